Source: an optimization exercise on an open RTL-to-GDS flow (aim: small area and a short achievable clock period). Production flows keep margins and buffers that such runs may drop. Where RTL was checked, it was by simulation tests only, not by an equivalence proof against the original. Order is by start time. A run may have started before the one above it ended, and the first run may already hold edits. Some runs may be left out. An edit can pass the tests and still lose a function that they never use. The RTL of runs 2 to 4 was laid out without a check of its function.

===== flow/run.sh =====
#!/bin/bash
# synth_recipe.tcl (not shown) runs the flow's synth.tcl, then flattens the netlist and writes it again
# the make line also repeats each setting of config.mk as NAME=value (left out here)
make -C /OpenROAD-flow-scripts/flow DESIGN_CONFIG=/design/flow/config.mk WORK_HOME=/design/flow/orfs CLKGATE_MAP_FILE= SYNTH_SCRIPT=/design/flow/synth_recipe.tcl finish

===== flow/config.mk =====
export PLATFORM = sky130hd
export DESIGN_NAME = out_port_arbiter_s
export DESIGN_NICKNAME = out_port_arbiter_s
export VERILOG_FILES = /design/flow/design.v
export SDC_FILE = /design/flow/constraint.sdc
export NUM_CORES = 4
export LEC_CHECK = 0
export CAP_MARGIN = 20
export CORE_MARGIN = 2
export CORE_UTILIZATION = 40
export PLACE_DENSITY = 0.6
export SLEW_MARGIN = 20

===== flow/constraint.sdc =====
create_clock -name core_clock -period 5.0 [get_ports {clk}]
set_input_delay 1.0000 -clock core_clock [delete_from_list [all_inputs] [get_ports {clk}]]
set_output_delay 1.0000 -clock core_clock [all_outputs]
set_load 0.01 [all_outputs]

===== flow/design.v =====
module out_port_arbiter_s #(
    parameter int DEPTH = 8,
    parameter int PW    = 64
) (
    input  logic          clk,
    input  logic          reset,
    input  logic          N_req,
    input  logic [PW-1:0] N_packet,
    input  logic          E_req,
    input  logic [PW-1:0] E_packet,
    input  logic          W_req,
    input  logic [PW-1:0] W_packet,
    input  logic          PE_req,
    input  logic [PW-1:0] PE_packet,
    output logic          full_N,
    output logic          full_E,
    output logic          full_W,
    output logic          full_PE,
    output logic [PW-1:0] out_packet,
    output logic          out_wr,
    input  logic          down_full,
    output logic          err_overflow
);
    localparam int AW = $clog2(DEPTH);
    localparam int CW = $clog2(DEPTH + 1);
    logic [PW-1:0] r_mem [DEPTH];
    logic [AW-1:0] r_rd_ptr;
    logic [AW-1:0] r_wr_ptr;
    logic [CW-1:0] r_count;
    logic          r_full;
    logic          r_err;
    logic [3:0]    w_req;
    logic [3:0]    w_acc;
    logic [PW-1:0] w_pkt  [4];
    logic [2:0]    w_off  [4];
    logic [AW-1:0] w_slot [4];
    logic [2:0]    w_nw;
    logic          w_rd;
    logic [CW-1:0] w_count_next;
    logic          w_full_next;
    assign w_req    = {PE_req, W_req, E_req, N_req};
    assign w_pkt[0] = N_packet;
    assign w_pkt[1] = E_packet;
    assign w_pkt[2] = W_packet;
    assign w_pkt[3] = PE_packet;
    generate
        for (genvar gi = 0; gi < 4; gi++) begin : g_lane
            assign w_acc[gi]  = w_req[gi] & ~r_full;
            assign w_slot[gi] = r_wr_ptr + AW'(w_off[gi]);
        end
    endgenerate
    always_comb begin
        w_nw = 3'd0;
        for (int i = 0; i < 4; i++) begin
            w_off[i] = w_nw;
            w_nw     = w_nw + {2'b00, w_acc[i]};
        end
    end
    assign w_rd         = (r_count != '0) && !down_full;
    assign w_count_next = r_count + CW'(w_nw) - CW'(w_rd);
    assign w_full_next  = (w_count_next > CW'(DEPTH - 4));
    always_ff @(posedge clk) begin
        for (int i = 0; i < 4; i++) begin
            if (w_acc[i]) begin
                r_mem[w_slot[i]] <= w_pkt[i];
            end
        end
    end
    always_ff @(posedge clk) begin
        if (!reset) begin
            r_rd_ptr <= '0;
            r_wr_ptr <= '0;
            r_count  <= '0;
            r_full   <= 1'b0;
            r_err    <= 1'b0;
        end else begin
            r_wr_ptr <= r_wr_ptr + AW'(w_nw);
            if (w_rd) begin
                r_rd_ptr <= r_rd_ptr + AW'(1);
            end
            r_count <= w_count_next;
            r_full  <= w_full_next;
            if ((w_req & {4{r_full}}) != 4'b0000) begin
                r_err <= 1'b1;
            end
        end
    end
    assign full_N       = r_full;
    assign full_E       = r_full;
    assign full_W       = r_full;
    assign full_PE      = r_full;
    assign out_packet   = r_mem[r_rd_ptr];
    assign out_wr       = w_rd;
    assign err_overflow = r_err;
endmodule

==> results of run 1 <==
[state kept, by name (all words and copies together) (netlist names), named ones only]
signal    count
r_count       4
r_mem       512
r_err         1
r_rd_ptr      3
r_full        1
r_wr_ptr      3
[layer usage]
layer | vias to the layer above | share of wire (%) | routed length [µm] | global-route usage [%]
li1 | 14700 | - | - | -
met1 | 17000 | 37 | 59000 | 42.9
met2 | 3055 | 45 | 72300 | 51.8
met3 | 577 | 13 | 21200 | 8.09
met4 | 18 | 4.8 | 7640 | 14.8
met5 | - | 0.069 | 110 | 0
[Yosys cell counts, types with 11 or more instances]
cell / number / area (µm²)
and2_1: 11 / 68.8
nand2b_1: 74 / 463
buf_2: 222 / 1110
mux2_2: 64 / 721
buf_1: 62 / 233
nand2_1: 578 / 2170
edfxtp_1: 512 / 15400
clkbuf_2: 43 / 215
mux4_2: 128 / 2880
clkbuf_1: 264 / 991
nor2_1: 779 / 2920
buf_4: 23 / 173
dfxtp_1: 15 / 300
a221oi_1: 512 / 4480
o31ai_1: 514 / 3860
ha_1: 13 / 163
inv_1: 14 / 52.6
[final cells by class]
cell class	count	area, µm²	area share (%)
diodes	8	20.0	0.0463
flip-flops and latches	527	15700	36.3
multi-input cells	2750	18700	43.2
repair buffers	472	5230	12.1
well taps	1186	1480	3.43
clock buffers	76	1600	3.71
clock inverters	40	470	1.09
inverters	14	52.6	0.122
[final timing paths]
kind	startpoint	to	slack, ns	cells past startpoint
max	E_req	r_mem[1][35]	0.76	10
min	r_err	r_err	0.48	1
max reg2reg	r_full	r_mem[7][35]	0.98	8
min reg2reg	r_err	r_err	0.48	1
[worst max-delay path, delay by kind of cell]
| family | cells | cell delay, ns |
|---|---|---|
| simple gates | 4 | 1.08 |
| xor+xnor | 2 | 0.85 |
| buf+inv | 2 | 0.80 |
| fa+ha+maj | 2 | 0.75 |
[logic make-up after synthesis]
kind of cell,count (synthesis)
multiplexers,193
AO/OA/AOI/OAI,1039
XOR/XNOR,16
AND/OR/NAND/NOR,1484
buffers and inverters,628
flip-flops,527
adder cells (fa/ha/maj),18
[metrics by stage]
stage | hold slack (ns) | area [µm²]
floorplan | 0.480 | 36900
finish | 0.479 | 43200
detailed placement | 0.463 | 41100
global route | 0.505 | 43200
CTS | 0.482 | 43200
global placement | 0.455 | 41100
==> impl_metrics.json, run 1 <==
{
  "tightestPinTransition_ns": 1.08,
  "maxCapViolCount": 0,
  "dp_slack_ns": 0.134,
  "synthArstFlopShare_pct": 0,
  "clk_latency_ns": 0.69,
  "synth-simple-area-share_pct": 16.1,
  "cts_resized": 0,
  "end_kind": "register",
  "synth_xor_area_share_pct": 0.539,
  "drc": 0,
  "syn-num-nets": 4186,
  "synth_seq_cells": 527,
  "h-tree-depth": 2,
  "grt-ovfl-total": 0,
  "yosysWarningCount": 4,
  "status": "timing/DRC/antenna clean",
  "cts_buffer_depth": 3,
  "hold_class": "reg -> reg",
  "setup_viol": 0,
  "synthFlopType": "edfxtp_1",
  "cp_max_fo": 43,
  "synth_comb_area_leader": "compound AO/OA/AOI/OAI gates",
  "clock.fmax_mhz": 236,
  "tns_ns": 0,
  "max_stage_delay_ns": 0.54,
  "num_vias": 35300,
  "cts.clk_slew.worst_paths_ns": 0.06,
  "slew_headroom_pct": 27.7,
  "io_pins": 333,
  "fill_cells": 8303,
  "postLayoutCoreUtil_pct": 47.2,
  "drt_iter0_markers": 5930,
  "clockRootBuffer": "clkbuf_16",
  "post_cts_buffers": 0,
  "cts_tree": "done",
  "finalHoldViolations": 0,
  "fin_skew_ns": 0.0382,
  "coreArea_um2": 91500,
  "port_buffers": 332,
  "seq_area_frac_synth_pct": 42.5,
  "synth_adder_area_share_pct": 0.712,
  "most-common-layout-cells": "nor2_1 (770), nand2_1 (578), o31ai_1 (514)",
  "synth.area.mux_share_pct": 9.79,
  "cp.required_ns": 5.30,
  "placed_cells": 4949,
  "synthesis.area_um2": 36900,
  "hold_buffers": 0,
  "place_congestion": 0.845,
  "grt_max_degree": 85,
  "drt_first_pass_iters": 7,
  "drv_slew": 0,
  "min_period_over_period_pct": 84.9,
  "final_common_cell": "nor2_1",
  "synth-compound-area-share_pct": 22.8,
  "grt_pass1_wl_mm": 231,
  "synthToLayoutAreaGrowth_pct": 17.2,
  "worst-setup-path-type": "in -> reg",
  "setup_slack_ns": 0.757,
  "fin_cells": 5073,
  "arrival_ns": 4.54,
  "layout-drive-gt1-share_pct": 12.0,
  "die_h_um": 308,
  "ant_nets": 0,
  "finalNetCount": 4107,
  "antenna_found_initial": 16,
  "synthesis.instances": 3905,
  "routed_via_density": 6.96,
  "clock-sinks": 527,
  "cts_buffers": 61,
  "path_cells": "clkdlybuf4s50_1 > xnor2_1 > nor2_1 > and2_1 > ha_1 > fa_1 > xor3_1 > nor3_2 > or3_4 > buf_12",
  "grt_pass1_vias": 33900,
  "synth_edf_count": 512,
  "track_usage_pct": 32.9,
  "fin_crit_ns": 4.24,
  "start_util_pct": 40.3,
  "dp_hpwl_mm": 92.8,
  "critPathSlowestCell": "xor3_1",
  "rsz0062_at_grt": "false",
  "synthDistinctLibCells": 48,
  "worstSetupStartpointType": "input port",
  "wire_per_inst_um": 31.6,
  "drt-total-wl_mm": 160,
  "rows": 111,
  "synth_area_per_cell_um2": 9.45,
  "fp.dieArea_um2": 94700,
  "die_w_um": 308
}
Power of run 1 is not shown: the default activity estimate is doubtful for this run.
==> inputs of run 2 (changes only) <==
==> flow/design.v (replaced) <==
module out_port_arbiter_s #(
    parameter int DEPTH = 8,
    parameter int PW    = 64
) (
    input  logic          clk,
    input  logic          reset,
    input  logic          N_req,
    input  logic [PW-1:0] N_packet,
    input  logic          E_req,
    input  logic [PW-1:0] E_packet,
    input  logic          W_req,
    input  logic [PW-1:0] W_packet,
    input  logic          PE_req,
    input  logic [PW-1:0] PE_packet,
    output logic          full_N,
    output logic          full_E,
    output logic          full_W,
    output logic          full_PE,
    output logic [PW-1:0] out_packet,
    output logic          out_wr,
    input  logic          down_full,
    output logic          err_overflow
);
    logic [PW-1:0] r_mem [8];
    logic [2:0]    r_wr_ptr;
    logic [7:0]    r_rd_oh;
    logic [3:0]    r_count;
    logic          r_full;
    logic          r_err;
    logic [3:0]    w_req;
    logic [PW-1:0] w_pkt  [4];
    logic [1:0]    w_off  [4];
    logic [2:0]    w_nw;
    logic [3:0]    w_dsel [4];    
    logic [PW-1:0] w_bank [4];
    logic [7:0]    w_we;
    logic          w_rd;
    logic [3:0]    w_count_next;
    assign w_req    = {PE_req, W_req, E_req, N_req};
    assign w_pkt[0] = N_packet;
    assign w_pkt[1] = E_packet;
    assign w_pkt[2] = W_packet;
    assign w_pkt[3] = PE_packet;
    assign w_off[0] = 2'd0;
    assign w_off[1] = {1'b0, w_req[0]};
    assign w_off[2] = {w_req[0] & w_req[1], w_req[0] ^ w_req[1]};
    assign w_off[3] = {(w_req[0] & w_req[1]) | (w_req[2] & (w_req[0] | w_req[1])),
                       w_req[0] ^ w_req[1] ^ w_req[2]};
    assign w_nw = r_full ? 3'd0 : 3'({2'b00, w_req[0]} + {2'b00, w_req[1]} +
                                     {2'b00, w_req[2]} + {2'b00, w_req[3]});
    always_comb begin
        for (int b = 0; b < 4; b++) begin
            for (int k = 0; k < 4; k++) begin
                w_dsel[b][k] = w_req[k] && (2'(r_wr_ptr[1:0] + w_off[k]) == 2'(b));
            end
        end
    end
    generate
        for (genvar b = 0; b < 4; b++) begin : g_bank
            assign w_bank[b] = ({PW{w_dsel[b][0]}} & w_pkt[0]) |
                               ({PW{w_dsel[b][1]}} & w_pkt[1]) |
                               ({PW{w_dsel[b][2]}} & w_pkt[2]) |
                               ({PW{w_dsel[b][3]}} & w_pkt[3]);
        end
    endgenerate
    always_comb begin
        for (int s = 0; s < 8; s++) begin
            w_we[s] = (3'(3'(s) - r_wr_ptr) < w_nw);
        end
    end
    always_ff @(posedge clk) begin
        for (int s = 0; s < 8; s++) begin
            if (w_we[s]) begin
                r_mem[s] <= w_bank[s % 4];
            end
        end
    end
    assign w_rd         = (r_count != 4'd0) && !down_full;
    assign w_count_next = r_count + 4'(w_nw) - 4'(w_rd);
    always_ff @(posedge clk) begin
        if (!reset) begin
            r_rd_oh  <= 8'd1;
            r_wr_ptr <= '0;
            r_count  <= '0;
            r_full   <= 1'b0;
            r_err    <= 1'b0;
        end else begin
            r_wr_ptr <= r_wr_ptr + w_nw;
            if (w_rd) begin
                r_rd_oh <= {r_rd_oh[6:0], r_rd_oh[7]};
            end
            r_count <= w_count_next;
            r_full  <= (w_count_next > 4'd4);
            if ((w_req & {4{r_full}}) != 4'b0000) begin
                r_err <= 1'b1;
            end
        end
    end
    always_comb begin
        out_packet = '0;
        for (int s = 0; s < 8; s++) begin
            out_packet = out_packet | ({PW{r_rd_oh[s]}} & r_mem[s]);
        end
    end
    assign full_N       = r_full;
    assign full_E       = r_full;
    assign full_W       = r_full;
    assign full_PE      = r_full;
    assign out_wr       = w_rd;
    assign err_overflow = r_err;
endmodule
==> run 2 against run 1 <==
Clock-buffer cell count down 13. Still clean. Clock skew down 0.010 ns. Wire length down 37%. Via count down 38%. Die area down 29%. Sequential cell count up 2.
==> impl_metrics.json, run 2 <==
{
  "status": "timing/DRC/antenna clean",
  "fill_cells": 5546,
  "drt_first_pass_iters": 6,
  "maxCapViolCount": 0,
  "clockRootBuffer": "clkbuf_16",
  "layout-drive-gt1-share_pct": 10.5,
  "final_common_cell": "edfxtp_1",
  "cts_buffer_depth": 3,
  "synth_edf_count": 512,
  "worst-setup-path-type": "reg -> out",
  "most-common-layout-cells": "edfxtp_1 (512), clkdlybuf4s50_1 (328), a22oi_1 (256)",
  "synth_seq_cells": 529,
  "met1_length_mm": 38.7,
  "end_kind": "output port",
  "clock.fmax_mhz": 255,
  "fin_crit_ns": 3.93,
  "rsz0062_at_grt": "false",
  "synthToLayoutAreaGrowth_pct": 22.6,
  "drt_iter0_markers": 3397,
  "h-tree-depth": 2,
  "fp.dieArea_um2": 67400,
  "largest_reg_flops": 512,
  "placed_cells": 3009,
  "setup_viol": 0,
  "start_util_pct": 40.5,
  "highest_layer": "met4",
  "wire_per_inst_um": 32.2,
  "synthesis.area_um2": 26100,
  "slew_headroom_pct": 19.1,
  "tns_ns": 0,
  "synthArstFlopShare_pct": 0,
  "antenna_cells": 0,
  "grt_pass1_wl_mm": 144,
  "finalNetCount": 2512,
  "routed_via_density": 7.02,
  "cts_resized": 0,
  "ant_nets": 0,
  "drc": 0,
  "dr_wl_met3_mm": 11.0,
  "cp_max_fo": 66,
  "rows": 93,
  "hold_class": "reg -> reg",
  "syn-num-nets": 2300,
  "drt-total-wl_mm": 100,
  "synth_area_per_cell_um2": 13.1,
  "track_usage_pct": 28.7,
  "coreArea_um2": 64500,
  "die_w_um": 260,
  "cts.clk_slew.worst_paths_ns": 0.06,
  "fin_skew_ns": 0.0280,
  "post_cts_buffers": 0,
  "cp.required_ns": 4.00,
  "dp_hpwl_mm": 58.1,
  "finalHoldViolations": 0,
  "cts_buffers": 54,
  "wl_met2_mm": 47.6,
  "worstSetupStartpointType": "register",
  "max_stage_delay_ns": 1.12,
  "path_cells": "a22oi_1 > nand4_1 > clkdlybuf4s50_1",
  "fin_cells": 3108,
  "antenna_found_initial": 0,
  "die_h_um": 260,
  "drv_slew": 0,
  "port_buffers": 332,
  "synthFlopType": "edfxtp_1",
  "cts_tree": "done",
  "tightestPinTransition_ns": 1.21,
  "synthesis.instances": 1999,
  "synth_top_area_share_pct": 58.9,
  "hold_buffers": 0,
  "ys_top_cells_by_count": "edfxtp_1 (512), a22oi_1 (256), clkbuf_1 (143)",
  "critPathSlowestCell": "dfxtp_4",
  "grt_max_degree": 111,
  "yosys-top-cells-area": "edfxtp_1 (59%), a22oi_1 (7.4%), o221ai_1 (4.4%)",
  "yosysWarningCount": 6,
  "yosysTopAreaCell": "edfxtp_1",
  "clock-sinks": 529,
  "min_period_over_period_pct": 78.5,
  "place_congestion": 0.859,
  "grt_pass1_vias": 21700,
  "synthDistinctLibCells": 44,
  "seq_area_frac_synth_pct": 60.2,
  "arrival_ns": 2.93,
  "grt-ovfl-total": 0,
  "synth_most_common_cell": "edfxtp_1",
  "clk_latency_ns": 0.61,
  "io_pins": 333,
  "num_vias": 21800
}
==> run 2: cell types whose count changed after synthesis, moves of 132 or more <==
cell	previous run	this run
a221oi_1	512	0
nor2_1	779	7
buf_2	222	39
o31ai_1	514	0
o221ai_1	0	132
nand2_1	578	91
a22oi_1	0	256
==> run 2: worst paths after layout <==
check	from	to	slack (ns)	cells after the start
worst min-delay path	r_err	r_err	0.45	2
worst max-delay path	r_rd_oh[2]	out_packet[0]	1.07	3
worst max register to register	r_wr_ptr[1]	r_mem[7][50]	1.97	5
worst min register to register	r_err	r_err	0.45	2
==> run 2: per-stage QoR <==
stage / util, % / setup WS, ns / hold WS (ns) / cell area (µm²)
2_1_floorplan: - / -1.23 / 0.470 / 26100
3_3_place_gp: 47.0 / 0.729 / 0.439 / 30300
3_5_place_dp: 47.0 / 0.672 / 0.443 / 30300
4_1_cts: 49.6 / 1.12 / 0.454 / 32000
5_1_grt: 49.7 / 1.03 / 0.462 / 32000
6_report: 49.7 / 1.07 / 0.454 / 32000
==> run 2: per-layer routing <==
metal	vias to the layer above	global-route usage, %
met2	1713	47.3
met3	215	4.77
li1	9064	-
met5	-	0
met1	10800	38.4
met4	0	9.79
==> run 2: kinds of logic after synthesis <==
kind of cell    synth area share (%)
compound gates                  25.6
xor+xnor                       0.445
fa+ha+maj                       1.93
buf+inv                         4.27
flops                           60.2
simple gates                    7.56
==> run 2: layout make-up <==
class	count	area, µm²	share of cell area [%]
Sequential cell	529	15700	49.2
Clock inverter	35	292	0.911
Timing Repair Buffer	388	3980	12.4
Clock buffer	63	1390	4.33
Tap cell	855	1070	3.34
Inverter	24	90.1	0.281
Multi-Input combinational cell	1214	9460	29.5
==> run 2: worst max-delay path: cells and delay by family, from the launching register on <==
kind | cells | cell delay, ns
flops | 1 | 1.12
simple gates | 1 | 0.33
compound gates | 1 | 0.23
buf+inv | 1 | 0.61
Power of run 2 is not shown: the default activity estimate is doubtful for this run.
==> inputs of run 3 (changes only) <==
--- a/flow/design.v
+++ b/flow/design.v
@@ -1,3 +1,17 @@
+module opa_s_steer_bit (
+    input  logic [3:0] sel,
+    input  logic [3:0] d,
+    output logic       y
+);
+    assign y = |(sel & d);
+endmodule
+module opa_s_read_bit (
+    input  logic [7:0] sel,
+    input  logic [7:0] d,
+    output logic       y
+);
+    assign y = |(sel & d);
+endmodule
 module out_port_arbiter_s #(
     parameter int DEPTH = 8,
     parameter int PW    = 64
@@ -25,10 +39,10 @@
     logic [2:0]    r_wr_ptr;
     logic [7:0]    r_rd_oh;
     logic [3:0]    r_count;
+    logic          r_ne;
     logic          r_full;
     logic          r_err;
     logic [3:0]    w_req;
-    logic [PW-1:0] w_pkt  [4];
     logic [1:0]    w_off  [4];
     logic [2:0]    w_nw;
     logic [3:0]    w_dsel [4];    
@@ -36,11 +50,7 @@
     logic [7:0]    w_we;
     logic          w_rd;
     logic [3:0]    w_count_next;
-    assign w_req    = {PE_req, W_req, E_req, N_req};
-    assign w_pkt[0] = N_packet;
-    assign w_pkt[1] = E_packet;
-    assign w_pkt[2] = W_packet;
-    assign w_pkt[3] = PE_packet;
+    assign w_req = {PE_req, W_req, E_req, N_req};
     assign w_off[0] = 2'd0;
     assign w_off[1] = {1'b0, w_req[0]};
     assign w_off[2] = {w_req[0] & w_req[1], w_req[0] ^ w_req[1]};
@@ -57,10 +67,13 @@
     end
     generate
         for (genvar b = 0; b < 4; b++) begin : g_bank
-            assign w_bank[b] = ({PW{w_dsel[b][0]}} & w_pkt[0]) |
-                               ({PW{w_dsel[b][1]}} & w_pkt[1]) |
-                               ({PW{w_dsel[b][2]}} & w_pkt[2]) |
-                               ({PW{w_dsel[b][3]}} & w_pkt[3]);
+            for (genvar i = 0; i < PW; i++) begin : g_bit
+                opa_s_steer_bit u_steer (
+                    .sel (w_dsel[b]),
+                    .d   ({PE_packet[i], W_packet[i], E_packet[i], N_packet[i]}),
+                    .y   (w_bank[b][i])
+                );
+            end
         end
     endgenerate
     always_comb begin
@@ -75,13 +88,14 @@
             end
         end
     end
-    assign w_rd         = (r_count != 4'd0) && !down_full;
+    assign w_rd         = r_ne && !down_full;
     assign w_count_next = r_count + 4'(w_nw) - 4'(w_rd);
     always_ff @(posedge clk) begin
         if (!reset) begin
             r_rd_oh  <= 8'd1;
             r_wr_ptr <= '0;
             r_count  <= '0;
+            r_ne     <= 1'b0;
             r_full   <= 1'b0;
             r_err    <= 1'b0;
         end else begin
@@ -90,18 +104,23 @@
                 r_rd_oh <= {r_rd_oh[6:0], r_rd_oh[7]};
             end
             r_count <= w_count_next;
+            r_ne    <= (w_count_next != 4'd0);
             r_full  <= (w_count_next > 4'd4);
             if ((w_req & {4{r_full}}) != 4'b0000) begin
                 r_err <= 1'b1;
             end
         end
     end
-    always_comb begin
-        out_packet = '0;
-        for (int s = 0; s < 8; s++) begin
-            out_packet = out_packet | ({PW{r_rd_oh[s]}} & r_mem[s]);
+    generate
+        for (genvar i = 0; i < PW; i++) begin : g_out
+            opa_s_read_bit u_read (
+                .sel (r_rd_oh),
+                .d   ({r_mem[7][i], r_mem[6][i], r_mem[5][i], r_mem[4][i],
+                       r_mem[3][i], r_mem[2][i], r_mem[1][i], r_mem[0][i]}),
+                .y   (out_packet[i])
+            );
         end
-    end
+    endgenerate
     assign full_N       = r_full;
     assign full_E       = r_full;
     assign full_W       = r_full;
--- a/flow/config.mk
+++ b/flow/config.mk
@@ -7,6 +7,8 @@
 export LEC_CHECK = 0
 export CAP_MARGIN = 20
 export CORE_MARGIN = 2
-export CORE_UTILIZATION = 40
-export PLACE_DENSITY = 0.6
+export CORE_UTILIZATION = 60
+export CTS_BUF_LIST = sky130_fd_sc_hd__clkbuf_4 sky130_fd_sc_hd__clkbuf_8
+export PLACE_DENSITY = 0.7
 export SLEW_MARGIN = 20
+export SYNTH_HIERARCHICAL = 1
==> run 3 against run 2 <==
Clock skew up 0.0014 ns. Die area down 38%. Worst hold slack better by 0.024 ns. Register-to-register slack worse by 0.19 ns. Clock-buffer cell count up 59. Worst setup slack worse by 0.30 ns. Synthesized area down 8.1%. Synthesized cell count down 11%. Core utilization up 27 points. Sequential share of layout area up 2.9 points. Global-route usage up 12 points. Via count down 4.4%.
==> impl_metrics.json, run 3 <==
{
  "cts_buffer_depth": 3,
  "status": "timing/DRC/antenna clean",
  "layout-drive-gt1-share_pct": 9.05,
  "finalHoldViolations": 0,
  "syn-num-nets": 2079,
  "synth_edf_count": 512,
  "coreArea_um2": 39600,
  "drt-total-wl_mm": 85.7,
  "placed_area_um2": 28600,
  "cts_resized": 0,
  "finalNetCount": 2535,
  "worstSetupStartpointType": "input port",
  "critPathSlowestCell": "nor2_4",
  "wire_per_inst_um": 30.4,
  "hold_class": "reg -> reg",
  "fp.dieArea_um2": 41600,
  "grt_pass1_vias": 20900,
  "fin_crit_ns": 4.23,
  "grt-ovfl-total": 0,
  "die_w_um": 204,
  "cts_tree": "done",
  "tightestPinTransition_ns": 1.24,
  "synthDistinctLibCells": 27,
  "cp_max_fo": 38,
  "clk_latency_ns": 0.65,
  "antenna_found_initial": 0,
  "drc": 0,
  "yosys-top-cells-area": "edfxtp_1 (64%), a22oi_1 (24%), nand2_1 (4.3%)",
  "stdcell_area_um2": 30200,
  "synth_top_area_share_pct": 64.1,
  "clock-sinks": 530,
  "yosysWarningCount": 14,
  "rows": 73,
  "io_pins": 333,
  "most-common-layout-cells": "a22oi_1 (768), edfxtp_1 (512), clkdlybuf4s50_1 (332)",
  "drt_iter0_markers": 3201,
  "arrival_ns": 4.70,
  "synth_seq_cells": 530,
  "cp.required_ns": 5.47,
  "final_common_cell": "a22oi_1",
  "crit_top_cell": "xnor2_1",
  "yosysTopAreaCell": "edfxtp_1",
  "path_cells": "clkdlybuf4s50_1 > fa_1 > ha_1 > xnor2_1 > xnor2_1 > nor2_4 > buf_4 > a22oi_1 > nand2_1",
  "h-tree-depth": 3,
  "min_period_over_period_pct": 84.6,
  "grt_pass1_wl_mm": 124,
  "dp_hpwl_mm": 49.2,
  "synthToLayoutAreaGrowth_pct": 26.0,
  "synthesis.area_um2": 24000,
  "grt_max_degree": 65,
  "drv_slew": 0,
  "maxCapViolCount": 0,
  "track_usage_pct": 40.5,
  "die_h_um": 204,
  "drt_first_pass_iters": 6,
  "cts_buffers": 85,
  "ant_nets": 0,
  "place_congestion": 0.855,
  "port_buffers": 332,
  "worst-setup-path-type": "in -> reg",
  "synthesis.instances": 1778,
  "hold_buffers": 0,
  "antenna_cells": 0,
  "synth_most_common_cell": "a22oi_1",
  "setup_viol": 0,
  "cts.clk_slew.worst_paths_ns": 0.06,
  "synthFlopType": "edfxtp_1",
  "max_stage_delay_ns": 0.80,
  "start_util_pct": 60.5,
  "synth_area_per_cell_um2": 13.5,
  "seq_area_frac_synth_pct": 65.6,
  "end_kind": "register",
  "largest_reg_flops": 512,
  "routed_via_density": 7.39,
  "fin_skew_ns": 0.0294,
  "ys_top_cells_by_count": "a22oi_1 (768), edfxtp_1 (512), nand2_1 (275)",
  "rsz0062_at_grt": "false",
  "clock.fmax_mhz": 236,
  "synthArstFlopShare_pct": 0,
  "slew_headroom_pct": 17.4,
  "num_vias": 20900,
  "clockRootBuffer": "clkbuf_8",
  "post_cts_buffers": 0
}
run 3: logic make-up after synthesis:
kind of cell / Yosys count / synth area share, %
compound gates: 794 / 24.6
flops: 530 / 65.6
buf+inv: 28 / 0.495
xor+xnor: 14 / 0.511
simple gates: 374 / 6.70
fa+ha+maj: 38 / 2.11
run 3: cell type report:
class	count	area (µm²)
inverter	22	82.6
fill	2499	9390
clock buffer	122	1470
timing repair buffer	375	3830
multi-input combinational	1220	8330
sequential	530	15700
tap	525	657
clock inverter	29	134
run 3: modules after synthesis (local to each module, per instance):
module	flip-flops and latches	copies in the design	area, µm²	cells
opa_s_read_bit	0	64	36.3	5
opa_s_steer_bit	0	256	18.8	3
out_port_arbiter_s	530	1	16900	690
run 3: metrics by stage:
stage / setup WS, ns / hold WS (ns) / utilization [%] / TNS [ns] / std cells
global placement: 0.362 / 0.460 / 72.2 / 0 / 2671
CTS: 0.907 / 0.486 / 76.2 / 0 / 2822
global route: 0.705 / 0.514 / 76.3 / 0 / 2823
floorplan: -1.23 / 0.502 / - / -315.57 / 1778
finish: 0.770 / 0.478 / 76.3 / 0 / 2823
detailed placement: 0.231 / 0.467 / 72.2 / 0 / 2671
run 3: path summary, 6_finish.rpt:
path | cells after the start | to | from | slack, ns
max | 9 | r_mem[5][48] | N_req | 0.77
min reg2reg | 2 | r_err | r_err | 0.48
max reg2reg | 6 | r_mem[6][23] | r_wr_ptr[1] | 1.78
min | 2 | r_err | r_err | 0.48
run 3: worst max-delay path, delay by kind of cell:
kind	cells	cell delay [ns]
AOI/OAI and AO/OA	1	0.15
xor gates and xnor gates	2	0.45
adders and majority gates	2	0.66
buffers and inverters	2	1.42
and+or+nand+nor	2	0.97
run 3: routing by layer:
layer | share of wire (%) | GRT usage (%) | up-vias
met5 | 0 | 0.238 | -
met3 | 15 | 12.2 | 346
met4 | 4.7 | 20.8 | 0
met2 | 45 | 61.6 | 2082
met1 | 35 | 53.0 | 9871
li1 | - | - | 8558
Power of run 3 is not shown: the default activity estimate is doubtful for this run.
==> inputs of run 4 (changes only) <==
==> flow/flow/run.sh (new file) <==
#!/bin/bash
# Standard ORFS layout, except that the port buffers are the small sky130 buffer
# instead of the resizer's default pick (a delay cell). Every tool's output is kept in
# a log file in the work folder.
set -euo pipefail
export BUFFER_PORTS_ARGS="-buffer_cell sky130_fd_sc_hd__buf_1"
bash standard.sh finish "BUFFER_PORTS_ARGS=$BUFFER_PORTS_ARGS" > standard_flow.log 2>&1
cp orfs/logs/*/out_port_arbiter_s/base/*.log . 2>/dev/null || true
==> flow/standard.sh (new file) <==
#!/bin/bash
# synth_recipe.tcl (not shown) runs the flow's synth.tcl, then flattens the netlist and writes it again
# the make line also repeats each setting of config.mk as NAME=value (left out here)
make -C /OpenROAD-flow-scripts/flow DESIGN_CONFIG=/design/flow/config.mk WORK_HOME=/design/flow/orfs CLKGATE_MAP_FILE= SYNTH_SCRIPT=/design/flow/synth_recipe.tcl "${@:-finish}"
--- a/flow/config.mk
+++ b/flow/config.mk
@@ -10,5 +10,6 @@
 export CORE_UTILIZATION = 60
 export CTS_BUF_LIST = sky130_fd_sc_hd__clkbuf_4 sky130_fd_sc_hd__clkbuf_8
 export PLACE_DENSITY = 0.7
+export SETUP_SLACK_MARGIN = 2.5
 export SLEW_MARGIN = 20
 export SYNTH_HIERARCHICAL = 1
removed: flow/run.sh
==> run 4 against run 3 <==
The run now fails in 5_1_grt. Synthesized cell count unchanged. Synthesized area unchanged.
==> impl_metrics.json, run 4 <==
{
  "status": "did not finish",
  "lastStage": "5_1_grt",
  "tool.error": "[ERROR GRT-0232] Routing congestion too high. Check the congestion heatmap in the GUI.",
  "grt_max_degree": 65,
  "rows": 73,
  "grt-worst-endpoint": "out_packet[28]",
  "grt-ovfl-total": 84,
  "dp_slack_ns": 0.837,
  "syn-num-nets": 2079,
  "synthArstFlopShare_pct": 0,
  "synthDistinctLibCells": 27,
  "h-tree-depth": 3,
  "synth_xor_area_share_pct": 0.511,
  "track_usage_pct": 84.2,
  "synth.area.mux_share_pct": 0,
  "io_pins": 333,
  "die_h_um": 204,
  "port_buffers": 332,
  "start_util_pct": 60.5,
  "synth_edf_count": 512,
  "yosys-top-cells-area": "edfxtp_1 (64%), a22oi_1 (24%), nand2_1 (4.3%)",
  "synth_comb_area_leader": "compound AO/OA/AOI/OAI gates",
  "cts_buffer_depth": 3,
  "synthesis.area_um2": 24000,
  "seq_area_frac_synth_pct": 65.6,
  "synth_top_area_share_pct": 64.1,
  "dp_hpwl_mm": 47.0,
  "clockRootBuffer": "clkbuf_8",
  "synth-simple-area-share_pct": 6.70,
  "synthFlopType": "edfxtp_1",
  "synth_seq_cells": 530,
  "place_congestion": 0.830,
  "synth-compound-area-share_pct": 24.6,
  "placed_area_um2": 26700,
  "synth_area_per_cell_um2": 13.5,
  "ys_top_cells_by_count": "a22oi_1 (768), edfxtp_1 (512), nand2_1 (275)",
  "clock-sinks": 530,
  "worstEpCategory": "top-level output",
  "synthesis.instances": 1778,
  "hold_buffers": 0,
  "yosysTopAreaCell": "edfxtp_1",
  "synth_adder_area_share_pct": 2.11,
  "cts_buffers": 85,
  "die_w_um": 204,
  "synth_most_common_cell": "a22oi_1",
  "yosysWarningCount": 14
}
-- run 4: cell counts after synthesis --
No cell type changed its count.
-- run 4: routing by layer --
metal  GRT overflow  track usage [%]
met5              0             52.3
met4             34             82.0
met3              0             74.8
met2             45             95.3
met1              5             84.6
-- run 4: per-module statistics from Yosys (local to each module, per instance) --
module / area [µm²] / copies in the design / flops+latches / cells inside
out_port_arbiter_s: 16900 / 1 / 530 / 690
opa_s_read_bit: 36.3 / 64 / 0 / 5
opa_s_steer_bit: 18.8 / 256 / 0 / 3
-- run 4: timing repair --
item                                    4_1_cts
endpoints found under the setup margin     1097
gates resized for setup                     355
pin swaps                                   111
cloned                                       85
setup buffers                               123
-- run 4: how the worst max path moves through the flow --
| stage | to | slack [ns] | from |
|---|---|---|---|
| floorplan | r_mem[0][0] | 0.98 | N_req |
| global placement | r_mem[0][5] | 0.88 | N_req |
| detailed placement | r_mem[5][44] | 0.84 | N_req |
| CTS | out_packet[57] | 2.08 | r_rd_oh[3] |
-- run 4: stage by stage --
step	util [%]	cells
2_1_floorplan	-	1778
3_5_place_dp	67.3	2672
4_1_cts	84.2	3032
3_3_place_gp	67.3	2672
-- run 4: cell families after synthesis --
kind of cell,Yosys count
flops,530
simple gates,374
buf+inv,28
xor+xnor,14
compound gates,794
fa+ha+maj,38
==> inputs of run 5 (changes only) <==
==> flow/design.v (replaced) <==
module opa_s_req_rank (
    input  logic [3:0]  req,
    output logic [15:0] rank,    
    output logic [3:0]  nge
);
    logic n, e, w, p;
    assign {p, w, e, n} = req;
    assign rank[0]  = n;
    assign rank[1]  = ~n & e;
    assign rank[2]  = ~n & ~e & w;
    assign rank[3]  = ~n & ~e & ~w;
    assign rank[4]  = 1'b0;
    assign rank[5]  = n & e;
    assign rank[6]  = (n ^ e) & w;
    assign rank[7]  = (n & ~e & ~w) | (~n & e & ~w) | (~n & ~e & w);
    assign rank[8]  = 1'b0;
    assign rank[9]  = 1'b0;
    assign rank[10] = n & e & w;
    assign rank[11] = (n & e & ~w) | (n & ~e & w) | (~n & e & w);
    assign rank[12] = 1'b0;
    assign rank[13] = 1'b0;
    assign rank[14] = 1'b0;
    assign rank[15] = n & e & w;
    assign nge[0] = n | e | w | p;
    assign nge[1] = (n & (e | w | p)) | (e & (w | p)) | (w & p);
    assign nge[2] = (n & e & (w | p)) | (w & p & (n | e));
    assign nge[3] = n & e & w & p;
endmodule
module opa_s_bank_sel (
    input  logic [3:0]  prel,
    input  logic [15:0] rank,
    output logic [3:0]  sel
);
    always_comb begin
        for (int k = 0; k < 4; k++) begin
            sel[k] = 1'b0;
            for (int j = 0; j < 4; j++) begin
                if (j <= k) begin
                    sel[k] = sel[k] | (prel[j] & rank[4 * j + k]);
                end
            end
        end
    end
endmodule
module opa_s_steer_bit (
    input  logic [3:0] sel,
    input  logic [3:0] d,
    output logic       y
);
    assign y = |(sel & d);
endmodule
module opa_s_read_bit (
    input  logic [7:0] sel,
    input  logic [7:0] d,
    output logic       y
);
    assign y = |(sel & d);
endmodule
module opa_s_and_not (
    input  logic a,
    input  logic b,
    output logic y
);
    assign y = a & ~b;
endmodule
module opa_s_count_next (
    input  logic [8:1] t,
    input  logic [3:0] nge,
    input  logic       rd,
    output logic [8:1] t_next
);
    logic [4:0] eq;      
    logic [9:1] ta;      
    assign eq[0] = ~t[1];
    assign eq[1] = t[1] & ~t[2];
    assign eq[2] = t[2] & ~t[3];
    assign eq[3] = t[3] & ~t[4];
    assign eq[4] = t[4] & ~t[5];
    always_comb begin
        for (int k = 1; k <= 9; k++) begin
            ta[k] = (k <= 8) ? t[k] : 1'b0;
            for (int c = 0; c <= 4; c++) begin
                if (k - c >= 1 && k - c <= 4) begin
                    ta[k] = ta[k] | (eq[c] & nge[k - c - 1]);
                end
            end
        end
    end
    assign t_next = rd ? ta[9:2] : ta[8:1];
endmodule
module out_port_arbiter_s #(
    parameter int DEPTH = 8,
    parameter int PW    = 64
) (
    input  logic          clk,
    input  logic          reset,
    input  logic          N_req,
    input  logic [PW-1:0] N_packet,
    input  logic          E_req,
    input  logic [PW-1:0] E_packet,
    input  logic          W_req,
    input  logic [PW-1:0] W_packet,
    input  logic          PE_req,
    input  logic [PW-1:0] PE_packet,
    output logic          full_N,
    output logic          full_E,
    output logic          full_W,
    output logic          full_PE,
    output logic [PW-1:0] out_packet,
    output logic          out_wr,
    input  logic          down_full,
    output logic          err_overflow
);
    localparam int NSC = 2;         
    logic [PW-1:0] r_mem [8];
    logic [7:0]    r_free;          
    logic [7:0]    r_wr_oh;         
    logic [7:0]    r_rd_oh;         
    logic [7:0]    r_rd_sel [4];    
    logic [8:1]    r_cnt_t;         
    logic          r_err;
    logic [15:0]   w_rank;
    logic [3:0]    w_nge;           
    logic [3:0]    w_acc_ge;        
    logic [4:0]    w_nw_oh;         
    logic [3:0]    w_p_oh;          
    logic [3:0]    w_dsel [4][NSC];  
    logic [PW-1:0] w_bank [4];
    logic [7:0]    w_written;
    logic [8:1]    w_cnt_next;
    logic          w_full;
    logic          w_ne;
    logic          w_rd;
    opa_s_req_rank u_rank (
        .req  ({PE_req, W_req, E_req, N_req}),
        .rank (w_rank),
        .nge  (w_nge)
    );
    assign w_full   = r_cnt_t[5];
    assign w_ne     = r_cnt_t[1];
    opa_s_and_not u_rd     (.a(w_ne), .b(down_full), .y(w_rd));
    opa_s_and_not u_out_wr (.a(w_ne), .b(down_full), .y(out_wr));
    assign w_acc_ge = w_full ? 4'b0000 : w_nge;
    assign w_nw_oh  = {w_acc_ge[3], w_acc_ge[2] & ~w_acc_ge[3], w_acc_ge[1] & ~w_acc_ge[2],
                       w_acc_ge[0] & ~w_acc_ge[1], ~w_acc_ge[0]};
    assign w_p_oh = r_wr_oh[3:0] | r_wr_oh[7:4];
    generate
        for (genvar b = 0; b < 4; b++) begin : g_bank
            for (genvar c = 0; c < NSC; c++) begin : g_sel
                opa_s_bank_sel u_sel (
                    .prel ({w_p_oh[(b + 1) % 4], w_p_oh[(b + 2) % 4], w_p_oh[(b + 3) % 4],
                            w_p_oh[b]}),
                    .rank (w_rank),
                    .sel  (w_dsel[b][c])
                );
            end
            for (genvar i = 0; i < PW; i++) begin : g_bit
                opa_s_steer_bit u_steer (
                    .sel (w_dsel[b][i / (PW / NSC)]),
                    .d   ({PE_packet[i], W_packet[i], E_packet[i], N_packet[i]}),
                    .y   (w_bank[b][i])
                );
            end
        end
    endgenerate
    always_comb begin
        for (int s = 0; s < 8; s++) begin
            w_written[s] = (r_wr_oh[s]           & w_acc_ge[0]) |
                           (r_wr_oh[(s + 7) % 8] & w_acc_ge[1]) |
                           (r_wr_oh[(s + 6) % 8] & w_acc_ge[2]) |
                           (r_wr_oh[(s + 5) % 8] & w_acc_ge[3]);
        end
    end
    always_ff @(posedge clk) begin
        for (int s = 0; s < 8; s++) begin
            if (r_free[s]) begin
                r_mem[s] <= w_bank[s % 4];
            end
        end
    end
    opa_s_count_next u_count (
        .t      (r_cnt_t),
        .nge    (w_nge),
        .rd     (w_rd),
        .t_next (w_cnt_next)
    );
    always_ff @(posedge clk) begin
        if (!reset) begin
            r_free   <= 8'hff;
            r_wr_oh  <= 8'd1;
            r_rd_oh  <= 8'd1;
            for (int c = 0; c < 4; c++) begin
                r_rd_sel[c] <= 8'd1;
            end
            r_cnt_t  <= '0;
            r_err    <= 1'b0;
        end else begin
            r_free <= (r_free & ~w_written) | (r_rd_oh & {8{w_rd}});
            r_wr_oh <= ({8{w_nw_oh[0]}} & r_wr_oh) |
                       ({8{w_nw_oh[1]}} & {r_wr_oh[6:0], r_wr_oh[7]}) |
                       ({8{w_nw_oh[2]}} & {r_wr_oh[5:0], r_wr_oh[7:6]}) |
                       ({8{w_nw_oh[3]}} & {r_wr_oh[4:0], r_wr_oh[7:5]}) |
                       ({8{w_nw_oh[4]}} & {r_wr_oh[3:0], r_wr_oh[7:4]});
            if (w_rd) begin
                r_rd_oh <= {r_rd_oh[6:0], r_rd_oh[7]};
                for (int c = 0; c < 4; c++) begin
                    r_rd_sel[c] <= {r_rd_sel[c][6:0], r_rd_sel[c][7]};
                end
            end
            r_cnt_t <= w_cnt_next;
            if (w_full && w_nge[0]) begin
                r_err <= 1'b1;
            end
        end
    end
    generate
        for (genvar i = 0; i < PW; i++) begin : g_out
            opa_s_read_bit u_read (
                .sel (r_rd_sel[i / 16]),
                .d   ({r_mem[7][i], r_mem[6][i], r_mem[5][i], r_mem[4][i],
                       r_mem[3][i], r_mem[2][i], r_mem[1][i], r_mem[0][i]}),
                .y   (out_packet[i])
            );
        end
    endgenerate
    assign full_N       = w_full;
    assign full_E       = w_full;
    assign full_W       = w_full;
    assign full_PE      = w_full;
    assign err_overflow = r_err;
endmodule
==> flow/flow/run.sh (replaced) <==
#!/bin/bash
# The standard ORFS layout (standard.sh: unchanged synthesis, floorplan, power grid
# and tap cells), with these changes to how the layout is made:
#  - port buffers are the small sky130 buffer instead of the resizer's default pick (a
#    delay cell); every input and output port still gets its own buffer;
#  - clock tree synthesis uses large clock buffers, bigger sink clusters and no dummy loads;
#  - the resizer may pick any cell of the right function, not only same-footprint ones.
# Each tool's full output stays in orfs/logs/; make's output is in standard_flow.log.
set -euo pipefail
export BUFFER_PORTS_ARGS="-buffer_cell sky130_fd_sc_hd__buf_1"
export CTS_ARGS="-sink_clustering_enable -repair_clock_nets -dont_use_dummy_load -buf_list {sky130_fd_sc_hd__clkbuf_16} -root_buf sky130_fd_sc_hd__clkbuf_16 -sink_clustering_size 20 -sink_clustering_max_diameter 60"
export MATCH_CELL_FOOTPRINT=0
bash standard.sh finish "BUFFER_PORTS_ARGS=$BUFFER_PORTS_ARGS" "CTS_ARGS=$CTS_ARGS" \
    MATCH_CELL_FOOTPRINT=0 > standard_flow.log 2>&1
--- a/flow/config.mk
+++ b/flow/config.mk
@@ -7,9 +7,9 @@
 export LEC_CHECK = 0
 export CAP_MARGIN = 20
 export CORE_MARGIN = 2
-export CORE_UTILIZATION = 60
-export CTS_BUF_LIST = sky130_fd_sc_hd__clkbuf_4 sky130_fd_sc_hd__clkbuf_8
-export PLACE_DENSITY = 0.7
+export CORE_UTILIZATION = 50
+export PLACE_DENSITY = 0.65
 export SETUP_SLACK_MARGIN = 2.5
 export SLEW_MARGIN = 20
 export SYNTH_HIERARCHICAL = 1
+export TNS_END_PERCENT = 0
==> run 5 against run 4 <==
Now clean on timing, DRC and antenna. Synthesized cell count increased by 13%. Synthesized area rose by 9.3%.
==> impl_metrics.json, run 5 <==
{
  "routed_via_density": 7.18,
  "die_w_um": 233,
  "fin_skew_ns": 0.0527,
  "clk_latency_ns": 0.61,
  "grt-ovfl-total": 0,
  "grt_max_degree": 52,
  "final_common_cell": "a22oi_1",
  "start_util_pct": 50.8,
  "cts_buffer_depth": 3,
  "port_buffers": 332,
  "drt_iter0_markers": 3306,
  "ant_nets": 0,
  "slew_headroom_pct": 19.7,
  "status": "timing/DRC/antenna clean",
  "setup_viol": 0,
  "arrival_ns": 1.71,
  "largest_reg_flops": 512,
  "yosysWarningCount": 15,
  "end_kind": "output port",
  "finalHoldViolations": 0,
  "drc": 0,
  "dp_hpwl_mm": 50.8,
  "layout-drive-gt1-share_pct": 12.6,
  "syn-num-nets": 2275,
  "wire_per_inst_um": 31.3,
  "hold_buffers": 0,
  "finalNetCount": 2710,
  "fill_cells": 4158,
  "grt_pass1_wl_mm": 136,
  "drv_slew": 0,
  "drt_first_pass_iters": 7,
  "clock-sinks": 577,
  "rows": 83,
  "antenna_found_initial": 16,
  "clock.fmax_mhz": 369,
  "h-tree-depth": 2,
  "worst-setup-path-type": "reg -> out",
  "cp.required_ns": 4.00,
  "synth_area_per_cell_um2": 13.1,
  "placed_cells": 2995,
  "worstSetupStartpointType": "register",
  "most-common-layout-cells": "a22oi_1 (757), edfxtp_1 (512), buf_1 (310)",
  "cts.clk_slew.worst_paths_ns": 0.05,
  "tightestPinTransition_ns": 1.20,
  "grt_pass1_vias": 21800,
  "rsz0062_at_grt": "true",
  "num_vias": 22500,
  "synthToLayoutAreaGrowth_pct": 18.0,
  "place_congestion": 0.817,
  "tns_ns": 0,
  "io_pins": 333,
  "cp_max_fo": 18,
  "drt-total-wl_mm": 97.9,
  "coreArea_um2": 51600,
  "synthesis.instances": 2008,
  "die_h_um": 233,
  "maxCapViolCount": 0,
  "cts_buffers": 42,
  "track_usage_pct": 34.2,
  "hold_class": "reg -> reg",
  "min_period_over_period_pct": 54.1,
  "clockRootBuffer": "clkbuf_16",
  "fin_crit_ns": 2.71,
  "fin_cells": 3132,
  "synthesis.area_um2": 26200,
  "fp.dieArea_um2": 54300,
  "cts_tree": "done"
}
-- run 5: worst paths after layout --
path | from | end | slack (ns) | cells past startpoint
worst max-delay path | r_rd_sel[1][5] | out_packet[17] | 2.29 | 3
worst min-delay path | r_rd_oh[0] | r_rd_oh[0] | 0.48 | 2
worst max register to register | r_wr_oh[0] | r_mem[5][58] | 2.31 | 4
worst min register to register | r_rd_oh[0] | r_rd_oh[0] | 0.48 | 2
-- run 5: worst max-delay path, stage by stage (launching register included) --
cell and delay (ns):
dfxtp_4 0.45, a22oi_1 0.26, nand4_1 0.22, buf_1 0.18
-- run 5: metal layers --
metal | vias to the layer above | part of all wire [%] | global-route usage, %
met1 | 10900 | 36 | 43.7
met5 | - | 0.14 | 0
li1 | 9379 | - | -
met2 | 1744 | 47 | 55.0
met4 | 24 | 4.6 | 16.6
met3 | 380 | 12 | 7.84
-- run 5: metrics by stage --
stage               utilization (%)  hold WS (ns)  cell area, µm²  setup slack, ns
finish                         60.0         0.478           31000             2.29
global route                   59.9         0.501           30900             2.22
CTS                            59.1         0.468           30500             2.33
detailed placement             55.1         0.452           28400             1.53
global placement               55.1         0.449           28400             1.66
floorplan                         -         0.430           26400             2.50
-- run 5: layout make-up --
cell class	count	area (µm²)	share of cell area [%]
multi-input cells	1377	9730	31.4
clock buffers	42	1050	3.40
inverters	23	185	0.598
well taps	680	851	2.75
diodes	11	27.5	0.0889
flip-flops and latches	577	16800	54.4
repair buffers	422	2280	7.37
-- run 5: timing repair --
item	in CTS	in global routing
gates resized for setup	177	9
setup endpoints to repair	601	597
cloned	1	6
pin swaps	23	26
setup buffers	45	31
Power of run 5 is not shown: the default activity estimate is doubtful for this run.
==> inputs of run 6 (changes only) <==
==> flow/flow/run.sh (replaced) <==
#!/bin/bash
# The standard ORFS layout (standard.sh: unchanged synthesis, floorplan, power grid
# and tap cells), with these changes to how the layout is made:
#  - port buffers are the small sky130 buffer instead of the resizer's default pick (a
#    delay cell); every input and output port still gets its own buffer;
#  - clock tree synthesis uses mid-size clock buffers and no dummy loads;
#  - the resizer may pick any cell of the right function, not only same-footprint ones.
# Each tool's full output stays in orfs/logs/; make's output is in standard_flow.log.
set -euo pipefail
export BUFFER_PORTS_ARGS="-buffer_cell sky130_fd_sc_hd__buf_1"
export CTS_ARGS="-sink_clustering_enable -repair_clock_nets -dont_use_dummy_load -buf_list {sky130_fd_sc_hd__clkbuf_8} -root_buf sky130_fd_sc_hd__clkbuf_16 -sink_clustering_size 15 -sink_clustering_max_diameter 50"
export MATCH_CELL_FOOTPRINT=0
bash standard.sh finish "BUFFER_PORTS_ARGS=$BUFFER_PORTS_ARGS" "CTS_ARGS=$CTS_ARGS" \
    MATCH_CELL_FOOTPRINT=0 > standard_flow.log 2>&1
==> run 6 against run 5 <==
Still clean on timing, DRC and antenna. Sequential share of layout area grew 0.85 points. Worst setup slack got worse by 0.039 ns. Clock-buffer cell count grew 12. Critical path depth is 1 higher. Die area did not move. Worst hold slack got worse by 0.0018 ns. Cell area down 1.5%. Critical path type unchanged.
==> impl_metrics.json, run 6 <==
{
  "placed_cells": 2995,
  "holdPathEnd": "r_rd_oh[3]",
  "drc": 0,
  "fin_hold_ws_ns": 0.476,
  "coreArea_um2": 51600,
  "hold_class": "reg -> reg",
  "grt-ovfl-total": 0,
  "cts_tree": "done",
  "worst-setup-path-type": "reg -> out",
  "met3_usage_pct": 7.63,
  "layout-drive-gt1-share_pct": 11.5,
  "worstSetupStartpointType": "register",
  "tns_ns": 0,
  "setup_viol": 0,
  "die_w_um": 233,
  "fin_cells": 3132,
  "arrival_ns": 1.75,
  "routed_via_density": 7.13,
  "wire_per_inst_um": 30.7,
  "fin_skew_ns": 0.0456,
  "cts.clk_slew.worst_paths_ns": 0.09,
  "hold_depth": 2,
  "grt_pass1_vias": 21700,
  "cts_buffers": 54,
  "dp_slack_ns": 1.53,
  "drt_first_pass_iters": 7,
  "port_buffers": 332,
  "min_period_over_period_pct": 54.9,
  "setup_slack_ns": 2.25,
  "most-common-layout-cells": "a22oi_1 (777), edfxtp_1 (512), buf_1 (317)",
  "drt_iter0_markers": 3088,
  "drv_slew": 0,
  "finalNetCount": 2709,
  "grt_pass1_wl_mm": 135,
  "h-tree-depth": 2,
  "critPathSlowestCell": "dfxtp_4",
  "final_common_cell": "a22oi_1",
  "grt_util_met1_pct": 42.6,
  "ant_nets": 0,
  "max_stage_delay_ns": 0.38,
  "cts_buffer_depth": 3,
  "yosysWarningCount": 15,
  "rr_startpoint": "r_wr_oh[2]",
  "clockRootBuffer": "clkbuf_16",
  "hold_buffers": 0,
  "dp_hpwl_mm": 50.8,
  "largest_reg_flops": 512,
  "tightestPinTransition_ns": 1.20,
  "slew_headroom_pct": 20.1,
  "track_usage_pct": 33.7,
  "start_util_pct": 50.8,
  "clk_latency_ns": 0.59,
  "synthesis.instances": 2008,
  "drt-total-wl_mm": 96.2,
  "finalHoldViolations": 0,
  "fin_crit_ns": 2.75,
  "antenna_found_initial": 14,
  "r2r_end": "r_mem[2][7]",
  "rr_worst_depth": 4,
  "clock-sinks": 577,
  "io_pins": 333,
  "end_kind": "output port",
  "syn-num-nets": 2275,
  "path_cells": "buf_4 > a22oi_1 > nand4_1 > clkbuf_2",
  "rows": 83,
  "top_usage_layer": "met2",
  "clock.fmax_mhz": 364,
  "maxCapViolCount": 0,
  "cp.required_ns": 4.00,
  "cp_max_fo": 5,
  "synthToLayoutAreaGrowth_pct": 16.2,
  "grt_max_degree": 52,
  "rsz0062_at_grt": "true",
  "fp.dieArea_um2": 54300,
  "critical_path.n_buffers_inverters": 2,
  "num_vias": 22300,
  "met2_usage_pct": 54.7,
  "r2r_setup_slack_ns": 2.33,
  "synth_area_per_cell_um2": 13.1,
  "place_congestion": 0.817,
  "critPathTopFamily": "flip-flops",
  "holdCritStartpoint": "r_rd_oh[2]",
  "die_h_um": 233,
  "synthesis.area_um2": 26200,
  "status": "timing/DRC/antenna clean"
}
-- run 6: how the worst max path moves through the flow --
stage | startpoint | to | slack, ns | depth (start not counted)
finish | r_rd_sel[2][2] | out_packet[38] | 2.25 | 4
floorplan | E_req | r_mem[0][32] | 2.50 | 7
global placement | N_req | r_mem[3][10] | 1.66 | 9
CTS | r_rd_sel[0][5] | out_packet[10] | 2.31 | 4
detailed placement | N_req | r_mem[1][5] | 1.53 | 9
global route | r_rd_sel[2][2] | out_packet[38] | 2.18 | 4
-- run 6: routing by layer --
layer / part of all wire (%) / up-vias / routed length, µm
li1: - / 9371 / -
met3: 12 / 353 / 11700
met2: 47 / 1722 / 45500
met1: 36 / 10900 / 34400
met4: 4.5 / 20 / 4370
met5: 0.13 / - / 123
-- run 6: worst reg2reg max path, delay by kind of cell, from the launching register on --
| family | cells | cell delay, ns |
|---|---|---|
| AOI/OAI and AO/OA | 1 | 0.30 |
| DFF | 1 | 0.58 |
| and+or+nand+nor | 3 | 1.62 |
-- run 6: metrics by stage --
step	util, %	instance area (µm²)
finish	59.1	30500
global route	59.0	30500
CTS	58.0	29900
detailed placement	55.1	28400
global placement	55.1	28400
floorplan	-	26400
-- run 6: layout make-up --
class	count	area, µm²
Fill cell	4223	21100
Sequential cell	577	16800
Multi-Input combinational cell	1375	9610
Timing Repair Buffer	411	2170
Tap cell	680	851
Clock buffer	54	800
Inverter	23	185
Antenna cell	12	30.0
-- run 6: what timing repair did --
item                       in CTS  in global routing
resized for setup             126                 22
setup buffers                  36                 30
setup endpoints to repair     601                597
pin swaps                      11                 19
cloned                          0                  4
Power of run 6 is not shown: the default activity estimate is doubtful for this run.
==> inputs of run 7 (changes only) <==
--- a/flow/design.v
+++ b/flow/design.v
@@ -1,46 +1,28 @@
-module opa_s_req_rank (
-    input  logic [3:0]  req,
-    output logic [15:0] rank,    
-    output logic [3:0]  nge
+module opa_s_req_count (
+    input  logic [3:0] req,
+    output logic [3:0] nge
 );
     logic n, e, w, p;
     assign {p, w, e, n} = req;
-    assign rank[0]  = n;
-    assign rank[1]  = ~n & e;
-    assign rank[2]  = ~n & ~e & w;
-    assign rank[3]  = ~n & ~e & ~w;
-    assign rank[4]  = 1'b0;
-    assign rank[5]  = n & e;
-    assign rank[6]  = (n ^ e) & w;
-    assign rank[7]  = (n & ~e & ~w) | (~n & e & ~w) | (~n & ~e & w);
-    assign rank[8]  = 1'b0;
-    assign rank[9]  = 1'b0;
-    assign rank[10] = n & e & w;
-    assign rank[11] = (n & e & ~w) | (n & ~e & w) | (~n & e & w);
-    assign rank[12] = 1'b0;
-    assign rank[13] = 1'b0;
-    assign rank[14] = 1'b0;
-    assign rank[15] = n & e & w;
     assign nge[0] = n | e | w | p;
     assign nge[1] = (n & (e | w | p)) | (e & (w | p)) | (w & p);
     assign nge[2] = (n & e & (w | p)) | (w & p & (n | e));
     assign nge[3] = n & e & w & p;
 endmodule
 module opa_s_bank_sel (
-    input  logic [3:0]  prel,
-    input  logic [15:0] rank,
-    output logic [3:0]  sel
-);
-    always_comb begin
-        for (int k = 0; k < 4; k++) begin
-            sel[k] = 1'b0;
-            for (int j = 0; j < 4; j++) begin
-                if (j <= k) begin
-                    sel[k] = sel[k] | (prel[j] & rank[4 * j + k]);
-                end
-            end
-        end
-    end
+    input  logic [3:0] prel,
+    input  logic [3:0] req,
+    output logic [3:0] sel
+);
+    logic n, e, w;
+    assign n = req[0];
+    assign e = req[1];
+    assign w = req[2];
+    assign sel[0] = n & prel[0];
+    assign sel[1] = e & (n ? prel[1] : prel[0]);
+    assign sel[2] = w & (n ? (e ? prel[2] : prel[1]) : (e ? prel[1] : prel[0]));
+    assign sel[3] = n ? (e ? (w ? prel[3] : prel[2]) : (w ? prel[2] : prel[1]))
+                      : (e ? (w ? prel[2] : prel[1]) : (w ? prel[1] : prel[0]));
 endmodule
 module opa_s_steer_bit (
     input  logic [3:0] sel,
@@ -111,7 +93,7 @@
     input  logic          down_full,
     output logic          err_overflow
 );
-    localparam int NSC = 2;         
+    localparam int NSC = 1;         
     logic [PW-1:0] r_mem [8];
     logic [7:0]    r_free;          
     logic [7:0]    r_wr_oh;         
@@ -119,7 +101,6 @@
     logic [7:0]    r_rd_sel [4];    
     logic [8:1]    r_cnt_t;         
     logic          r_err;
-    logic [15:0]   w_rank;
     logic [3:0]    w_nge;           
     logic [3:0]    w_acc_ge;        
     logic [4:0]    w_nw_oh;         
@@ -131,10 +112,9 @@
     logic          w_full;
     logic          w_ne;
     logic          w_rd;
-    opa_s_req_rank u_rank (
-        .req  ({PE_req, W_req, E_req, N_req}),
-        .rank (w_rank),
-        .nge  (w_nge)
+    opa_s_req_count u_req_count (
+        .req ({PE_req, W_req, E_req, N_req}),
+        .nge (w_nge)
     );
     assign w_full   = r_cnt_t[5];
     assign w_ne     = r_cnt_t[1];
@@ -150,7 +130,7 @@
                 opa_s_bank_sel u_sel (
                     .prel ({w_p_oh[(b + 1) % 4], w_p_oh[(b + 2) % 4], w_p_oh[(b + 3) % 4],
                             w_p_oh[b]}),
-                    .rank (w_rank),
+                    .req  ({PE_req, W_req, E_req, N_req}),
                     .sel  (w_dsel[b][c])
                 );
             end
==> run 7 against run 6 <==
Critical path type unchanged. Worst setup slack improved by 0.026 ns. Register-to-register slack improved by 0.07 ns. Still clean on timing, DRC and antenna. Core utilization fell by 0.51 points. Cell area fell by 1.1%.
==> impl_metrics.json, run 7 <==
{
  "port_buffers": 332,
  "routed_via_density": 7.15,
  "ys_top_cells_by_count": "a22oi_1 (787), edfxtp_1 (512), nand2_1 (276)",
  "synth_edf_count": 512,
  "synthFlopType": "edfxtp_1",
  "cts_tree": "done",
  "hold_class": "reg -> reg",
  "cts_buffer_depth": 3,
  "clockRootBuffer": "clkbuf_16",
  "fp.dieArea_um2": 54100,
  "cp_max_fo": 18,
  "cts.clk_slew.worst_paths_ns": 0.09,
  "clock.fmax_mhz": 368,
  "track_usage_pct": 33.9,
  "yosysWarningCount": 14,
  "num_vias": 22100,
  "h-tree-depth": 2,
  "synthArstFlopShare_pct": 0,
  "arrival_ns": 1.72,
  "place_congestion": 0.823,
  "dp_hpwl_mm": 50.4,
  "grt_max_degree": 65,
  "seqCellArea_um2": 16800,
  "tightestPinTransition_ns": 1.10,
  "max_stage_delay_ns": 0.57,
  "min_period_over_period_pct": 54.4,
  "synthesis.instances": 1984,
  "maxCapViolCount": 0,
  "path_cells": "a22oi_1 > nand4_1 > buf_1",
  "seq_area_frac_synth_pct": 63.8,
  "status": "timing/DRC/antenna clean",
  "tns_ns": 0,
  "worstSetupStartpointType": "register",
  "worst-setup-path-type": "reg -> out",
  "start_util_pct": 50.7,
  "yosysTopAreaCell": "edfxtp_1",
  "rows": 83,
  "layout-drive-gt1-share_pct": 10.2,
  "synth_seq_cells": 577,
  "rsz0062_at_grt": "true",
  "antenna_found_initial": 19,
  "critical_path.n_buffers_inverters": 1,
  "slew_headroom_pct": 26.5,
  "yosys-top-cells-area": "edfxtp_1 (59%), a22oi_1 (23%), dfxtp_1 (5.0%)",
  "synthDistinctLibCells": 44,
  "dp_slack_ns": 1.23,
  "io_pins": 333,
  "critPathTopFamily": "flip-flops",
  "setup_viol": 0,
  "ant_nets": 0,
  "most-common-layout-cells": "a22oi_1 (775), edfxtp_1 (512), buf_1 (317)",
  "fill_cells": 4260,
  "cp.required_ns": 4.00,
  "wire_per_inst_um": 30.8,
  "multi_input_area_um2": 9460,
  "synth_top_area_share_pct": 58.9,
  "synth_most_common_cell": "a22oi_1",
  "synthesis.area_um2": 26100,
  "setup_slack_ns": 2.28,
  "grt_pass1_vias": 21300,
  "syn-num-nets": 2247,
  "stdcell_area_um2": 30200,
  "drt_iter0_markers": 3378,
  "synth_area_per_cell_um2": 13.2,
  "synthToLayoutAreaGrowth_pct": 15.4,
  "fin_skew_ns": 0.0583,
  "final_common_cell": "a22oi_1",
  "cts_buffers": 54,
  "grt-ovfl-total": 0,
  "drc": 0,
  "clock-sinks": 577,
  "die_h_um": 233,
  "end_kind": "output port",
  "critPathSlowestCell": "dfxtp_4",
  "grt_pass1_wl_mm": 134,
  "drv_slew": 0,
  "fin_crit_ns": 2.72,
  "die_w_um": 233,
  "finalHoldViolations": 0,
  "drt_first_pass_iters": 7,
  "finalNetCount": 2672,
  "drt-total-wl_mm": 95.3,
  "placed_area_um2": 28700,
  "coreArea_um2": 51500,
  "clk_latency_ns": 0.59,
  "largest_reg_flops": 512,
  "postLayoutCoreUtil_pct": 58.5
}
[run 7: cell families (layout without fill, tap and decap cells)]
kind of cell | Yosys count | in the layout | synth area share (%)
buf+inv | 45 | 468 | 0.901
mux | 58 | 58 | 2.26
other cells | 0 | 9 | 0
compound gates | 858 | 858 | 24.7
simple gates | 446 | 446 | 8.32
flops | 577 | 577 | 63.8
[run 7: worst min-delay path, stage by stage (launching register included)]
cell and delay (ns):
dfxtp_1 0.33, inv_1 0.05, o21ai_0 0.06
[run 7: path summary, 6_finish.rpt]
kind	from	to	slack [ns]	cells past startpoint
max	r_rd_sel[3][3]	out_packet[62]	2.28	3
min	r_rd_oh[0]	r_rd_oh[0]	0.47	2
max reg2reg	r_wr_oh[2]	r_mem[7][62]	2.40	7
min reg2reg	r_rd_oh[0]	r_rd_oh[0]	0.47	2
[run 7: cell type report]
type / instances / share of cell area, %
sequential: 577 / 55.8
multi-input combinational: 1362 / 31.4
timing repair buffer: 403 / 7.15
tap: 680 / 2.82
clock buffer: 54 / 2.65
inverter: 11 / 0.137
antenna: 9 / 0.0747
[run 7: through the flow]
stage               cells  hold WS (ns)
finish               3096         0.471
global placement     2995         0.448
global route         3091         0.504
CTS                  3050         0.471
detailed placement   2996         0.458
floorplan            1984         0.430
[run 7: per-module statistics from Yosys, one instance, submodules excluded]
module,flops+latches,cells inside,times used
out_port_arbiter_s,577,796,1
opa_s_read_bit,0,5,64
opa_s_bank_sel,0,13,4
opa_s_steer_bit,0,3,256
opa_s_count_next,0,38,1
opa_s_req_count,0,8,1
opa_s_and_not,0,1,2
[run 7: timing repair]
item	in CTS	in global routing
gates resized for setup	67	55
hold buffers	0	0
setup buffers	0	37
setup endpoints to repair	603	492
pin swaps	0	13
[run 7: metal layers]
layer | GRT usage, % | routed length [µm] | part of all wire, %
met5 | 0 | 169 | 0.18
met2 | 52.4 | 44000 | 46
met3 | 9.20 | 13200 | 14
met4 | 12.7 | 2780 | 2.9
met1 | 45.7 | 35100 | 37
Power of run 7 is not shown: the default activity estimate is doubtful for this run.
==> inputs of run 8 (changes only) <==
--- a/flow/config.mk
+++ b/flow/config.mk
@@ -7,8 +7,8 @@
 export LEC_CHECK = 0
 export CAP_MARGIN = 20
 export CORE_MARGIN = 2
-export CORE_UTILIZATION = 50
-export PLACE_DENSITY = 0.65
+export CORE_UTILIZATION = 62
+export PLACE_DENSITY = 0.72
 export SETUP_SLACK_MARGIN = 2.5
 export SLEW_MARGIN = 20
 export SYNTH_HIERARCHICAL = 1
==> run 8 against run 7 <==
Worst hold slack got worse by 0.011 ns. Critical path depth did not move. Final cell count decreased by 5.3%. Non-clock buffer count shrank 16. Critical endpoint is now out_packet[33]. Largest cell class unchanged. Highest routed layer unchanged.
==> impl_metrics.json, run 8 <==
{
  "status": "timing/DRC/antenna clean",
  "antenna_found_initial": 16,
  "maxCapViolCount": 0,
  "cp.required_ns": 4.00,
  "grt-ovfl-total": 0,
  "hold_depth": 2,
  "largest_reg_flops": 512,
  "grt_pass1_wl_mm": 132,
  "cts.clk_slew.worst_paths_ns": 0.10,
  "yosys-top-cells-area": "edfxtp_1 (59%), a22oi_1 (23%), dfxtp_1 (5.0%)",
  "rsz0062_at_grt": "true",
  "worstSetupStartpointType": "register",
  "rr_startpoint": "r_wr_oh[5]",
  "slew_headroom_pct": 33.3,
  "h-tree-depth": 2,
  "drc": 0,
  "cts_tree": "done",
  "finalHoldViolations": 0,
  "cts_buffers": 49,
  "port_buffers": 332,
  "synthesis.area_um2": 26100,
  "synthDistinctLibCells": 44,
  "worst-setup-path-type": "reg -> out",
  "yosysTopAreaCell": "edfxtp_1",
  "synth_most_common_cell": "a22oi_1",
  "clock-sinks": 577,
  "drt-total-wl_mm": 91.9,
  "finalNetCount": 2651,
  "ant_nets": 0,
  "synthToLayoutAreaGrowth_pct": 12.9,
  "min_period_over_period_pct": 54.5,
  "clockRootBuffer": "clkbuf_16",
  "most-common-layout-cells": "a22oi_1 (785), edfxtp_1 (512), buf_1 (327)",
  "num_vias": 22100,
  "routed_via_density": 7.52,
  "fin_crit_ns": 2.72,
  "final_common_cell": "a22oi_1",
  "fin_skew_ns": 0.0515,
  "cts_buffer_depth": 3,
  "ys_top_cells_by_count": "a22oi_1 (787), edfxtp_1 (512), nand2_1 (276)",
  "arrival_ns": 1.72,
  "clk_latency_ns": 0.59,
  "seq_area_frac_synth_pct": 63.8,
  "drv_slew": 0,
  "dp_hpwl_mm": 49.9,
  "yosysWarningCount": 14,
  "grt_max_degree": 65,
  "holdCritStartpoint": "r_rd_oh[0]",
  "synthFlopType": "edfxtp_1",
  "track_usage_pct": 41.0,
  "synth_area_per_cell_um2": 13.2,
  "fp.dieArea_um2": 43800,
  "coreArea_um2": 41800,
  "io_pins": 333,
  "start_util_pct": 62.5,
  "die_w_um": 209,
  "synth_top_area_share_pct": 58.9,
  "synth_seq_cells": 577,
  "rr_worst_depth": 7,
  "synth_edf_count": 512,
  "setup_viol": 0,
  "crit_start": "r_rd_sel[2][5]",
  "tns_ns": 0,
  "wire_per_inst_um": 31.3,
  "layout-drive-gt1-share_pct": 8.34,
  "rows": 75,
  "die_h_um": 209,
  "hold_class": "reg -> reg",
  "hold_buffers": 0,
  "syn-num-nets": 2247,
  "synthArstFlopShare_pct": 0,
  "drt_iter0_markers": 3578,
  "place_congestion": 0.872,
  "synthesis.instances": 1984,
  "grt_pass1_vias": 21600,
  "tightestPinTransition_ns": 1.00,
  "drt_first_pass_iters": 8,
  "cp_max_fo": 18,
  "clock.fmax_mhz": 367,
  "end_kind": "output port"
}
==> run 8: per-module statistics from Yosys, one instance, submodules excluded <==
module              cells inside  flip-flops and latches
opa_s_and_not                  1                       0
opa_s_bank_sel                13                       0
opa_s_count_next              38                       0
opa_s_read_bit                 5                       0
opa_s_req_count                8                       0
opa_s_steer_bit                3                       0
out_port_arbiter_s           796                     577
==> run 8: final timing paths <==
| kind | endpoint | slack, ns |
|---|---|---|
| worst max register to register | r_mem[5][2] | 2.42 |
| worst max-delay path | out_packet[33] | 2.28 |
| worst min register to register | r_rd_oh[0] | 0.46 |
| worst min-delay path | r_rd_oh[0] | 0.46 |
==> run 8: routing by layer <==
metal,up-vias,wire length (µm),GRT usage (%)
met5,-,111,0
met3,380,13400,11.9
met1,10600,31300,52.7
met4,18,4180,18.3
met2,1861,42900,65.1
li1,9198,-,-
==> run 8: metrics by stage <==
| stage | setup slack, ns | cells | util, % | instance area (µm²) | hold WS, ns |
|---|---|---|---|---|---|
| final | 2.28 | 2933 | 70.6 | 29500 | 0.460 |
| after floorplan | 2.45 | 1984 | - | 26300 | 0.430 |
| after CTS | 2.22 | 2911 | 70.1 | 29300 | 0.461 |
| after detailed placement | 1.57 | 2862 | 68.1 | 28400 | 0.448 |
| after global routing | 2.27 | 2929 | 70.6 | 29500 | 0.478 |
| after global placement | 1.67 | 2862 | 68.1 | 28400 | 0.444 |
==> run 8: critical path, stage by stage, from the launching register on <==
cell,delay [ns]
dfxtp_4,0.45
a22oi_1,0.22
nand4_1,0.25
buf_1,0.20
==> run 8: cell type report <==
type | count | area, µm²
Clock buffer | 49 | 731
Fill cell | 2974 | 12300
Tap cell | 539 | 674
Multi-Input combinational cell | 1362 | 9390
Antenna cell | 8 | 20.0
Timing Repair Buffer | 387 | 1810
Sequential cell | 577 | 16800
Inverter | 11 | 41.3
==> run 8: kinds of logic after synthesis <==
kind of cell    Yosys count  synth area share, %
mux                      58                 2.26
buf+inv                  45                0.901
simple gates            446                 8.32
flops                   577                 63.8
compound gates          858                 24.7
==> run 8: what timing repair did <==
| item | 4_1_cts | 5_1_grt |
|---|---|---|
| resized for setup | 57 | 18 |
| cloned | 0 | 0 |
| setup endpoints to repair | 536 | 602 |
| setup buffers | 0 | 13 |
| pin swaps | 0 | 3 |
Power of run 8 is not shown: the default activity estimate is doubtful for this run.

-- static timing again, ports no longer ideal --
Ports are ideal in the flow. The routed layouts listed here were re-timed in OpenROAD.
Step 1 assumes that a clkbuf_16 drives the clock port and a buf_2 every other input.
Step 2, shift: input delay + t, output delay - t, t = (earliest + latest rising clock arrival at the registers) / 2. This alone moves slack from input paths to output paths.
Slacks: ideal ports / drivers / drivers and shift; pairs: ideal ports / drivers.
| run | shift t [ns] | setup slack, ns | worst setup path after step 2 |
|---|---|---|---|
| run 1 | 0.732 | 0.757 / 0.788 / 0.071 | input to register |
| run 2 | 0.661 | 1.075 / 1.012 / 0.546 | input to register |
| run 3 | 0.685 | 0.770 / 0.758 / 0.115 | input to register |
| run 5 | 0.642 | 2.293 / 2.233 / 1.666 | input to register |
| run 6 | 0.625 | 2.254 / 2.195 / 1.735 | input to register |
| run 7 | 0.617 | 2.280 / 2.220 / 1.721 | input to register |
| run 8 | 0.622 | 2.276 / 2.219 / 1.673 | input to register |
After both steps every run listed still meets setup and hold. The setup slack of run 1, which loses most, moves by +0.031 ns with the drivers and by -0.686 ns with both steps.
